What follows belongs to an exercise in optimizing a design on an open flow for small area; a production flow would make more cautious choices. At most, simulation tests tie the RTL to the original design; equivalence was not proved. The runs stand in the order in which they began. Some may have run side by side, so a run need not build on the results above it, and the first need not be the original design. The series may have gaps, and a smaller design here may also do less where the tests do not look. The RTL of run 11 was laid out without a check of its function. No activity file was given, so power comes from the tool's default toggle rates.

## design/flow/design.v

```verilog
module reg_file_sb #(
   parameter int DATA_W = 32,
   parameter int ADDR_W = 5
) (
   input  logic              clk,
   input  logic              rst_n,
   input  logic [ADDR_W-1:0] ra1,
   input  logic [ADDR_W-1:0] ra2,
   output logic [DATA_W-1:0] rd1,
   output logic [DATA_W-1:0] rd2,
   input  logic              we,
   input  logic [ADDR_W-1:0] wa,
   input  logic [DATA_W-1:0] wd,
   input  logic              rsv,
   input  logic [ADDR_W-1:0] rsv_a,
   output logic              pend1,
   output logic              pend2,
   output logic              stall
);
   localparam int DEPTH = 2 ** ADDR_W;
   localparam logic [DEPTH-1:0] ONE_HOT0 = {{(DEPTH-1){1'b0}}, 1'b1};
   logic [DATA_W-1:0] r_regs [DEPTH];
   logic [DEPTH-1:0]  r_pend;
   logic [DEPTH-1:0]  w_wdec;
   logic [DEPTH-1:0]  w_rdec;
   logic [DEPTH-1:0]  w_pend_nxt;
   logic              w_wr_ok;
   logic              w_byp1;
   logic              w_byp2;
   always_comb begin
      w_wr_ok = we && (wa != '0);
      w_wdec  = '0;
      w_rdec  = '0;
      if (w_wr_ok) begin
         w_wdec = ONE_HOT0 << wa;
      end
      if (rsv && (rsv_a != '0)) begin
         w_rdec = ONE_HOT0 << rsv_a;
      end
      w_pend_nxt = (r_pend & ~w_wdec) | w_rdec;
   end
   always_ff @(posedge clk or negedge rst_n) begin
      if (!rst_n) begin
         for (int i = 0; i < DEPTH; i++) begin
            r_regs[i] <= '0;
         end
      end else begin
         for (int i = 1; i < DEPTH; i++) begin
            if (w_wdec[i]) begin
               r_regs[i] <= wd;
            end
         end
      end
   end
   always_ff @(posedge clk or negedge rst_n) begin
      if (!rst_n) begin
         r_pend <= '0;
      end else begin
         r_pend <= w_pend_nxt;
      end
   end
   always_comb begin
      w_byp1 = w_wr_ok && (ra1 == wa);
      w_byp2 = w_wr_ok && (ra2 == wa);
      rd1    = '0;
      rd2    = '0;
      pend1  = 1'b0;
      pend2  = 1'b0;
      if (rst_n) begin
         rd1   = w_byp1 ? wd : r_regs[ra1];
         rd2   = w_byp2 ? wd : r_regs[ra2];
         pend1 = r_pend[ra1] && !w_byp1;
         pend2 = r_pend[ra2] && !w_byp2;
      end
      stall = pend1 || pend2;
   end
endmodule
```

## design/flow/run.sh

```bash
#!/bin/bash
# synth_recipe.tcl (not shown) runs the flow's synth.tcl, then flattens the netlist and writes it again
# the make line also repeats each setting of config.mk as NAME=value (left out here)
make -C /OpenROAD-flow-scripts/flow DESIGN_CONFIG=/design/flow/config.mk WORK_HOME=/design/flow/orfs CLKGATE_MAP_FILE= SYNTH_SCRIPT=/design/flow/synth_recipe.tcl finish
```

## design/flow/config.mk

```make
export PLATFORM = sky130hd
export DESIGN_NAME = reg_file_sb
export DESIGN_NICKNAME = reg_file_sb
export VERILOG_FILES = /design/flow/design.v
export SDC_FILE = /design/flow/constraint.sdc
export NUM_CORES = 4
export LEC_CHECK = 0
export CAP_MARGIN = 20
export CORE_MARGIN = 2
export CORE_UTILIZATION = 40
export SETUP_SLACK_MARGIN = 0.3
export SLEW_MARGIN = 20
```

## design/flow/constraint.sdc

```tcl
create_clock -name core_clock -period 8.0 [get_ports {clk}]
set_input_delay 1.6000 -clock core_clock [delete_from_list [all_inputs] [get_ports {clk}]]
set_output_delay 1.6000 -clock core_clock [all_outputs]
set_load 0.01 [all_outputs]
```

==> out/results.txt, run 1 <==
Outcome - finished clean
Residual DRC count - 0
Hold Fails Final Rpt - 0
Via count - 45.85k
FF/Latch Area - 0.02562 sq mm
Latest clock arrival within the worst-skew pair - 720 ps
Synth top area share - 48.44%
R2r startpoint - r_regs[25][22]
Synth area leaders - dfrtp_1 48%, mux2_2 22%, a22oi_1 9.0%, mux2i_1 2.6%, buf_2 2.1%
Layout fillers - 11.93k
Inst Count DP - 6,131
Placer Congestion - 0.9980
CP max FO - 13
Root Driver - clkbuf_16
Pin count of the biggest net entering global routing - 81
Fin nets - 4,546
Worst setup SP type - primary input
Final ANT Viol Nets - 0
CTS Buf Count - 111
Die height - 367.6 um
CP startpoint - ra1[1]
Clock transition at the registers of the reported paths - 60 ps
CP Data Required Time - 6400 ps
Post-Route Setup TNS - 0 ps
H-tree depth - 3
Via-per-instance ratio - 7.233
Final setup violation count - 0
Num Clock Sinks - 1,024
Worst R2R Setup Slack - 7140 ps
Post-synth EDFFs - 0
WS Path Type - in -> out
Crit share post-route - 92.30%
Logic pwr share - 15.3%
I/O Buffers - 122
Slew HR - 15.09%
Cells after Synth - 4,474
Post-synthesis average cell area - 11.82 sq um
Warnings from Yosys - 2
DP Worst Slack - 906.0 ps
Max-cap viol count - 0
Worst Reg-to-Reg Cells - 1
Share of layout cells above drive strength 1 - 34.29%
Flop pwr share - 48.0%
Crit Reg-Reg Endpoint - r_regs[25][22]
Critical Path End Type - output pin
Crit path largest cell delay - 700 ps
Slack of the critical path - 616.0 ps
Clock skew - 0 ps
Post-synth ARST share - 100.0%
Max VDD drop - 0.1796 mV
Final cell count without fillers - 6,339
HPWL after detailed placement - 153,600 um
First-pass DRT Iterations - 7
Min Tclk post-route - 7384 ps
Area Overhead vs Synth - 14.29%
Initial antenna violation count - 14
Yosys top cell by area - dfrtp_1
Main synth FF type - dfrtp_1
Area after DPL - 0.05663 sq mm
Core Area - 0.1313 sq mm
Area of the multi-input gates - 0.02565 sq mm
DIE AREA - 0.1352 sq mm
Syn_nets - 4,530
Sw Ratio - 29.39%
Internal Power - 10,610 uW
Post-synth top cells - 1,024 x dfrtp_1, 1,014 x mux2_2, 636 x a22oi_1
Vias in the first global route - 43.89k
Post-CTS setup buffer count - 0
Cell variety after synth - 84
CP Cell Sequence - clkdlybuf4s50_1, buf_4, nand2b_1, nor2_4, buf_4, a22oi_1, nand4_1, a2111oi_0, a31oi_1, clkdlybuf4s50_1
Final Instance Area - 0.06046 sq mm
Die X - 367.6 um
Register area share after synthesis - 48.44%
Starting DRT DRC Count - 8,955
HP Class - reg -> reg
Unrepaired setup endpoints after global routing - no
Most common cell in the netlist - dfrtp_1
Ports - 123
Total routed wirelength - 251,600 um
Clk pwr share - 36.7%
Drt wl/cell - 39.69 um
First-pass GRT wire length - 349,000 um
Pwr Total - 15,020 uW
FF+latch count, synth - 1,024
Fmax - 0.1354 GHz
Grt ovf - 0
Starting Density - 40.29%
Pwr dens - 248.5 mW/mm^2
Cell Rows - 133
Mapped cell area - 0.05290 sq mm
Setup crit end - rd1[7]
CP max stage cell - nor2_4
Data arrival, critical path - 5780 ps
Max-slew violation count - 0
Worst slew pin tran - 1271 ps
Gr usage total - 36.32%
Cts hold-fix bufs - 0
Lkg Pwr - 0.02569 uW
Clk buf depth - 3
Resized Gates After CTS - 0
CTS tree - done
Sw Pwr - 4414 uW
## how the worst min path moves through the flow
stage	depth (start not counted)	slack, ps	to	startpoint
after floorplan	1	440	r_pend[0]	r_pend[0]
after global placement	0	390	r_pend[0]	r_pend[0]
after detailed placement	0	390	r_pend[0]	r_pend[0]
after CTS	0	400	r_pend[0]	r_pend[0]
after global routing	0	410	r_pend[0]	r_pend[0]
final	0	400	r_pend[0]	r_pend[0]
## stage by stage
step / util (%) / hold WS (ps)
after floorplan: - / 441.3
after global placement: 43.11 / 389.6
after detailed placement: 43.13 / 391.1
after CTS: 46.04 / 404.0
after global routing: 46.03 / 414.1
final: 46.05 / 401.3
## power groups by stage
stage	Clock (uW)	Sequential, uW	Combinational, uW
floorplan	0	6830	1540
global placement	0	7200	2190
detailed placement	0	7210	2250
CTS	5520	7130	2250
global route	5730	7280	2430
finish	5520	7210	2290
## kinds of logic (layout without fill, tap and decap cells)
kind of cell    count (synthesis)  count (layout)  synth area share [%]
mux                          1167            1167                 24.77
compound gates               1111            1111                 15.38
flops                        1024            1024                 48.44
simple gates                  702             702                 7.139
buf+inv                       460             562                 4.106
xor+xnor                       10              10                0.1656
other cells                     0               8                     0
## flip-flops by register name, summed over array words and instances, names as in the netlist
signal and flops:
r_pend 32, r_regs 992
## final cells by class
type	count	area share, %
repair buffers	354	5.135
multi-input cells	2990	42.43
well taps	1755	3.632
flip-flops and latches	1024	42.39
inverters	9	0.05588
clock buffers	159	5.290
clock inverters	40	1.037
diodes	8	0.03311
## worst max-delay path: cells and delay by family
kind / cells / cell delay, ps
buffers and inverters: 4 / 2040
AOI/OAI and AO/OA: 3 / 840
and+or+nand+nor: 3 / 1280
## layer usage
layer | up-vias | share of wire, % | global-route usage (%)
li1 | 17230 | - | -
met1 | 23160 | 37 | 47.53
met2 | 4253 | 41 | 50.76
met3 | 1192 | 14 | 12.58
met4 | 14 | 7.9 | 23.55
met5 | - | 0.043 | 0.1781
## placed cells by master, fill, tap and decap left out, drive strengths merged, types with 9 or more instances in the layout
cell,instances
dfrtp,1024
mux2,1016
a22oi,636
buf,250
nor2,188
clkbuf,159
mux2i,139
nand2,138
nand4,137
o21ai,112
clkdlybuf4s50,104
a22o,102
a21oi,64
a31oi,47
nand3,46
nor3,39
nor4,33
a221oi,32
a32oi,21
o22ai,20
nor2b,19
clkinv,19
nand2b,14
and4,14
bufinv,14
and3,13
mux4,12
inv,12
a2111oi,11
a222oi,10
nor3b,10
nand3b,9
==> run 2: changes to the inputs <==
==> design/flow/design.v (replaced) <==
module reg_file_sb #(
   parameter int DATA_W = 32,
   parameter int ADDR_W = 5
) (
   input  logic              clk,
   input  logic              rst_n,
   input  logic [ADDR_W-1:0] ra1,
   input  logic [ADDR_W-1:0] ra2,
   output logic [DATA_W-1:0] rd1,
   output logic [DATA_W-1:0] rd2,
   input  logic              we,
   input  logic [ADDR_W-1:0] wa,
   input  logic [DATA_W-1:0] wd,
   input  logic              rsv,
   input  logic [ADDR_W-1:0] rsv_a,
   output logic              pend1,
   output logic              pend2,
   output logic              stall
);
   localparam int DEPTH = 2 ** ADDR_W;
   logic [DATA_W-1:0] r_regs [1:DEPTH-1];
   logic [DEPTH-1:1]  r_val;
   logic [DEPTH-1:1]  r_pend;
   logic [DEPTH-1:1]  w_wdec;
   logic [DEPTH-1:1]  w_rdec;
   logic [DEPTH-1:1]  w_wdec_n;
   logic [DEPTH-1:1]  w_s1;
   logic [DEPTH-1:1]  w_s2;
   logic              w_byp1;
   logic              w_byp2;
   always_comb begin
      for (int i = 1; i < DEPTH; i++) begin
         w_wdec[i] = we && (wa == ADDR_W'(i));
         w_wdec_n[i] = !w_wdec[i];
         w_rdec[i] = rsv && (rsv_a == ADDR_W'(i));
         w_s1[i]   = (ra1 == ADDR_W'(i)) && !w_wdec[i];
         w_s2[i]   = (ra2 == ADDR_W'(i)) && !w_wdec[i];
      end
      w_byp1 = rst_n && we && (wa != '0) && (ra1 == wa);
      w_byp2 = rst_n && we && (wa != '0) && (ra2 == wa);
   end
   logic [DATA_W-1:0] w_nxt [1:DEPTH-1];
   for (genvar i = 1; i < DEPTH; i++) begin : g_row
      rf_hold #(.W(DATA_W)) u_hold (
         .q(r_regs[i]), .wd(wd), .en(w_wdec[i]), .en_n(w_wdec_n[i]), .d(w_nxt[i])
      );
   end
   always_ff @(posedge clk) begin
      for (int i = 1; i < DEPTH; i++) begin
         r_regs[i] <= w_nxt[i];
      end
   end
   always_ff @(posedge clk or negedge rst_n) begin
      if (!rst_n) begin
         r_val  <= '0;
         r_pend <= '0;
      end else begin
         r_val  <= r_val | w_wdec;
         r_pend <= (r_pend & ~w_wdec) | w_rdec;
      end
   end
   logic [DEPTH-1:0] w_sel1, w_sel2, w_psel1, w_psel2;
   logic [DEPTH-1:0] w_col [DATA_W];
   always_comb begin
      w_sel1[0] = w_byp1;
      w_sel2[0] = w_byp2;
      w_psel1[0] = 1'b0;
      w_psel2[0] = 1'b0;
      for (int i = 1; i < DEPTH; i++) begin
         w_sel1[i]  = w_s1[i] && r_val[i];
         w_sel2[i]  = w_s2[i] && r_val[i];
         w_psel1[i] = w_s1[i] && r_pend[i];
         w_psel2[i] = w_s2[i] && r_pend[i];
      end
      for (int b = 0; b < DATA_W; b++) begin
         w_col[b][0] = wd[b];
         for (int i = 1; i < DEPTH; i++) begin
            w_col[b][i] = r_regs[i][b];
         end
      end
   end
   for (genvar b = 0; b < DATA_W; b++) begin : g_rd
      rf_aomux #(.N(DEPTH)) u_rd1 (.s(w_sel1), .d(w_col[b]), .y(rd1[b]));
      rf_aomux #(.N(DEPTH)) u_rd2 (.s(w_sel2), .d(w_col[b]), .y(rd2[b]));
   end
   assign pend1 = |w_psel1;
   assign pend2 = |w_psel2;
   assign stall = pend1 || pend2;
endmodule
module rf_aomux #(
   parameter int N = 32
) (
   input  logic [N-1:0] s,
   input  logic [N-1:0] d,
   output logic         y
);
   localparam int G = (N + 2) / 3;
   logic [G-1:0] w_n;
   for (genvar g = 0; g < N / 3; g++) begin : g_grp
      rf_ao3i u_ao (.s(s[3*g +: 3]), .d(d[3*g +: 3]), .y(w_n[g]));
   end
   if (N % 3 == 2) begin : g_last
      assign w_n[G-1] = ~|(s[N-2 +: 2] & d[N-2 +: 2]);
   end else if (N % 3 == 1) begin : g_last
      assign w_n[G-1] = ~(s[N-1] & d[N-1]);
   end
   assign y = ~&w_n;
endmodule
module rf_ao3i (
   input  logic [2:0] s,
   input  logic [2:0] d,
   output logic       y
);
   assign y = ~|(s & d);
endmodule
module rf_hold #(
   parameter int W = 32
) (
   input  logic [W-1:0] q,
   input  logic [W-1:0] wd,
   input  logic         en,
   input  logic         en_n,
   output logic [W-1:0] d
);
   assign d = (q & {W{en_n}}) | (wd & {W{en}});
endmodule
--- a/design/flow/config.mk
+++ b/design/flow/config.mk
@@ -11,2 +11,4 @@
 export SETUP_SLACK_MARGIN = 0.3
 export SLEW_MARGIN = 20
+export SYNTH_HIERARCHICAL = 1
+export SYNTH_MINIMUM_KEEP_SIZE = 0
==> out/results.txt, run 2 <==
CP max FO - 18
Final ANT Viol Nets - 0
Worst setup SP type - primary input
Num Clock Sinks - 1,054
HP Class - reg -> reg
Top sig layer - met5
Min Tclk post-route - 7255 ps
Fmax - 0.1378 GHz
Routed wl met2 - 77,630 um
Inst Count DP - 5,132
Top Registers - r_regs: 992 flops, r_pend: 31 flops, r_val: 31 flops
First-pass GRT wire length - 269,700 um
CTS tree - done
Syn_nets - 3,679
CP Cell Sequence - clkdlybuf4s50_1, buf_4, nor4b_4, nand2_2, nand2_1, nor3_2, buf_4, a222oi_1, nand4_1, or4_4, clkdlybuf4s50_1
Latest clock arrival within the worst-skew pair - 680 ps
CP delay by family, top - simple AND/OR/NAND/NOR gates
Synth area leaders - dfxtp_1 46%, a22o_1 20%, a222oi_1 15%, buf_6 5.0%, dfrtp_1 3.6%
Resized Gates After CTS - 0
Ports - 123
Via count - 40.93k
Max reg flops - 992
FF+latch count, synth - 1,054
Cells after Synth - 3,623
Synth top area share - 45.69%
Post-Route Setup TNS - 0 ps
Area of the multi-input gates - 0.02003 sq mm
Final setup violation count - 0
First-pass DRT Iterations - 13
Via-per-instance ratio - 7.668
Register area share after synthesis - 49.26%
Leading cell type in the layout, fill and taps excluded - a22o_1
Starting DRT DRC Count - 10.76k
FF/Latch Area - 0.02141 sq mm
Crit share post-route - 90.69%
Clock transition at the registers of the reported paths - 60 ps
CP max stage cell - or4_4
Cell Rows - 120
Hold Fails Final Rpt - 0
CTS Buf Count - 109
Grt ovf - 0
CP Data Required Time - 6400 ps
Clk buf depth - 3
Crit path largest cell delay - 620 ps
Die height - 333.6 um
Post-synth top cells - 994 x a22o_1, 992 x dfxtp_1, 640 x a222oi_1
WL met3 - 25,770 um
Most frequent cells in the layout - 994 x a22o_1, 992 x dfxtp_1, 640 x a222oi_1
Critical Path End Type - output pin
Unrepaired setup endpoints after global routing - no
Clock skew - 0 ps
Post-CTS setup buffer count - 0
Post-synth ARST share - 5.882%
Gr usage total - 32.06%
Final cell count without fillers - 5,338
WS Path Type - in -> out
Pin count of the biggest net entering global routing - 63
Die X - 333.6 um
Root Driver - clkbuf_16
Area Overhead vs Synth - 15.31%
WL met1 - 73,770 um
Lkg Pwr - 0.01912 uW
Max-slew violation count - 0
Share of layout cells above drive strength 1 - 16.12%
Yosys top cell by area - dfxtp_1
Fin nets - 3,896
I/O Buffers - 122
DIE AREA - 0.1113 sq mm
H-tree depth - 3
Starting Density - 40.48%
WHS - 470.7 ps
Largest Register - r_regs
Slew HR - 22.39%
Post-synthesis average cell area - 12.00 sq um
Max-cap viol count - 0
Most common cell in the netlist - a22o_1
Post-synth EDFFs - 0
DP Worst Slack - 934.0 ps
Drt wl/cell - 35.28 um
Data arrival, critical path - 5660 ps
Cell variety after synth - 65
Vias in the first global route - 37.97k
HPWL after detailed placement - 114,300 um
Core Area - 0.1074 sq mm
Max VDD drop - 0.1743 mV
Worst slew pin tran - 1158 ps
Total routed wirelength - 188,300 um
Layout fillers - 9,687
Pwr dens - 297.5 mW/mm^2
Main synth FF type - dfxtp_1
Buf+Inv Stages, Crit Path - 4
Warnings from Yosys - 12
Placer Congestion - 0.9724
Cts hold-fix bufs - 0
Mapped cell area - 0.04346 sq mm
Residual DRC count - 0
Initial antenna violation count - 3
Slack of the critical path - 744.5 ps
Pwr Total - 14,910 uW
Outcome - finished clean
==> run 2: worst register-to-register path: stages, from the launching register on <==
cell     delay [ps]
dfrtp_1         360
o21ai_0         230
o21ai_0         180
==> run 2: worst paths after layout <==
check	start	endpoint	slack, ps	depth (start not counted)
worst max-delay path	wa[1]	rd1[7]	740	11
worst min-delay path	r_val[29]	r_val[29]	470	1
worst max register to register	r_pend[16]	r_pend[16]	7080	2
worst min register to register	r_val[29]	r_val[29]	470	1
max in group asynchronous	rst_n	r_val[14]	6210	2
min in group asynchronous	rst_n	r_val[26]	1170	2
==> run 2: metrics by stage <==
step | util, % | area [sq um]
floorplan | - | 43460
global placement | 42.87 | 46030
detailed placement | 42.91 | 46060
CTS | 46.67 | 50100
global route | 46.68 | 50110
finish | 46.68 | 50120
==> run 2: power by group <==
part	switching [uW]	total [uW]	internal (uW)
Sequential	830	7150	6320
Combinational	877	2060	1180
Clock	2280	5700	3420
Total	3990	14900	10900
==> run 2: logic make-up after synthesis <==
logic type / after synthesis / synth area share, %
buffers and inverters: 249 / 5.573
AOI/OAI and AO/OA: 1797 / 37.63
DFF: 1054 / 49.26
and+or+nand+nor: 512 / 7.309
muxes: 1 / 0.02303
xor gates and xnor gates: 10 / 0.2015
==> run 2: modules after synthesis, one instance, submodules excluded, a selection <==
module / flops+latches / cells / cell area [sq um]
reg_file_sb: 1054 / 1485 / 23870
rf_ao3i: 0 / 1 / 10.01
==> run 2: layout make-up <==
type / instances / share of cell area (%)
tap: 1403 / 3.503
antenna: 1 / 0.004993
multi-input combinational: 2320 / 39.97
inverter: 36 / 0.2696
clock inverter: 52 / 1.638
sequential: 1054 / 42.72
clock buffer: 153 / 6.419
timing repair buffer: 319 / 5.475
==> run 2: layer usage <==
layer  up-vias  track usage [%]
met5         -                0
met2      3547            45.44
met1     20190            44.33
met3       611            8.623
li1      16580                -
met4         4            16.59
==> run 3: changes to the inputs <==
--- a/design/flow/design.v
+++ b/design/flow/design.v
@@ -24,5 +24,4 @@
    logic [DEPTH-1:1]  w_wdec;
    logic [DEPTH-1:1]  w_rdec;
-   logic [DEPTH-1:1]  w_wdec_n;
    logic [DEPTH-1:1]  w_s1;
    logic [DEPTH-1:1]  w_s2;
@@ -32,5 +31,4 @@
       for (int i = 1; i < DEPTH; i++) begin
          w_wdec[i] = we && (wa == ADDR_W'(i));
-         w_wdec_n[i] = !w_wdec[i];
          w_rdec[i] = rsv && (rsv_a == ADDR_W'(i));
          w_s1[i]   = (ra1 == ADDR_W'(i)) && !w_wdec[i];
@@ -40,13 +38,9 @@
       w_byp2 = rst_n && we && (wa != '0) && (ra2 == wa);
    end
-   logic [DATA_W-1:0] w_nxt [1:DEPTH-1];
-   for (genvar i = 1; i < DEPTH; i++) begin : g_row
-      rf_hold #(.W(DATA_W)) u_hold (
-         .q(r_regs[i]), .wd(wd), .en(w_wdec[i]), .en_n(w_wdec_n[i]), .d(w_nxt[i])
-      );
-   end
    always_ff @(posedge clk) begin
       for (int i = 1; i < DEPTH; i++) begin
-         r_regs[i] <= w_nxt[i];
+         if (w_wdec[i]) begin
+            r_regs[i] <= wd;
+         end
       end
    end
@@ -114,13 +108,2 @@
    assign y = ~|(s & d);
 endmodule
-module rf_hold #(
-   parameter int W = 32
-) (
-   input  logic [W-1:0] q,
-   input  logic [W-1:0] wd,
-   input  logic         en,
-   input  logic         en_n,
-   output logic [W-1:0] d
-);
-   assign d = (q & {W{en_n}}) | (wd & {W{en}});
-endmodule
==> out/results.txt, run 3 <==
Latest clock arrival within the worst-skew pair - 680 ps
Post-CTS setup buffer count - 0
Mapped cell area - 0.04242 sq mm
First-pass GRT wire length - 239,300 um
Total routed wirelength - 175,500 um
Top Registers - r_regs: 992 flops, r_pend: 31 flops, r_val: 31 flops
Residual DRC count - 0
Post-synth EDFFs - 992
Layout fillers - 8,729
FF/Latch Area - 0.03134 sq mm
I/O Buffers - 122
Pin count of the biggest net entering global routing - 63
Min Tclk post-route - 7539 ps
CTS Buf Count - 106
Crit share post-route - 94.24%
Via count - 32.88k
Fin nets - 2,829
Largest Register - r_regs
DIE AREA - 0.1087 sq mm
CP Data Required Time - 6400 ps
Max VDD drop - 0.2001 mV
Via-per-instance ratio - 7.725
Most common cell in the netlist - edfxtp_1
Area Overhead vs Synth - 18.98%
Unrepaired setup endpoints after global routing - no
Cell Rows - 119
Post-Route Setup TNS - 0 ps
Most frequent cells in the layout - 992 x edfxtp_1, 640 x a222oi_1, 132 x nand4_1
Critical Path End Type - output pin
WHS - 461.6 ps
Most Frequent Cell on Critical Path - clkdlybuf4s50_1
Inst Count DP - 4,055
Core Area - 0.1053 sq mm
Area after DPL - 0.04685 sq mm
Cts hold-fix bufs - 0
Initial antenna violation count - 3
Num Clock Sinks - 1,054
Outcome - finished clean
Ports - 123
Worst R2R Setup Slack - 7100 ps
Lkg Pwr - 0.01592 uW
Synth top area share - 70.22%
FF+latch count, synth - 1,054
CP max FO - 32
Cell variety after synth - 52
Root Driver - clkbuf_16
Area of the multi-input gates - 0.01138 sq mm
Placer Congestion - 0.9046
Post-synth ARST share - 5.882%
Gr usage total - 31.38%
Data arrival, critical path - 5940 ps
Drt wl/cell - 41.23 um
Slew HR - 22.81%
Max-slew violation count - 0
Resized Gates After CTS - 0
Register area share after synthesis - 73.88%
Share of layout cells above drive strength 1 - 17.81%
Warnings from Yosys - 11
Crit path largest cell delay - 850 ps
R2r startpoint - r_pend[17]
First-pass DRT Iterations - 12
Max reg flops - 992
Grt ovf - 0
Main synth FF type - edfxtp_1
Worst slew pin tran - 1156 ps
CP Cell Sequence - clkdlybuf4s50_1, or4b_1, o21ai_0, nor3_2, buf_4, a222oi_1, nand4_1, or4_4, clkdlybuf4s50_1
Worst Reg-to-Reg Cells - 2
Hold Crit Start - r_val[14]
Max-cap viol count - 0
Clock skew - 0 ps
Starting DRT DRC Count - 9,375
HP Class - reg -> reg
Syn_nets - 2,503
Fmax - 0.1326 GHz
Clock transition at the registers of the reported paths - 60 ps
Yosys top cell by area - edfxtp_1
Die X - 329.7 um
Worst setup SP type - primary input
Clk buf depth - 3
WS Path Type - in -> out
Post-synth top cells - 992 x edfxtp_1, 640 x a222oi_1, 132 x nand4_1
Crit Reg-Reg Endpoint - r_pend[17]
Pwr dens - 247.0 mW/mm^2
Vias in the first global route - 32.24k
Leading cell type in the layout, fill and taps excluded - edfxtp_1
CP startpoint - wa[0]
H-tree depth - 3
CTS tree - done
CP max stage cell - or4b_1
Cells after Synth - 2,447
Final cell count without fillers - 4,256
Die height - 329.7 um
Final setup violation count - 0
Hold Fails Final Rpt - 0
Setup crit end - rd2[14]
HPWL after detailed placement - 92,550 um
Starting Density - 40.30%
Synth area leaders - edfxtp_1 70%, a222oi_1 15%, dfrtp_1 3.7%, nand4_1 1.9%, or4_4 1.7%
Post-synthesis average cell area - 17.34 sq um
Final ANT Viol Nets - 0
Final Instance Area - 0.05047 sq mm
-- run 3: metrics by stage --
stage / total power, uW / worst slack, ps / util [%]
final: 12470 / 460.7 / 47.95
after detailed placement: 7308 / 616.0 / 44.51
after CTS: 12470 / 602.2 / 48.00
after global placement: 7288 / 655.7 / 44.50
after floorplan: 6748 / 977.4 / -
after global routing: 12740 / 330.4 / 47.94
-- run 3: where the power goes --
part / total [uW] / switching (uW) / leakage [uW] / internal (uW)
sequential: 6230 / 59.4 / 0.00967 / 6170
clock: 5250 / 2190 / 0.00178 / 3060
combinational: 992 / 621 / 0.00447 / 370
-- run 3: logic make-up (layout without fill, tap and decap cells) --
| group | count (synthesis) | in the layout | share of synthesized area, % |
|---|---|---|---|
| flip-flops | 1054 | 1054 | 73.88 |
| AO/OA/AOI/OAI | 828 | 828 | 18.12 |
| AND/OR/NAND/NOR | 499 | 499 | 7.217 |
| other | 0 | 2 | 0 |
| XOR/XNOR | 10 | 10 | 0.2065 |
| multiplexers | 3 | 3 | 0.07079 |
| buffers and inverters | 53 | 469 | 0.5073 |
-- run 3: worst max-delay path, delay by kind of cell --
kind | cells | cell delay (ps)
AND/OR/NAND/NOR | 4 | 1950
buffers and inverters | 3 | 1490
AO/OA/AOI/OAI | 2 | 860
-- run 3: worst min-delay path by stage --
stage / end / cells after the start
after floorplan: r_val[10] / 1
after CTS: r_val[12] / 1
final: r_val[14] / 1
after global placement: r_val[12] / 1
after global routing: r_val[5] / 1
after detailed placement: r_val[23] / 1
-- run 3: final cells by class --
type,count,area share [%]
Inverter,12,0.09916
Timing Repair Buffer,259,4.502
Multi-Input combinational cell,1340,22.56
Sequential cell,1054,62.10
Clock inverter,70,1.725
Antenna cell,2,0.009916
Clock buffer,128,5.563
Tap cell,1391,3.448
-- run 3: metal layers --
metal / GRT usage [%] / wire [um]
met4: 18.35 / 10640
met2: 48.31 / 78680
met5: 0 / 16
met1: 39.45 / 59680
met3: 9.344 / 26440
-- run 3: modules after synthesis (local to each module, per instance), excerpt --
module       flops+latches  area, sq um  times used  cells inside
reg_file_sb           1054        33690           1          1487
rf_ao3i                  0        10.01         640             1
==> run 4: changes to the inputs <==
--- a/design/flow/design.v
+++ b/design/flow/design.v
@@ -24,4 +24,5 @@
    logic [DEPTH-1:1]  w_wdec;
    logic [DEPTH-1:1]  w_rdec;
+   logic [DEPTH-1:1]  w_wdec_n;
    logic [DEPTH-1:1]  w_s1;
    logic [DEPTH-1:1]  w_s2;
@@ -31,4 +32,5 @@
       for (int i = 1; i < DEPTH; i++) begin
          w_wdec[i] = we && (wa == ADDR_W'(i));
+         w_wdec_n[i] = !w_wdec[i];
          w_rdec[i] = rsv && (rsv_a == ADDR_W'(i));
          w_s1[i]   = (ra1 == ADDR_W'(i)) && !w_wdec[i];
@@ -38,9 +40,13 @@
       w_byp2 = rst_n && we && (wa != '0) && (ra2 == wa);
    end
+   logic [DATA_W-1:0] w_nxt [1:DEPTH-1];
+   for (genvar i = 1; i < DEPTH; i++) begin : g_row
+      rf_hold #(.W(DATA_W)) u_hold (
+         .q(r_regs[i]), .wd(wd), .en(w_wdec[i]), .en_n(w_wdec_n[i]), .d(w_nxt[i])
+      );
+   end
    always_ff @(posedge clk) begin
       for (int i = 1; i < DEPTH; i++) begin
-         if (w_wdec[i]) begin
-            r_regs[i] <= wd;
-         end
+         r_regs[i] <= w_nxt[i];
       end
    end
@@ -108,2 +114,13 @@
    assign y = ~|(s & d);
 endmodule
+module rf_hold #(
+   parameter int W = 32
+) (
+   input  logic [W-1:0] q,
+   input  logic [W-1:0] wd,
+   input  logic         en,
+   input  logic         en_n,
+   output logic [W-1:0] d
+);
+   assign d = (q & {W{en_n}}) | (wd & {W{en}});
+endmodule
--- a/design/flow/config.mk
+++ b/design/flow/config.mk
@@ -9,4 +9,7 @@
 export CORE_MARGIN = 2
 export CORE_UTILIZATION = 40
+export CTS_BUF_LIST = sky130_fd_sc_hd__clkbuf_8
+export CTS_CLUSTER_DIAMETER = 60
+export CTS_CLUSTER_SIZE = 16
 export SETUP_SLACK_MARGIN = 0.3
 export SLEW_MARGIN = 20
==> out/results.txt, run 4 <==
Starting Density - 40.48%
FF+latch count, synth - 1,054
Max VDD drop - 0.1208 mV
Final ANT Viol Nets - 0
Max reg flops - 992
DIE AREA - 0.1113 sq mm
Die X - 333.6 um
Syn_nets - 3,679
Post-synthesis average cell area - 12.00 sq um
Lkg Pwr - 0.01805 uW
Most common cell in the netlist - a22o_1
Final core utilization - 44.56%
Post-CTS setup buffer count - 0
Pin count of the biggest net entering global routing - 63
Num Clock Sinks - 1,054
Levels on crit path - 8
Warnings from Yosys - 12
CP max FO - 23
Main synth FF type - dfxtp_1
CP Data Required Time - 6400 ps
Core Area - 0.1074 sq mm
CTS Buf Count - 88
Final setup violation count - 0
Min Tclk post-route - 7251 ps
I/O Buffers - 122
WHS - 476.8 ps
Worst Reg-to-Reg Cells - 2
Cts hold-fix bufs - 0
Crit share post-route - 90.63%
Pwr Total - 12,450 uW
Total routed wirelength - 187,100 um
Max-cap viol count - 0
Data arrival, critical path - 5650 ps
Top Registers - r_regs: 992 flops, r_pend: 31 flops, r_val: 31 flops
Cells after Synth - 3,623
Resized Gates After CTS - 0
Register area share after synthesis - 49.26%
Leading cell type in the layout, fill and taps excluded - a22o_1
Outcome - finished clean
Latest clock arrival within the worst-skew pair - 760 ps
Share of layout cells above drive strength 1 - 14.88%
Placer Congestion - 0.9724
Most Frequent Cell on Critical Path - clkdlybuf4s50_1
Initial antenna violation count - 5
CTS tree - done
Synth top area share - 45.69%
Max-slew violation count - 0
Worst R2R Setup Slack - 7090 ps
Fin nets - 3,875
Ports - 123
Synth area leaders - dfxtp_1 46%, a22o_1 20%, a222oi_1 15%, buf_6 5.0%, dfrtp_1 3.6%
Cell Rows - 120
Vias in the first global route - 37.55k
Die height - 333.6 um
Post-Route Setup TNS - 0 ps
Post-synth EDFFs - 0
Post-synth top cells - 994 x a22o_1, 992 x dfxtp_1, 640 x a222oi_1
First-pass GRT wire length - 267,800 um
Crit path largest cell delay - 900 ps
Drt wl/cell - 35.46 um
CP max stage cell - nor3_2
Residual DRC count - 0
HPWL after detailed placement - 114,300 um
Mapped cell area - 0.04346 sq mm
Area Overhead vs Synth - 10.06%
Fmax - 0.1379 GHz
Starting DRT DRC Count - 10.64k
CP delay by family, top - simple AND/OR/NAND/NOR gates
Cell variety after synth - 65
WS Path Type - in -> out
Worst setup SP type - primary input
Clock transition at the registers of the reported paths - 100 ps
Gr usage total - 31.87%
Yosys top cell by area - dfxtp_1
Largest Register - r_regs
CP Cell Sequence - clkdlybuf4s50_1, nand3b_1, nor3_2, buf_4, a222oi_1, nand4_1, or4_4, clkdlybuf4s50_1
Hold Fails Final Rpt - 0
Clock skew - 0 ps
Slew HR - 22.59%
Post-synth ARST share - 5.882%
HP Class - reg -> reg
Pwr dens - 260.2 mW/mm^2
Layout fillers - 9,891
Buf+Inv Stages, Crit Path - 3
Area of the multi-input gates - 0.02003 sq mm
Most frequent cells in the layout - 994 x a22o_1, 992 x dfxtp_1, 640 x a222oi_1
Critical Path End Type - output pin
Grt ovf - 0
FF/Latch Area - 0.02141 sq mm
Via count - 40.43k
Hold Crit Depth - 1
Unrepaired setup endpoints after global routing - no
Via-per-instance ratio - 7.663
First-pass DRT Iterations - 13
Clk buf depth - 3
Worst slew pin tran - 1158 ps
Root Driver - clkbuf_8
H-tree depth - 3
run 4: worst paths after layout:
check                      startpoint          to
hold / removal              r_val[29]   r_val[29]
min in group asynchronous       rst_n    r_val[3]
setup reg to reg           r_pend[16]  r_pend[16]
max in group asynchronous       rst_n   r_val[20]
setup / recovery               ra2[1]     rd2[17]
hold reg to reg             r_val[29]   r_val[29]
run 4: through the flow:
stage / cells / instance area [sq um] / setup slack, ps
6_report: 5276 / 47840 / 749.5
4_1_cts: 5275 / 47820 / 939.3
5_1_grt: 5276 / 47840 / 789.2
3_5_place_dp: 5132 / 46060 / 934.0
2_1_floorplan: 3623 / 43460 / 1200
3_3_place_gp: 5130 / 46030 / 953.3
run 4: layout make-up:
cell class | instances | share of cell area [%]
antenna | 1 | 0.005231
clock buffer | 94 | 2.705
clock inverter | 49 | 0.9678
inverter | 36 | 0.2825
multi-input combinational | 2320 | 41.88
sequential | 1054 | 44.76
tap | 1403 | 3.670
timing repair buffer | 319 | 5.736
run 4: Yosys stat by module (local to each module, per instance), a selection:
module / cells / times used / flip-flops and latches
reg_file_sb: 1485 / 1 / 1054
rf_ao3i: 1 / 640 / 0
run 4: cell families after synthesis:
kind of cell	count (synthesis)	synth area share, %
compound gates	1797	37.63
flops	1054	49.26
simple gates	512	7.309
buf+inv	249	5.573
xor+xnor	10	0.2015
mux	1	0.02303
run 4: routing by layer:
metal	vias to the layer above	GRT usage (%)	part of all wire [%]
met4	6	16.93	6.1
li1	16490	-	-
met3	581	7.814	14
met5	-	0	0.022
met2	3532	45.18	41
met1	19820	44.38	39
run 4: report_power, final:
part | total [uW] | internal (uW) | switching, uW
sequential | 7130 | 6310 | 828
combinational | 2060 | 1180 | 873
clock | 3260 | 1270 | 1990
total | 12400 | 8760 | 3690
==> run 5: changes to the inputs <==
--- a/design/flow/config.mk
+++ b/design/flow/config.mk
@@ -9,7 +9,7 @@
 export CORE_MARGIN = 2
 export CORE_UTILIZATION = 40
-export CTS_BUF_LIST = sky130_fd_sc_hd__clkbuf_8
-export CTS_CLUSTER_DIAMETER = 60
-export CTS_CLUSTER_SIZE = 16
+export CTS_BUF_LIST = sky130_fd_sc_hd__clkbuf_16
+export CTS_CLUSTER_DIAMETER = 80
+export CTS_CLUSTER_SIZE = 28
 export SETUP_SLACK_MARGIN = 0.3
 export SLEW_MARGIN = 20
==> out/results.txt, run 5 <==
Outcome - finished clean
WS Path Type - in -> out
Register area share after synthesis - 49.26%
Unrepaired setup endpoints after global routing - no
Drt wl/cell - 35.73 um
Die height - 333.6 um
Top Registers - r_regs: 992 flops, r_pend: 31 flops, r_val: 31 flops
Layout fillers - 9,903
CP max FO - 23
Min Tclk post-route - 7307 ps
DIE AREA - 0.1113 sq mm
FF+latch count, synth - 1,054
Pwr dens - 257.5 mW/mm^2
Hold Crit Depth - 1
Most frequent cells in the layout - 994 x a22o_1, 992 x dfxtp_1, 640 x a222oi_1
Max reg flops - 992
Simple-Gate Fraction of Synth Area - 7.309%
Final ANT Viol Nets - 0
Fin nets - 3,835
Area Overhead vs Synth - 9.443%
Max VDD drop - 0.1685 mV
Post-synthesis average cell area - 12.00 sq um
Num Clock Sinks - 1,054
Worst Reg-to-Reg Cells - 2
Data arrival, critical path - 5710 ps
Die X - 333.6 um
Cells after Synth - 3,623
Residual DRC count - 0
Fmax - 0.1369 GHz
Root Driver - clkbuf_16
Share of layout cells above drive strength 1 - 13.40%
Max-slew violation count - 0
Largest family of logic cells by synthesized area - compound AO/OA/AOI/OAI gates
I/O Buffers - 122
HPWL after detailed placement - 114,300 um
Clock transition at the registers of the reported paths - 80 ps
Synth area leaders - dfxtp_1 46%, a22o_1 20%, a222oi_1 15%, buf_6 5.0%, dfrtp_1 3.6%
Starting Density - 40.48%
Starting DRT DRC Count - 10.67k
Post-synthesis xor/xnor area fraction - 0.2015%
Crit share post-route - 91.33%
Post-Route Setup TNS - 0 ps
CP max stage cell - nor3_2
Max-cap viol count - 0
First-pass DRT Iterations - 14
Grt ovf - 0
Yosys top cell by area - dfxtp_1
Warnings from Yosys - 12
Mux share of post-synthesis cell area - 0.02303%
CP Cell Sequence - clkdlybuf4s50_1, nand3b_1, nor3_2, buf_4, a222oi_1, nand4_1, or4_4, clkdlybuf4s50_1
Cell Rows - 120
Gr usage total - 31.68%
Lkg Pwr - 0.01786 uW
Synth top area share - 45.69%
Hold Fails Final Rpt - 0
Via-per-instance ratio - 7.715
Ports - 123
Post-synth ARST share - 5.882%
CTS tree - done
First-pass GRT wire length - 266,500 um
Via count - 40.20k
H-tree depth - 2
Clock skew - 0 ps
Final core utilization - 44.31%
Post-synthesis compound-gate area fraction - 37.63%
Latest clock arrival within the worst-skew pair - 660 ps
Resized Gates After CTS - 0
CTS Buf Count - 48
Post-synth top cells - 994 x a22o_1, 992 x dfxtp_1, 640 x a222oi_1
Post-synth EDFFs - 0
Cts hold-fix bufs - 0
Worst setup SP type - primary input
Total routed wirelength - 186,200 um
Adder-cell area share of the yosys netlist - 0%
Largest Register - r_regs
Leading cell type in the layout, fill and taps excluded - a22o_1
Worst slew pin tran - 1126 ps
Most common cell in the netlist - a22o_1
Final setup violation count - 0
Main synth FF type - dfxtp_1
Cell variety after synth - 65
Syn_nets - 3,679
Post-CTS setup buffer count - 0
Mapped cell area - 0.04346 sq mm
Most Frequent Cell on Critical Path - clkdlybuf4s50_1
Critical Path End Type - output pin
Core Area - 0.1074 sq mm
Crit path largest cell delay - 920 ps
Vias in the first global route - 37.06k
Pin count of the biggest net entering global routing - 63
CP Data Required Time - 6400 ps
HP Class - reg -> reg
Slew HR - 24.68%
Initial antenna violation count - 5
Placer Congestion - 0.9724
Clk buf depth - 3
## run 5: cell types whose count changed in the layout (fill, tap and decap cells not counted), moves of 2 or more
cell	before	now
clkinv_2	5	3
clkinv_1	0	6
inv_1	47	41
clkbuf_16	0	48
inv_8	4	1
clkbuf_8	94	0
clkinv_4	3	1
bufinv_16	4	2
clkinvlp_4	6	2
inv_6	12	4
## run 5: routing by layer
metal | wire (um) | track usage, %
met4 | 10250 | 15.77
met3 | 25220 | 7.640
met5 | 34 | 0
met2 | 77190 | 45.12
met1 | 73470 | 44.40
## run 5: final cells by class
type                            count  area (sq um)  share of cell area, %
Sequential cell                  1054         21410                  45.01
Multi-Input combinational cell   2320         20030                  42.11
Timing Repair Buffer              319          2744                  5.769
Tap cell                         1403          1755                  3.691
Clock buffer                       48          1201                  2.525
Clock inverter                     29         285.3                 0.5997
Inverter                           36         135.1                 0.2841
Antenna cell                        1         2.502               0.005261
## run 5: worst paths after layout
path | start | to | slack, ps
worst max-delay path | ra2[1] | rd2[17] | 690
worst min register to register | r_val[25] | r_val[25] | 480
worst max register to register | r_pend[16] | r_pend[16] | 7070
min in group asynchronous | rst_n | r_pend[16] | 1190
worst min-delay path | r_val[25] | r_val[25] | 480
max in group asynchronous | rst_n | r_val[2] | 6210
## run 5: worst max-delay path: cells and delay by family
family,cells,cell delay (ps)
compound gates,1,180
simple gates,4,2110
buf+inv,3,1790
## run 5: cell families (layout without fill, tap and decap cells)
family,count (synthesis),count (layout)
AO/OA/AOI/OAI,1797,1797
flip-flops,1054,1054
multiplexers,1,1
buffers and inverters,249,432
AND/OR/NAND/NOR,512,512
XOR/XNOR,10,10
other,0,1
## run 5: report_power, final
part	internal, uW	switching, uW	total (uW)
clock network	1210	1850	3060
registers	6310	827	7130
logic	1180	875	2060
## run 5: modules after synthesis, one instance, submodules excluded, a selection
module	cell area, sq um	copies in the design
rf_ao3i	10.01	640
reg_file_sb	23870	1
## run 5: metrics by stage
| step | setup slack [ps] | instances | power [uW] | hold slack (ps) | area (sq um) |
|---|---|---|---|---|---|
| finish | 693.4 | 5210 | 12250 | 479.2 | 47570 |
| CTS | 940.5 | 5209 | 12160 | 476.5 | 47550 |
| floorplan | 1200 | 3623 | 8342 | 434.6 | 43460 |
| global route | 775.7 | 5209 | 12650 | 488.7 | 47560 |
| detailed placement | 934.0 | 5132 | 9188 | 452.2 | 46060 |
| global placement | 953.3 | 5130 | 9121 | 449.9 | 46030 |
==> run 6: changes to the inputs <==
==> design/flow/flow/run.sh (new file) <==
#!/bin/bash
# The standard ORFS layout with three changes:
#  * every combinational cell is set to drive strength 1 right after
#    floorplan (flow/downsize.tcl); placement repair and the timing repair
#    after CTS size up what needs it;
#  * the clock tree uses clkbuf_16 sink buffers over larger sink clusters and
#    no dummy loads;
#  * port buffers are buf_1 instead of clkdlybuf4s50_1.
# Each step's full log is under orfs/logs/; make's output goes to flow.log.
set -euo pipefail
HERE=$(pwd)
CTS="-sink_clustering_enable -repair_clock_nets -dont_use_dummy_load -sink_clustering_size 28 -sink_clustering_max_diameter 80 -buf_list sky130_fd_sc_hd__clkbuf_16"
bash standard.sh \
  "CTS_ARGS=$CTS" \
  "BUFFER_PORTS_ARGS=-buffer_cell sky130_fd_sc_hd__buf_1" \
  "POST_FLOORPLAN_TCL=$HERE/flow/downsize.tcl" \
  finish > flow.log 2>&1
==> design/flow/flow/downsize.tcl (new file) <==
# Set every combinational standard cell to the drive strength 1 variant of
# its family before placement. The placement and CTS repair steps then size
# up only the cells whose load, slew or timing needs it. Registers and
# physical-only cells keep their cells.
set n_down 0
foreach inst [get_cells *] {
  set ref [get_property $inst ref_name]
  if {![regexp {^(sky130_fd_sc_hd__([a-z0-9]+))_([0-9]+)$} $ref -> base fam drv]} {
    continue
  }
  if {[regexp {^(s?e?df|dl|tap|conb|fill|decap|diode|lpflow|probe)} $fam]} {
    continue
  }
  if {$drv <= 1} {
    continue
  }
  set cand [get_lib_cells -quiet */${base}_1]
  if {[llength $cand] == 0} {
    continue
  }
  if {[get_property [lindex $cand 0] dont_use]} {
    continue
  }
  replace_cell $inst [lindex $cand 0]
  incr n_down
}
puts "downsize: $n_down cells set to drive strength 1"
==> design/flow/standard.sh (new file) <==
#!/bin/bash
# synth_recipe.tcl (not shown) runs the flow's synth.tcl, then flattens the netlist and writes it again
# the make line also repeats each setting of config.mk as NAME=value (left out here)
make -C /OpenROAD-flow-scripts/flow DESIGN_CONFIG=/design/flow/config.mk WORK_HOME=/design/flow/orfs CLKGATE_MAP_FILE= SYNTH_SCRIPT=/design/flow/synth_recipe.tcl "${@:-finish}"
==> design/flow/config.mk (replaced) <==
export PLATFORM = sky130hd
export DESIGN_NAME = reg_file_sb
export DESIGN_NICKNAME = reg_file_sb
export VERILOG_FILES = /design/flow/design.v
export SDC_FILE = /design/flow/constraint.sdc
export NUM_CORES = 4
export LEC_CHECK = 0
export CAP_MARGIN = 0
export CORE_MARGIN = 2
export CORE_UTILIZATION = 40
export SETUP_SLACK_MARGIN = 0.3
export SLEW_MARGIN = 0
export SYNTH_HIERARCHICAL = 1
export SYNTH_MINIMUM_KEEP_SIZE = 0
removed: design/flow/run.sh
==> out/results.txt, run 6 <==
Core Area - 0.1074 sq mm
Worst Reg-to-Reg Cells - 2
Max-cap viol count - 0
Final ANT Viol Nets - 0
Logic pwr share - 15.9%
Max VDD drop - 0.1317 mV
Most frequent cells in the layout - 1,056 x a22o_1, 992 x dfxtp_1, 640 x a222oi_1
Main synth FF type - dfxtp_1
Post-CTS setup buffer count - 0
Final Instance Area - 0.04586 sq mm
Pwr dens - 257.1 mW/mm^2
CP Cell Sequence - buf_1, nand4_1, nor2_4, inv_1, buf_4, nand2_1, nor3_4, buf_4, a222oi_1, nand4_1, or4_1, buf_1
Slew HR - 14.78%
Buf+Inv Stages, Crit Path - 5
HPWL after detailed placement - 113,800 um
Top Registers - r_regs: 992 flops, r_pend: 31 flops, r_val: 31 flops
First-pass GRT wire length - 273,700 um
Max reg flops - 992
Hold Crit Depth - 1
Pin count of the biggest net entering global routing - 63
Via count - 40.60k
Crit path largest cell delay - 720 ps
Max-slew violation count - 0
Flop pwr share - 60.5%
Grt ovf - 0
Final setup violation count - 0
I/O Buffers - 122
Starting DRT DRC Count - 11.41k
Register area share after synthesis - 49.26%
CTS Buf Count - 47
CP max FO - 33
Outcome - finished clean
Synth top area share - 45.69%
Syn_nets - 3,679
Worst slew pin tran - 1271 ps
Final cell count without fillers - 5,150
Largest Register - r_regs
Initial antenna violation count - 13
Area after DPL - 0.04468 sq mm
Share of layout cells above drive strength 1 - 8.700%
Inst Count DP - 5,103
Cells after Synth - 3,623
Vias in the first global route - 37.15k
Leading cell type in the layout, fill and taps excluded - a22o_1
CP max stage cell - or4_1
WS Path Type - in -> out
Post-synth ARST share - 5.882%
Sw Ratio - 28.92%
Levels on crit path - 12
Fmax - 0.1339 GHz
DIE AREA - 0.1113 sq mm
Post-Route Setup TNS - 0 ps
Synth area leaders - dfxtp_1 46%, a22o_1 20%, a222oi_1 15%, buf_6 5.0%, dfrtp_1 3.6%
CP delay by family, top - simple AND/OR/NAND/NOR gates
Post-synth top cells - 994 x a22o_1, 992 x dfxtp_1, 640 x a222oi_1
Most common cell in the netlist - a22o_1
Ports - 123
FF+latch count, synth - 1,054
Clock transition at the registers of the reported paths - 70 ps
Sw Pwr - 3410 uW
Cell variety after synth - 65
CTS tree - done
Resized Gates After CTS - 0
First-pass DRT Iterations - 15
Warnings from Yosys - 12
Clk pwr share - 23.6%
Placer Congestion - 1.032
Die height - 333.6 um
Worst setup SP type - primary input
Num Clock Sinks - 1,054
Area Overhead vs Synth - 5.507%
Hold Fails Final Rpt - 0
Clk buf depth - 3
Yosys top cell by area - dfxtp_1
Layout fillers - 10.04k
Internal Power - 8381 uW
CP Data Required Time - 6400 ps
Mapped cell area - 0.04346 sq mm
Critical Path End Type - output pin
Min Tclk post-route - 7468 ps
Gr usage total - 32.96%
Residual DRC count - 0
Total routed wirelength - 195,100 um
H-tree depth - 2
Die X - 333.6 um
Clock skew - 0 ps
Area of the multi-input gates - 0.01962 sq mm
Starting Density - 40.48%
Post-synthesis average cell area - 12.00 sq um
ANT cells - 0
Fin nets - 3,805
Drt wl/cell - 37.88 um
Cell Rows - 120
Unrepaired setup endpoints after global routing - no
FF/Latch Area - 0.02141 sq mm
Cts hold-fix bufs - 0
Latest clock arrival within the worst-skew pair - 630 ps
Via-per-instance ratio - 7.883
HP Class - reg -> reg
Post-synth EDFFs - 0
Root Driver - clkbuf_16
Data arrival, critical path - 5870 ps
Pwr Total - 11,790 uW
Lkg Pwr - 0.01729 uW
Crit share post-route - 93.34%
==> run 6: changes by cell type in the layout (fill, tap and decap cells not counted), sizes merged <==
| cell | delta |
|---|---|
| clkdlybuf4s50 | -121 |
| bufinv | -2 |
| clkinv | -13 |
| diode | -1 |
| buf | +71 |
| clkinvlp | -2 |
| inv | -12 |
| clkbuf | +20 |
==> run 6: power by group through the flow <==
stage	combinational [uW]	clock (uW)	sequential, uW
2_1_floorplan	1370	0	6970
3_3_place_gp	1780	0	7160
3_5_place_dp	1820	0	7180
4_1_cts	1820	2790	7070
5_1_grt	1970	2940	7230
6_report	1880	2780	7130
==> run 6: logic make-up after synthesis <==
kind of cell           after synthesis  share of synthesized area (%)
multiplexers                         1                        0.02303
flip-flops                        1054                          49.26
buffers and inverters              249                          5.573
AO/OA/AOI/OAI                     1797                          37.63
AND/OR/NAND/NOR                    512                          7.309
XOR/XNOR                            10                         0.2015
==> run 6: path summary, 6_finish.rpt <==
path | start | to | slack [ps]
hold / removal | r_val[3] | r_val[3] | 460
hold reg to reg | r_val[3] | r_val[3] | 460
min in group asynchronous | rst_n | r_val[19] | 1240
max in group asynchronous | rst_n | r_val[6] | 6130
setup reg to reg | r_pend[5] | r_pend[5] | 7020
setup / recovery | we | rd2[19] | 530
==> run 6: worst reg2reg max path, delay by kind of cell (launching register included) <==
family	cells	cell delay, ps
AOI/OAI and AO/OA	2	440
DFF	1	390
==> run 6: area by class of cell <==
class                           instances  share of cell area [%]
Clock buffer                           47                   2.565
Inverter                               36                  0.2947
Sequential cell                      1054                   46.69
Multi-Input combinational cell       2320                   42.78
Tap cell                             1403                   3.828
Timing Repair Buffer                  290                   3.836
==> run 6: per-module statistics from Yosys, one instance, submodules excluded, excerpt <==
| module | cells inside | flops+latches | copies in the design |
|---|---|---|---|
| reg_file_sb | 1485 | 1054 | 1 |
| rf_ao3i | 1 | 0 | 640 |
==> run 6: through the flow <==
step	utilization, %	setup WS, ps	hold slack (ps)
after floorplan	-	1200	434.6
after CTS	42.71	810.1	467.0
after global routing	42.71	490.4	471.4
final	42.71	532.5	464.3
after global placement	41.62	956.6	446.3
after detailed placement	41.62	835.8	450.1
==> run 6: per-layer routing <==
layer	part of all wire (%)	GRT usage, %	up-vias
li1	-	-	16300
met1	38	43.11	19900
met2	42	48.54	3655
met3	14	10.22	721
met4	5.9	17.30	24
met5	0.11	0.5211	-
==> run 7: changes to the inputs <==
--- a/design/flow/config.mk
+++ b/design/flow/config.mk
@@ -6,9 +6,9 @@
 export NUM_CORES = 4
 export LEC_CHECK = 0
-export CAP_MARGIN = 0
+export CAP_MARGIN = 20
 export CORE_MARGIN = 2
-export CORE_UTILIZATION = 40
+export CORE_UTILIZATION = 60
 export SETUP_SLACK_MARGIN = 0.3
-export SLEW_MARGIN = 0
+export SLEW_MARGIN = 20
 export SYNTH_HIERARCHICAL = 1
 export SYNTH_MINIMUM_KEEP_SIZE = 0
==> out/results.txt, run 7 <==
Placer Congestion - 1.000
Cts hold-fix bufs - 0
Cell Rows - 98
Drt wl/cell - 41.15 um
Total routed wirelength - 193,400 um
Most frequent cells in the layout - 1,056 x a22o_1, 992 x dfxtp_1, 640 x a222oi_1
Synth top area share - 45.69%
Num Clock Sinks - 1,054
Area Overhead vs Synth - 4.151%
Slack of the critical path - 812.3 ps
Post-synth ARST share - 5.882%
Initial antenna violation count - 16
Ports - 123
Warnings from Yosys - 12
Hold Fails Final Rpt - 0
Vias in the first global route - 40.03k
Post-synth top cells - 994 x a22o_1, 992 x dfxtp_1, 640 x a222oi_1
FF+latch count, synth - 1,054
Fmax - 0.1391 GHz
Final setup violation count - 0
Crit share post-route - 89.85%
Outcome - finished clean
Slew HR - 20.22%
I/O Buffers - 122
Hold Crit Depth - 1
First-pass GRT wire length - 273,900 um
Residual DRC count - 0
CP Cell Sequence - buf_1, nand2_1, nor3b_1, nand2_1, nand2_1, nor3_2, buf_4, a222oi_1, nand4_1, or4_1, buf_1
Worst setup SP type - primary input
CP Data Required Time - 6400 ps
Clock skew - 0 ps
Post-CTS setup buffer count - 0
Die height - 273.1 um
Post-synthesis average cell area - 12.00 sq um
R2r startpoint - r_pend[9]
Root Driver - clkbuf_16
Unrepaired setup endpoints after global routing - no
Final core utilization - 63.21%
Most common cell in the netlist - a22o_1
Synth area leaders - dfxtp_1 46%, a22o_1 20%, a222oi_1 15%, buf_6 5.0%, dfrtp_1 3.6%
Latest clock arrival within the worst-skew pair - 640 ps
Cell variety after synth - 65
Clk buf depth - 3
Post-synth EDFFs - 0
Lkg Pwr - 0.01721 uW
H-tree depth - 2
Pwr dens - 262.2 mW/mm^2
Post-Route Setup TNS - 0 ps
Final cell count without fillers - 4,700
HPWL after detailed placement - 111,900 um
Share of layout cells above drive strength 1 - 8.060%
CTS Buf Count - 49
Via count - 42.59k
Clock transition at the registers of the reported paths - 70 ps
Pin count of the biggest net entering global routing - 63
Data arrival, critical path - 5590 ps
Grt ovf - 0
Gr usage total - 49.13%
Worst Reg-to-Reg Cells - 2
Hold Path End - r_val[2]
Leading cell type in the layout, fill and taps excluded - a22o_1
Cells after Synth - 3,623
Mapped cell area - 0.04346 sq mm
Main synth FF type - dfxtp_1
CTS tree - done
Hold Crit Start - r_val[2]
Worst R2R Setup Slack - 7000 ps
Crit Reg-Reg Endpoint - r_pend[9]
Yosys top cell by area - dfxtp_1
CP max stage cell - or4_1
CP max FO - 32
Worst slew pin tran - 1197 ps
Layout fillers - 5,733
Critical Path End Type - output pin
Starting DRT DRC Count - 12.49k
Max VDD drop - 0.2755 mV
DP Worst Slack - 1196 ps
Most Frequent Cell on Critical Path - nand2_1
Fin nets - 3,805
First-pass DRT Iterations - 17
WS Path Type - in -> out
Final ANT Viol Nets - 0
Min Tclk post-route - 7188 ps
Pwr Total - 11,870 uW
HP Class - reg -> reg
Core Area - 0.07161 sq mm
Top Registers - r_regs: 992 flops, r_pend: 31 flops, r_val: 31 flops
Largest Register - r_regs
Inst Count DP - 4,647
Via-per-instance ratio - 9.062
Resized Gates After CTS - 0
Max-slew violation count - 0
DIE AREA - 0.07461 sq mm
Die X - 273.1 um
Register area share after synthesis - 49.26%
Syn_nets - 3,679
Max-cap viol count - 0
Max reg flops - 992
Crit path largest cell delay - 700 ps
Starting Density - 60.69%
==> run 7: cell counts after synthesis <==
Identical to the previous run, type by type.
==> run 7: final cells by class <==
cell class	instances	area, sq um	share of cell area (%)
flip-flops and latches	1054	21410	47.30
well taps	950	1189	2.626
diodes	3	7.507	0.01658
clock buffers	49	1226	2.709
repair buffers	288	1725	3.812
inverters	36	135.1	0.2985
multi-input cells	2320	19570	43.24
==> run 7: worst max path at each step <==
stage / startpoint / end / slack (ps) / depth (start not counted)
floorplan: wa[3] / rd1[0] / 1200 / 9
global placement: wa[0] / rd2[26] / 1280 / 10
detailed placement: wa[0] / rd2[6] / 1200 / 12
CTS: wa[0] / rd2[6] / 1170 / 12
global route: we / rd1[14] / 810 / 11
finish: we / rd1[19] / 810 / 11
==> run 7: stage by stage <==
| step | cell area [sq um] | hold slack, ps |
|---|---|---|
| finish | 45270 | 472.8 |
| global route | 45260 | 484.5 |
| CTS | 45250 | 470.7 |
| detailed placement | 44020 | 452.2 |
| global placement | 44020 | 448.6 |
| floorplan | 43460 | 434.6 |
==> run 7: cell families after synthesis <==
logic type                count (synthesis)  synth area share, %
muxes                                     1              0.02303
AOI/OAI and AO/OA                      1797                37.63
DFF                                    1054                49.26
and+or+nand+nor                         512                7.309
xor gates and xnor gates                 10               0.2015
buffers and inverters                   249                5.573
==> run 7: per-module statistics from Yosys, one instance, submodules excluded, excerpt <==
module,flip-flops and latches,cells,times used
rf_ao3i,0,1,640
reg_file_sb,1054,1485,1
==> run 7: per-layer routing <==
layer / track usage, % / part of all wire (%) / up-vias
met4: 29.72 / 7.1 / 16
li1: - / - / 16300
met2: 69.12 / 40 / 4653
met5: 0 / 0.053 / -
met1: 63.72 / 35 / 20540
met3: 18.59 / 18 / 1087
==> run 7: critical path: cells and delay by family <==
family                 cells  cell delay [ps]
AOI/OAI and AO/OA          1              560
buffers and inverters      3              950
and+or+nand+nor            7             2460
==> run 7: power breakdown <==
group | internal, uW | switching (uW)
registers | 6310 | 844
clock network | 1100 | 1710
logic | 1020 | 893
==> run 8: changes to the inputs <==
--- a/design/flow/config.mk
+++ b/design/flow/config.mk
@@ -8,5 +8,5 @@
 export CAP_MARGIN = 20
 export CORE_MARGIN = 2
-export CORE_UTILIZATION = 60
+export CORE_UTILIZATION = 40
 export SETUP_SLACK_MARGIN = 0.3
 export SLEW_MARGIN = 20
==> out/results.txt, run 8 <==
Post-synth top cells - 994 x a22o_1, 992 x dfxtp_1, 640 x a222oi_1
Worst R2R Setup Slack - 7020 ps
Slew HR - 14.78%
Max reg flops - 992
Crit share post-route - 93.34%
Clk buf depth - 3
Min Tclk post-route - 7468 ps
Most common cell in the netlist - a22o_1
HPWL after detailed placement - 113,800 um
Num Clock Sinks - 1,054
Syn_nets - 3,679
H-tree depth - 2
Clock transition at the registers of the reported paths - 70 ps
Worst Reg-to-Reg Cells - 2
Core Area - 0.1074 sq mm
Data arrival, critical path - 5870 ps
Most frequent cells in the layout - 1,056 x a22o_1, 992 x dfxtp_1, 640 x a222oi_1
R2r startpoint - r_pend[5]
CP Cell Sequence - buf_1, nand4_1, nor2_4, inv_1, buf_4, nand2_1, nor3_4, buf_4, a222oi_1, nand4_1, or4_1, buf_1
Pin count of the biggest net entering global routing - 63
Post-synth ARST share - 5.882%
Max-cap viol count - 0
Hold Crit Start - r_val[3]
Synth area leaders - dfxtp_1 46%, a22o_1 20%, a222oi_1 15%, buf_6 5.0%, dfrtp_1 3.6%
CP delay by family, top - simple AND/OR/NAND/NOR gates
Latest clock arrival within the worst-skew pair - 630 ps
Starting Density - 40.48%
Levels on crit path - 12
Area Overhead vs Synth - 5.507%
Warnings from Yosys - 12
Clock skew - 0 ps
Fmax - 0.1339 GHz
Die X - 333.6 um
Starting DRT DRC Count - 11.41k
Via-per-instance ratio - 7.883
Initial antenna violation count - 13
Buf+Inv Stages, Crit Path - 5
Hold Fails Final Rpt - 0
Via count - 40.60k
Grt ovf - 0
Vias in the first global route - 37.15k
First-pass DRT Iterations - 15
Residual DRC count - 0
Crit path largest cell delay - 720 ps
Post-CTS setup buffer count - 0
Synth top area share - 45.69%
Mapped cell area - 0.04346 sq mm
Main synth FF type - dfxtp_1
Post-synth EDFFs - 0
Worst setup SP type - primary input
WHS - 464.3 ps
HP Class - reg -> reg
CP Data Required Time - 6400 ps
I/O Buffers - 122
Cell Rows - 120
WS Path Type - in -> out
Die height - 333.6 um
Gr usage total - 32.96%
CP max stage cell - or4_1
Final ANT Viol Nets - 0
Pwr dens - 257.1 mW/mm^2
Cts hold-fix bufs - 0
Hold Path End - r_val[3]
Final setup violation count - 0
Ports - 123
ANT cells - 0
Slack of the critical path - 532.5 ps
Root Driver - clkbuf_16
Total routed wirelength - 195,100 um
DP Worst Slack - 835.8 ps
Critical Path End Type - output pin
Crit Reg-Reg Endpoint - r_pend[5]
Cells after Synth - 3,623
Outcome - finished clean
Max VDD drop - 0.1317 mV
Register area share after synthesis - 49.26%
FF+latch count, synth - 1,054
Drt wl/cell - 37.88 um
Fin nets - 3,805
Top Registers - r_regs: 992 flops, r_pend: 31 flops, r_val: 31 flops
DIE AREA - 0.1113 sq mm
CTS Buf Count - 47
Hold Crit Depth - 1
First-pass GRT wire length - 273,700 um
Worst slew pin tran - 1271 ps
CTS tree - done
Share of layout cells above drive strength 1 - 8.700%
Unrepaired setup endpoints after global routing - no
Max-slew violation count - 0
Largest Register - r_regs
Leading cell type in the layout, fill and taps excluded - a22o_1
Yosys top cell by area - dfxtp_1
Post-synthesis average cell area - 12.00 sq um
Resized Gates After CTS - 0
Post-Route Setup TNS - 0 ps
Cell variety after synth - 65
Placer Congestion - 1.032
Lkg Pwr - 0.01729 uW
CP max FO - 33
run 8: worst max-delay path by stage:
| stage | start | to | slack, ps |
|---|---|---|---|
| after global placement | we | rd2[19] | 960 |
| after detailed placement | we | rd1[14] | 840 |
| final | we | rd2[19] | 530 |
| after CTS | we | rd1[14] | 810 |
| after global routing | we | rd1[14] | 490 |
| after floorplan | wa[3] | rd1[0] | 1200 |
run 8: final cells by class:
cell class / instances / area, sq um
tap: 1403 / 1755
sequential: 1054 / 21410
timing repair buffer: 290 / 1759
clock buffer: 47 / 1176
fill: 10040 / 61500
inverter: 36 / 135.1
multi-input combinational: 2320 / 19620
run 8: stage by stage:
| step | instance area, sq um | utilization [%] | power [uW] | instances |
|---|---|---|---|---|
| 6_report | 45860 | 42.71 | 11790 | 5150 |
| 5_1_grt | 45860 | 42.71 | 12150 | 5150 |
| 4_1_cts | 45860 | 42.71 | 11680 | 5150 |
| 3_5_place_dp | 44680 | 41.62 | 9000 | 5103 |
| 3_3_place_gp | 44680 | 41.62 | 8936 | 5103 |
| 2_1_floorplan | 43460 | - | 8342 | 3623 |
run 8: per-module statistics from Yosys (local to each module, per instance), a selection:
module | times used | flip-flops and latches
reg_file_sb | 1 | 1054
rf_ao3i | 640 | 0
run 8: cell families after synthesis:
family,Yosys count,share of synthesized area [%]
simple gates,512,7.309
compound gates,1797,37.63
buf+inv,249,5.573
mux,1,0.02303
flops,1054,49.26
xor+xnor,10,0.2015
run 8: power breakdown:
group / internal (uW) / total, uW / leakage [uW] / switching, uW
sequential: 6310 / 7130 / 0.00899 / 825
combinational: 1020 / 1880 / 0.00772 / 862
clock: 1060 / 2780 / 0.000579 / 1720
total: 8380 / 11800 / 0.0173 / 3410
run 8: routing by layer:
metal / share of wire [%] / global-route usage, % / up-vias / wire (um)
li1: - / - / 16300 / -
met1: 38 / 43.11 / 19900 / 73190
met2: 42 / 48.54 / 3655 / 82370
met3: 14 / 10.22 / 721 / 27700
met4: 5.9 / 17.30 / 24 / 11600
met5: 0.11 / 0.5211 / - / 219
run 8: worst register-to-register path: stages (launching register included):
cell	delay (ps)
dfrtp_1	390
o21ai_0	240
o21ai_0	200
==> run 9: changes to the inputs <==
--- a/design/flow/design.v
+++ b/design/flow/design.v
@@ -29,15 +29,29 @@
    logic              w_byp1;
    logic              w_byp2;
+   logic [3:0]        w_wh;
+   logic [7:0]        w_wl;
+   logic [DEPTH-1:1]  w_vk;
+   logic              w_bok;
    always_comb begin
+      for (int j = 0; j < 4; j++) begin
+         w_wh[j] = we && (wa[4:3] == 2'(j));
+      end
+      for (int k = 0; k < 8; k++) begin
+         w_wl[k] = (wa[2:0] == 3'(k));
+      end
       for (int i = 1; i < DEPTH; i++) begin
-         w_wdec[i] = we && (wa == ADDR_W'(i));
-         w_wdec_n[i] = !w_wdec[i];
          w_rdec[i] = rsv && (rsv_a == ADDR_W'(i));
-         w_s1[i]   = (ra1 == ADDR_W'(i)) && !w_wdec[i];
-         w_s2[i]   = (ra2 == ADDR_W'(i)) && !w_wdec[i];
+         w_s1[i]   = (ra1 == ADDR_W'(i));
+         w_s2[i]   = (ra2 == ADDR_W'(i));
+         w_vk[i]   = r_val[i] && w_wdec_n[i];
       end
-      w_byp1 = rst_n && we && (wa != '0) && (ra1 == wa);
-      w_byp2 = rst_n && we && (wa != '0) && (ra2 == wa);
+      w_bok = rst_n && we && (wa != '0);
    end
+   for (genvar i = 1; i < DEPTH; i++) begin : g_dec
+      rf_and2  u_en  (.a(w_wh[i / 8]), .b(w_wl[i % 8]), .y(w_wdec[i]));
+      rf_nand2 u_enn (.a(w_wh[i / 8]), .b(w_wl[i % 8]), .y(w_wdec_n[i]));
+   end
+   rf_and2 u_byp1 (.a(w_bok), .b(ra1 == wa), .y(w_byp1));
+   rf_and2 u_byp2 (.a(w_bok), .b(ra2 == wa), .y(w_byp2));
    logic [DATA_W-1:0] w_nxt [1:DEPTH-1];
    for (genvar i = 1; i < DEPTH; i++) begin : g_row
@@ -57,19 +71,17 @@
       end else begin
          r_val  <= r_val | w_wdec;
-         r_pend <= (r_pend & ~w_wdec) | w_rdec;
+         r_pend <= (r_pend & w_wdec_n) | w_rdec;
       end
    end
    logic [DEPTH-1:0] w_sel1, w_sel2, w_psel1, w_psel2;
    logic [DEPTH-1:0] w_col [DATA_W];
+   assign w_sel1[0] = w_byp1;
+   assign w_sel2[0] = w_byp2;
    always_comb begin
-      w_sel1[0] = w_byp1;
-      w_sel2[0] = w_byp2;
       w_psel1[0] = 1'b0;
       w_psel2[0] = 1'b0;
       for (int i = 1; i < DEPTH; i++) begin
-         w_sel1[i]  = w_s1[i] && r_val[i];
-         w_sel2[i]  = w_s2[i] && r_val[i];
-         w_psel1[i] = w_s1[i] && r_pend[i];
-         w_psel2[i] = w_s2[i] && r_pend[i];
+         w_psel1[i] = w_s1[i] && r_pend[i] && w_wdec_n[i];
+         w_psel2[i] = w_s2[i] && r_pend[i] && w_wdec_n[i];
       end
       for (int b = 0; b < DATA_W; b++) begin
@@ -79,4 +91,8 @@
          end
       end
+   end
+   for (genvar i = 1; i < DEPTH; i++) begin : g_sel
+      rf_and2 u_s1 (.a(w_s1[i]), .b(w_vk[i]), .y(w_sel1[i]));
+      rf_and2 u_s2 (.a(w_s2[i]), .b(w_vk[i]), .y(w_sel2[i]));
    end
    for (genvar b = 0; b < DATA_W; b++) begin : g_rd
@@ -125,2 +141,16 @@
    assign d = (q & {W{en_n}}) | (wd & {W{en}});
 endmodule
+module rf_and2 (
+   input  logic a,
+   input  logic b,
+   output logic y
+);
+   assign y = a & b;
+endmodule
+module rf_nand2 (
+   input  logic a,
+   input  logic b,
+   output logic y
+);
+   assign y = ~(a & b);
+endmodule
--- a/design/flow/config.mk
+++ b/design/flow/config.mk
@@ -9,4 +9,5 @@
 export CORE_MARGIN = 2
 export CORE_UTILIZATION = 40
+export PLACE_DENSITY = 0.75
 export SETUP_SLACK_MARGIN = 0.3
 export SLEW_MARGIN = 20
==> out/results.txt, run 9 <==
WS Path Type - in -> out
I/O Buffers - 122
Slack of the critical path - 552.5 ps
Pin count of the biggest net entering global routing - 63
Cell Rows - 121
Buf+Inv Stages, Crit Path - 4
Synth top area share - 45.37%
Max-slew violation count - 0
Clock skew - 0 ps
FF+latch count, synth - 1,054
Post-Route Setup TNS - 0 ps
Final ANT Viol Nets - 0
Cts hold-fix bufs - 0
Initial antenna violation count - 10
Area of the multi-input gates - 0.01986 sq mm
Worst slew pin tran - 1288 ps
Synth area leaders - dfxtp_1 45%, a22o_1 20%, a222oi_1 15%, buf_6 4.9%, dfrtp_1 3.5%
Residual DRC count - 0
Min Tclk post-route - 7448 ps
Top Registers - r_regs: 992 flops, r_pend: 31 flops, r_val: 31 flops
Area Overhead vs Synth - 4.117%
Warnings from Yosys - 12
Crit share post-route - 93.09%
CP delay by family, top - simple AND/OR/NAND/NOR gates
HPWL after detailed placement - 110,700 um
Yosys top cell by area - dfxtp_1
Drt wl/cell - 38.01 um
Clock transition at the registers of the reported paths - 100 ps
Post-CTS setup buffer count - 0
Root Driver - clkbuf_16
Starting DRT DRC Count - 14.92k
CP startpoint - wa[0]
CP max FO - 35
Top sig layer - met5
Syn_nets - 3,744
Cells after Synth - 3,688
Mapped cell area - 0.04377 sq mm
CP max stage cell - or4_1
DP Worst Slack - 1141 ps
Main synth FF type - dfxtp_1
Max reg flops - 992
CP Data Required Time - 6400 ps
CP Cell Sequence - buf_1, nor3_1, buf_4, nand2_2, buf_4, and2_1, and2_2, a222oi_1, nand4_1, or4_1, buf_1
Hold Fails Final Rpt - 0
Inst Count DP - 5,135
Ports - 123
Max-cap viol count - 0
WL met1 - 68,560 um
Final cell count without fillers - 5,185
Most frequent cells in the layout - 1,056 x a22o_1, 992 x dfxtp_1, 640 x a222oi_1
CTS tree - done
Unrepaired setup endpoints after global routing - no
Lkg Pwr - 0.01697 uW
Cell variety after synth - 56
HP Class - reg -> reg
Max VDD drop - 0.1661 mV
Post-synthesis average cell area - 11.87 sq um
WL met3 - 39,330 um
First-pass DRT Iterations - 27
DIE AREA - 0.1121 sq mm
Outcome - finished clean
Worst setup SP type - primary input
Final setup violation count - 0
Die height - 334.8 um
Core Area - 0.1087 sq mm
Vias in the first global route - 39.84k
Latest clock arrival within the worst-skew pair - 630 ps
WHS - 467.5 ps
Crit path largest cell delay - 740 ps
Post-synth EDFFs - 0
Register area share after synthesis - 48.92%
Starting Density - 40.26%
Via-per-instance ratio - 8.207
FF/Latch Area - 0.02141 sq mm
Leading cell type in the layout, fill and taps excluded - a22o_1
Post-synth top cells - 994 x a22o_1, 992 x dfxtp_1, 640 x a222oi_1
Pwr dens - 257.6 mW/mm^2
Total routed wirelength - 197,100 um
Data arrival, critical path - 5850 ps
R2r startpoint - r_pend[14]
H-tree depth - 2
Num Clock Sinks - 1,054
Resized Gates After CTS - 0
Fmax - 0.1343 GHz
Layout fillers - 10.31k
Share of layout cells above drive strength 1 - 6.640%
Placer Congestion - 1.025
Post-synth ARST share - 5.882%
Pwr Total - 11,740 uW
Largest Register - r_regs
Die X - 334.8 um
First-pass GRT wire length - 276,300 um
Via count - 42.55k
Gr usage total - 32.94%
Hold Crit Start - r_val[27]
Routed wl met2 - 74,390 um
Clk buf depth - 3
CTS Buf Count - 44
Grt ovf - 0
Most common cell in the netlist - a22o_1
Critical Path End Type - output pin
Fin nets - 3,823
Slew HR - 14.12%
run 9: cell types whose count changed after synthesis, sizes merged, moves of 4 or more:
cell,change
and2,+125
nor2,+59
nor3,-48
inv,-35
o21ai,-24
nand2b,-21
or2,+19
o22ai,-7
nand2,-5
buf,+4
or3b,+4
run 9: cell type report:
type                    count  share of cell area [%]
flip-flops and latches   1054                   46.98
multi-input cells        2419                   43.58
well taps                1414                   3.882
repair buffers            247                   3.092
clock buffers              44                   2.416
diodes                      6                 0.03295
inverters                   1                0.008237
run 9: where the power goes:
part	leakage, uW	internal [uW]	switching (uW)	total [uW]
Clock	0.000542	994	1690	2690
Combinational	0.00744	1030	874	1900
Sequential	0.00899	6310	843	7150
Total	0.0170	8330	3410	11700
run 9: cell families after synthesis:
logic type | share of synthesized area (%)
AO/OA/AOI/OAI | 36.92
XOR/XNOR | 0.2001
buffers and inverters | 5.197
flip-flops | 48.92
AND/OR/NAND/NOR | 8.765
run 9: per-module statistics from Yosys (local to each module, per instance), a selection:
| module | cells | flops+latches | times used | cell area, sq um |
|---|---|---|---|---|
| rf_nand2 | 1 | 0 | 31 | 3.754 |
| reg_file_sb | 1424 | 1054 | 1 | 23470 |
| rf_and2 | 1 | 0 | 95 | 6.256 |
| rf_ao3i | 1 | 0 | 640 | 10.01 |
run 9: stage by stage:
step	instance area, sq um	util, %
final	45570	41.92
after global routing	45560	41.91
after CTS	45550	41.91
after detailed placement	44450	40.89
after global placement	44450	40.89
after floorplan	43770	-
run 9: metal layers:
metal  up-vias  GRT usage, %
met5         -         1.607
met4        17         20.38
met3      1110         15.64
met2      4907         43.33
met1     20180         42.67
li1      16340             -
run 9: path summary, 6_finish.rpt:
check | end | slack (ps) | depth (start not counted)
min | r_val[27] | 470 | 1
min reg2reg | r_val[27] | 470 | 1
max | rd1[29] | 550 | 11
max reg2reg | r_pend[14] | 7000 | 2
min in group asynchronous | r_val[20] | 1220 | 2
max in group asynchronous | r_pend[7] | 6140 | 2
==> run 10: changes to the inputs <==
--- a/design/flow/config.mk
+++ b/design/flow/config.mk
@@ -9,5 +9,4 @@
 export CORE_MARGIN = 2
 export CORE_UTILIZATION = 40
-export PLACE_DENSITY = 0.75
 export SETUP_SLACK_MARGIN = 0.3
 export SLEW_MARGIN = 20
==> out/results.txt, run 10 <==
Fmax - 0.1380 GHz
Logic pwr share - 15.8%
Vias in the first global route - 37.71k
CP Cell Sequence - buf_1, and3_1, buf_4, nand2_2, buf_4, and2_1, and2_2, a222oi_1, nand4_1, or4_1, buf_1
Met1 usage - 44.74%
Cell variety after synth - 56
Levels on crit path - 11
Area Overhead vs Synth - 4.205%
Ports - 123
Starting DRT DRC Count - 11.28k
Clock transition at the registers of the reported paths - 90 ps
Starting Density - 40.26%
Worst Reg-to-Reg Cells - 2
Cts hold-fix bufs - 0
Post-synth ARST share - 5.882%
Clk pwr share - 23.8%
Latest clock arrival within the worst-skew pair - 650 ps
Via-per-instance ratio - 7.851
Synth area leaders - dfxtp_1 45%, a22o_1 20%, a222oi_1 15%, buf_6 4.9%, dfrtp_1 3.5%
Drt wl/cell - 37.86 um
Synth top area share - 45.37%
First-pass DRT Iterations - 15
Die X - 334.8 um
Main synth FF type - dfxtp_1
Syn_nets - 3,744
Initial antenna violation count - 12
Clock skew - 0 ps
FF+latch count, synth - 1,054
Total routed wirelength - 195,800 um
Slew HR - 14.85%
CTS tree - done
Critical Path End Type - output pin
Warnings from Yosys - 12
Final ANT Viol Nets - 0
Residual DRC count - 0
Buf+Inv Stages, Crit Path - 4
Met2 Usage GRT - 46.39%
Crit path largest cell delay - 740 ps
Flop pwr share - 60.4%
Gr usage total - 32.98%
Core Area - 0.1087 sq mm
Outcome - finished clean
Data arrival, critical path - 5640 ps
Top Registers - r_regs: 992 flops, r_pend: 31 flops, r_val: 31 flops
H-tree depth - 2
HP Class - reg -> reg
Sw Pwr - 3386 uW
Pwr dens - 258.6 mW/mm^2
Unrepaired setup endpoints after global routing - no
Post-synth top cells - 994 x a22o_1, 992 x dfxtp_1, 640 x a222oi_1
WS Path Type - in -> out
Die height - 334.8 um
Num Clock Sinks - 1,054
Max-cap viol count - 0
Via count - 40.61k
Fin nets - 3,808
CTS Buf Count - 48
I/O Buffers - 122
WHS - 464.5 ps
Sw Ratio - 28.70%
Clk buf depth - 3
GR Util met3 - 10.92%
Placer Congestion - 1.004
Pin count of the biggest net entering global routing - 63
Lkg Pwr - 0.01698 uW
Root Driver - clkbuf_16
Worst setup SP type - primary input
Grt ovf - 0
Most frequent cells in the layout - 1,056 x a22o_1, 992 x dfxtp_1, 640 x a222oi_1
GR peak layer - met2
First-pass GRT wire length - 274,100 um
CP delay by family, top - simple AND/OR/NAND/NOR gates
Register area share after synthesis - 48.92%
Crit share post-route - 90.55%
Max reg flops - 992
Mapped cell area - 0.04377 sq mm
Largest Register - r_regs
Cells after Synth - 3,688
Internal Power - 8410 uW
Max-slew violation count - 0
Hold Fails Final Rpt - 0
CP max stage cell - or4_1
CP Data Required Time - 6400 ps
Resized Gates After CTS - 0
CP max FO - 34
HPWL after detailed placement - 111,600 um
Min Tclk post-route - 7244 ps
Post-synth EDFFs - 0
Max VDD drop - 0.1483 mV
Share of layout cells above drive strength 1 - 7.333%
Final setup violation count - 0
Worst slew pin tran - 1277 ps
Most common cell in the netlist - a22o_1
Yosys top cell by area - dfxtp_1
Cell Rows - 121
Post-Route Setup TNS - 0 ps
Post-synthesis average cell area - 11.87 sq um
Leading cell type in the layout, fill and taps excluded - a22o_1
DIE AREA - 0.1121 sq mm
Hold Crit Depth - 1
Post-CTS setup buffer count - 0
run 10: cell count changes in the layout (fill, tap and decap cells not counted), moves of 2 or more:
cell / delta
clkbuf_2: +9
buf_1: -9
and2_2: +26
nand2_2: +3
nand2_1: -3
diode_2: +2
and2_4: +2
and2_1: -28
clkbuf_16: +4
buf_4: -20
run 10: layout make-up:
| type | count | area [sq um] |
|---|---|---|
| Sequential cell | 1054 | 21410 |
| Clock buffer | 48 | 1201 |
| Tap cell | 1414 | 1769 |
| Inverter | 1 | 3.754 |
| Fill cell | 10400 | 63090 |
| Timing Repair Buffer | 228 | 1297 |
| Multi-Input combinational cell | 2419 | 19910 |
| Antenna cell | 8 | 20.02 |
run 10: per-module statistics from Yosys, one instance, submodules excluded, excerpt:
module       flops+latches  cells
rf_ao3i                  0      1
reg_file_sb           1054   1424
rf_nand2                 0      1
rf_and2                  0      1
run 10: power by group through the flow:
stage	Combinational, uW	Clock (uW)	Sequential (uW)
floorplan	1370	0	6970
global placement	1760	0	7150
detailed placement	1800	0	7170
CTS	1800	2800	7070
global route	1950	2980	7230
finish	1860	2810	7130
run 10: layer usage:
| metal | part of all wire [%] | vias to the layer above |
|---|---|---|
| met5 | 0.022 | - |
| met4 | 5.6 | 8 |
| met2 | 40 | 3793 |
| met3 | 16 | 629 |
| met1 | 38 | 19860 |
| li1 | - | 16320 |
run 10: per-stage QoR:
step                utilization, %  setup slack [ps]  cell area, sq um  cells  power [uW]
detailed placement           40.81              1052             44360   5115        8979
floorplan                        -              1934             43770   3688        8348
global route                 41.94             734.8             45590   5166       12160
CTS                          41.91              1042             45560   5163       11670
finish                       41.96             755.9             45610   5172       11800
global placement             40.81              1086             44360   5115        8910
run 10: worst paths after layout:
path / slack (ps) / end / from
max: 760 / rd1[0] / wa[4]
min: 460 / r_val[31] / r_val[31]
max reg2reg: 7220 / r_pend[28] / r_pend[28]
min reg2reg: 460 / r_val[31] / r_val[31]
max in group asynchronous: 6180 / r_val[21] / rst_n
min in group asynchronous: 1210 / r_pend[30] / rst_n
run 10: cell families after synthesis:
kind of cell / count (synthesis) / share of synthesized area (%)
AO/OA/AOI/OAI: 1765 / 36.92
flip-flops: 1054 / 48.92
AND/OR/NAND/NOR: 644 / 8.765
buffers and inverters: 215 / 5.197
XOR/XNOR: 10 / 0.2001
run 10: worst reg2reg max path, delay by kind of cell (launching register included):
kind | cells | cell delay [ps]
AOI/OAI and AO/OA | 1 | 100
DFF | 1 | 420
and+or+nand+nor | 1 | 130
==> run 11: changes to the inputs <==
--- a/design/flow/design.v
+++ b/design/flow/design.v
@@ -48,7 +48,12 @@
       w_bok = rst_n && we && (wa != '0);
    end
+   localparam int HW = DATA_W / 2;
+   logic [DEPTH-1:1]  w_wdec_h1;
+   logic [DEPTH-1:1]  w_wdec_n_h1;
    for (genvar i = 1; i < DEPTH; i++) begin : g_dec
-      rf_and2  u_en  (.a(w_wh[i / 8]), .b(w_wl[i % 8]), .y(w_wdec[i]));
-      rf_nand2 u_enn (.a(w_wh[i / 8]), .b(w_wl[i % 8]), .y(w_wdec_n[i]));
+      rf_and2  u_en0  (.a(w_wh[i / 8]), .b(w_wl[i % 8]), .y(w_wdec[i]));
+      rf_nand2 u_enn0 (.a(w_wh[i / 8]), .b(w_wl[i % 8]), .y(w_wdec_n[i]));
+      rf_and2  u_en1  (.a(w_wh[i / 8]), .b(w_wl[i % 8]), .y(w_wdec_h1[i]));
+      rf_nand2 u_enn1 (.a(w_wh[i / 8]), .b(w_wl[i % 8]), .y(w_wdec_n_h1[i]));
    end
    rf_and2 u_byp1 (.a(w_bok), .b(ra1 == wa), .y(w_byp1));
@@ -56,6 +61,11 @@
    logic [DATA_W-1:0] w_nxt [1:DEPTH-1];
    for (genvar i = 1; i < DEPTH; i++) begin : g_row
-      rf_hold #(.W(DATA_W)) u_hold (
-         .q(r_regs[i]), .wd(wd), .en(w_wdec[i]), .en_n(w_wdec_n[i]), .d(w_nxt[i])
+      rf_hold #(.W(HW)) u_hold0 (
+         .q(r_regs[i][HW-1:0]), .wd(wd[HW-1:0]), .en(w_wdec[i]), .en_n(w_wdec_n[i]),
+         .d(w_nxt[i][HW-1:0])
+      );
+      rf_hold #(.W(DATA_W - HW)) u_hold1 (
+         .q(r_regs[i][DATA_W-1:HW]), .wd(wd[DATA_W-1:HW]), .en(w_wdec_h1[i]),
+         .en_n(w_wdec_n_h1[i]), .d(w_nxt[i][DATA_W-1:HW])
       );
    end
@@ -74,6 +84,8 @@
       end
    end
-   logic [DEPTH-1:0] w_sel1, w_sel2, w_psel1, w_psel2;
+   logic [DEPTH-1:0] w_sel1, w_sel2, w_sel1b, w_sel2b, w_psel1, w_psel2;
    logic [DEPTH-1:0] w_col [DATA_W];
+   rf_and2 u_byp1b (.a(w_bok), .b(ra1 == wa), .y(w_sel1b[0]));
+   rf_and2 u_byp2b (.a(w_bok), .b(ra2 == wa), .y(w_sel2b[0]));
    assign w_sel1[0] = w_byp1;
    assign w_sel2[0] = w_byp2;
@@ -93,10 +105,17 @@
    end
    for (genvar i = 1; i < DEPTH; i++) begin : g_sel
-      rf_and2 u_s1 (.a(w_s1[i]), .b(w_vk[i]), .y(w_sel1[i]));
-      rf_and2 u_s2 (.a(w_s2[i]), .b(w_vk[i]), .y(w_sel2[i]));
+      rf_and2 u_s1  (.a(w_s1[i]), .b(w_vk[i]), .y(w_sel1[i]));
+      rf_and2 u_s2  (.a(w_s2[i]), .b(w_vk[i]), .y(w_sel2[i]));
+      rf_and2 u_s1b (.a(w_s1[i]), .b(w_vk[i]), .y(w_sel1b[i]));
+      rf_and2 u_s2b (.a(w_s2[i]), .b(w_vk[i]), .y(w_sel2b[i]));
    end
    for (genvar b = 0; b < DATA_W; b++) begin : g_rd
-      rf_aomux #(.N(DEPTH)) u_rd1 (.s(w_sel1), .d(w_col[b]), .y(rd1[b]));
-      rf_aomux #(.N(DEPTH)) u_rd2 (.s(w_sel2), .d(w_col[b]), .y(rd2[b]));
+      if (b < HW) begin : g_lo
+         rf_aomux #(.N(DEPTH)) u_rd1 (.s(w_sel1), .d(w_col[b]), .y(rd1[b]));
+         rf_aomux #(.N(DEPTH)) u_rd2 (.s(w_sel2), .d(w_col[b]), .y(rd2[b]));
+      end else begin : g_hi
+         rf_aomux #(.N(DEPTH)) u_rd1 (.s(w_sel1b), .d(w_col[b]), .y(rd1[b]));
+         rf_aomux #(.N(DEPTH)) u_rd2 (.s(w_sel2b), .d(w_col[b]), .y(rd2[b]));
+      end
    end
    assign pend1 = |w_psel1;
@@ -117,5 +136,5 @@
    end
    if (N % 3 == 2) begin : g_last
-      assign w_n[G-1] = ~|(s[N-2 +: 2] & d[N-2 +: 2]);
+      rf_ao2i u_ao (.s(s[N-2 +: 2]), .d(d[N-2 +: 2]), .y(w_n[G-1]));
    end else if (N % 3 == 1) begin : g_last
       assign w_n[G-1] = ~(s[N-1] & d[N-1]);
@@ -141,4 +160,11 @@
    assign d = (q & {W{en_n}}) | (wd & {W{en}});
 endmodule
+module rf_ao2i (
+   input  logic [1:0] s,
+   input  logic [1:0] d,
+   output logic       y
+);
+   assign y = ~|(s & d);
+endmodule
 module rf_and2 (
    input  logic a,
==> out/results.txt, run 11 <==
Data arrival, critical path - 5650 ps
Post-synthesis average cell area - 11.82 sq um
WHS - 454.6 ps
Post-synth EDFFs - 0
Final setup violation count - 0
Clock transition at the registers of the reported paths - 80 ps
Hold Fails Final Rpt - 0
Final cell count without fillers - 5,375
Final ANT Viol Nets - 0
WL met1 - 72,190 um
Most common cell in the netlist - dfxtp_1
Clk buf depth - 3
DIE AREA - 0.1172 sq mm
Fmax - 0.1379 GHz
Most frequent cells in the layout - 992 x a22o_1, 992 x dfxtp_1, 640 x a222oi_1
Worst R2R Setup Slack - 7150 ps
I/O Buffers - 122
CTS Buf Count - 49
Cts hold-fix bufs - 0
Grt ovf - 0
Post-CTS setup buffer count - 0
HPWL after detailed placement - 123,900 um
Pwr dens - 256.1 mW/mm^2
CTS tree - done
Gr usage total - 29.68%
Main synth FF type - dfxtp_1
Pwr Total - 11,810 uW
Cells after Synth - 3,876
Root Driver - clkbuf_16
Slew HR - 24.00%
Initial antenna violation count - 15
CP Data Required Time - 6400 ps
Resized Gates After CTS - 0
Num Clock Sinks - 1,054
H-tree depth - 2
Max-cap viol count - 0
Share of layout cells above drive strength 1 - 4.562%
Worst slew pin tran - 1140 ps
Unrepaired setup endpoints after global routing - no
Via count - 40.37k
Synth area leaders - dfxtp_1 43%, a222oi_1 14%, a22o_1 12%, a22o_2 8.1%, buf_6 4.7%
Top Registers - r_regs: 992 flops, r_pend: 31 flops, r_val: 31 flops
Post-Route Setup TNS - 0 ps
Ports - 123
First-pass DRT Iterations - 14
Lkg Pwr - 0.01686 uW
Area of the multi-input gates - 0.02041 sq mm
Area after DPL - 0.04487 sq mm
Latest clock arrival within the worst-skew pair - 680 ps
Placer Congestion - 0.9618
Yosys top cell by area - dfxtp_1
Syn_nets - 3,932
Final Instance Area - 0.04611 sq mm
Mapped cell area - 0.04580 sq mm
Max-slew violation count - 0
Clock skew - 0 ps
CP max FO - 18
WL met3 - 21,790 um
Crit path largest cell delay - 670 ps
Min Tclk post-route - 7251 ps
Register area share after synthesis - 46.75%
Starting DRT DRC Count - 10.70k
Routed wl met2 - 79,820 um
Die height - 342.4 um
Vias in the first global route - 36.78k
Inst Count DP - 5,321
Post-synth ARST share - 5.882%
First-pass GRT wire length - 263,800 um
FF+latch count, synth - 1,054
Residual DRC count - 0
Critical Path End Type - output pin
Via-per-instance ratio - 7.511
HP Class - reg -> reg
Post-synth top cells - 992 x dfxtp_1, 640 x a222oi_1, 620 x a22o_1
Pin count of the biggest net entering global routing - 45
Max VDD drop - 0.1938 mV
Worst setup SP type - primary input
Crit share post-route - 90.64%
Warnings from Yosys - 12
Top sig layer - met5
Cell Rows - 124
Total routed wirelength - 184,000 um
WS Path Type - in -> out
FF/Latch Area - 0.02141 sq mm
Largest Register - r_regs
Area Overhead vs Synth - 0.6748%
Max reg flops - 992
Drt wl/cell - 34.24 um
Core Area - 0.1139 sq mm
Die X - 342.4 um
Starting Density - 40.22%
Cell variety after synth - 57
Outcome - finished clean
Layout fillers - 10.96k
CP max stage cell - a222oi_1
Synth top area share - 43.36%
Fin nets - 3,916
CP Cell Sequence - buf_1, nor3b_2, buf_4, nand2_1, and2_1, and2_1, a222oi_1, nand4_1, or3_1, buf_1
run 11: cell count changes after synthesis, moves of 64 or more:
cell,before,now
a22oi_2,0,64
or3_1,1,65
nand3_1,16,80
or4_4,64,0
a22o_2,62,372
a22o_1,994,620
and2_1,126,221
run 11: area by class of cell:
class,instances,area share [%]
antenna,5,0.02714
sequential,1054,46.44
multi-input combinational,2545,44.26
clock buffer,49,2.659
tap,1512,4.103
timing repair buffer,209,2.505
inverter,1,0.008141
run 11: metal layers:
metal | vias to the layer above | GRT usage, %
met5 | - | 0
met4 | 26 | 14.02
met3 | 473 | 4.949
met2 | 3181 | 44.84
met1 | 20000 | 41.15
li1 | 16690 | -
run 11: per-module statistics from Yosys, one instance, submodules excluded, excerpt:
module	cells	flip-flops and latches
rf_ao2i	1	0
rf_nand2	1	0
rf_ao3i	1	0
rf_and2	1	0
reg_file_sb	1424	1054
run 11: report_power, final:
part	total, uW	switching, uW	internal, uW
Clock	2820	1720	1100
Combinational	1850	819	1030
Sequential	7140	831	6310
run 11: cells by family after synthesis:
group / Yosys count / synth area share [%]
xor+xnor: 10 / 0.1912
simple gates: 770 / 9.404
buf+inv: 277 / 6.999
compound gates: 1765 / 36.66
flops: 1054 / 46.75
run 11: through the flow:
stage	utilization [%]	worst slack (ps)
final	40.49	748.7
after global placement	39.40	1006
after global routing	40.48	698.2
after CTS	40.48	944.8
after detailed placement	39.40	941.5
after floorplan	-	1670
run 11: critical path: cells and delay by family:
kind                   cells  cell delay, ps
AOI/OAI and AO/OA          1             670
buffers and inverters      3             840
and+or+nand+nor            6            2510
run 11: worst paths after layout:
check                                 from         end  depth (start not counted)
worst max-delay path                 wa[1]     rd1[14]                         10
worst min-delay path             r_val[17]   r_val[17]                          1
worst max register to register  r_pend[23]  r_pend[23]                          2
worst min register to register   r_val[17]   r_val[17]                          1
max in group asynchronous            rst_n  r_pend[15]                          2
min in group asynchronous            rst_n   r_val[15]                          1
==> run 12: changes to the inputs <==
==> design/flow/design.v: back to that of run 9 <==
--- a/design/flow/flow/run.sh
+++ b/design/flow/flow/run.sh
@@ -10,5 +10,5 @@
 set -euo pipefail
 HERE=$(pwd)
-CTS="-sink_clustering_enable -repair_clock_nets -dont_use_dummy_load -sink_clustering_size 28 -sink_clustering_max_diameter 80 -buf_list sky130_fd_sc_hd__clkbuf_16"
+CTS="-sink_clustering_enable -repair_clock_nets -dont_use_dummy_load -sink_clustering_size 32 -sink_clustering_max_diameter 60 -buf_list sky130_fd_sc_hd__clkbuf_16"
 bash standard.sh \
   "CTS_ARGS=$CTS" \
==> out/results.txt, run 12 <==
Synth top area share - 45.37%
Most common cell in the netlist - a22o_1
Total routed wirelength - 196,500 um
Ports - 123
Die X - 334.8 um
Fin nets - 3,828
Clk buf depth - 3
CP Data Required Time - 6400 ps
Yosys top cell by area - dfxtp_1
Data arrival, critical path - 5710 ps
Die height - 334.8 um
R2r startpoint - r_pend[22]
Cts hold-fix bufs - 0
Lkg Pwr - 0.01723 uW
Via count - 40.74k
Cell Rows - 121
Initial antenna violation count - 11
Final setup violation count - 0
Starting Density - 40.26%
Worst slew pin tran - 1277 ps
Buf+Inv Stages, Crit Path - 4
CTS Buf Count - 69
Drt wl/cell - 37.86 um
Post-CTS setup buffer count - 0
Syn_nets - 3,744
Mapped cell area - 0.04377 sq mm
Cell variety after synth - 56
Outcome - finished clean
Root Driver - clkbuf_16
DIE AREA - 0.1121 sq mm
CTS tree - done
Cells after Synth - 3,688
Latest clock arrival within the worst-skew pair - 640 ps
HPWL after detailed placement - 111,600 um
DP Worst Slack - 1052 ps
Min Tclk post-route - 7305 ps
Post-synth top cells - 994 x a22o_1, 992 x dfxtp_1, 640 x a222oi_1
Post-synth ARST share - 5.882%
Num Clock Sinks - 1,054
Register area share after synthesis - 48.92%
Max reg flops - 992
Levels on crit path - 11
Max-slew violation count - 0
Warnings from Yosys - 12
HP Class - reg -> reg
CP max FO - 34
Most frequent cells in the layout - 1,056 x a22o_1, 992 x dfxtp_1, 640 x a222oi_1
Post-synthesis average cell area - 11.87 sq um
First-pass GRT wire length - 274,800 um
Placer Congestion - 1.004
Starting DRT DRC Count - 11.20k
Leading cell type in the layout, fill and taps excluded - a22o_1
Top Registers - r_regs: 992 flops, r_pend: 31 flops, r_val: 31 flops
Layout fillers - 10.36k
Worst R2R Setup Slack - 7210 ps
Core Area - 0.1087 sq mm
CP Cell Sequence - buf_1, and3_1, buf_4, nand2_2, buf_4, and2_1, and2_2, a222oi_1, nand4_1, or4_1, buf_1
Max VDD drop - 0.2138 mV
Slack of the critical path - 695.0 ps
Post-Route Setup TNS - 0 ps
Area Overhead vs Synth - 5.337%
Main synth FF type - dfxtp_1
Hold Fails Final Rpt - 0
Unrepaired setup endpoints after global routing - no
Resized Gates After CTS - 0
CP max stage cell - or4_1
I/O Buffers - 122
WS Path Type - in -> out
Clock skew - 0 ps
Setup crit end - rd1[14]
Hold Crit Depth - 1
First-pass DRT Iterations - 13
Slew HR - 14.86%
Clock transition at the registers of the reported paths - 50 ps
Gr usage total - 33.13%
Worst setup SP type - primary input
Pin count of the biggest net entering global routing - 63
Max-cap viol count - 0
Synth area leaders - dfxtp_1 45%, a22o_1 20%, a222oi_1 15%, buf_6 4.9%, dfrtp_1 3.5%
Post-synth EDFFs - 0
Fmax - 0.1369 GHz
Share of layout cells above drive strength 1 - 7.825%
Final ANT Viol Nets - 0
CP startpoint - wa[4]
CP delay by family, top - simple AND/OR/NAND/NOR gates
Vias in the first global route - 37.96k
Residual DRC count - 0
Crit share post-route - 91.31%
Critical Path End Type - output pin
Pwr dens - 268.1 mW/mm^2
Largest Register - r_regs
H-tree depth - 3
Via-per-instance ratio - 7.848
Crit path largest cell delay - 780 ps
Worst Reg-to-Reg Cells - 2
FF+latch count, synth - 1,054
Grt ovf - 0
Crit Reg-Reg Endpoint - r_pend[22]
[run 12: changes by cell type after synthesis, sizes merged]
cell | previous run | this run
a22o | 992 | 1056
a22oi | 64 | 0
and2 | 221 | 126
buf | 267 | 205
nand2 | 105 | 138
nand3 | 80 | 16
or3 | 67 | 3
or4 | 1 | 65
[run 12: worst register-to-register path: cells and delay by family, from the launching register on]
family | cells | cell delay, ps
compound gates | 1 | 120
simple gates | 1 | 180
flops | 1 | 360
[run 12: worst min path at each step]
| stage | from | to | slack [ps] |
|---|---|---|---|
| after global routing | r_val[7] | r_val[7] | 470 |
| after floorplan | r_val[30] | r_val[30] | 430 |
| after CTS | r_val[21] | r_val[21] | 450 |
| final | r_val[21] | r_val[21] | 450 |
| after detailed placement | r_val[22] | r_val[22] | 440 |
| after global placement | r_val[24] | r_val[24] | 440 |
[run 12: layout make-up]
type,instances,area (sq um),share of cell area [%]
Sequential cell,1054,21410,46.44
Antenna cell,7,17.52,0.03799
Tap cell,1414,1769,3.837
Multi-Input combinational cell,2419,19910,43.18
Inverter,1,3.754,0.008142
Timing Repair Buffer,227,1270,2.755
Clock buffer,69,1727,3.745
[run 12: per-module statistics from Yosys, one instance, submodules excluded, excerpt]
module	area [sq um]	flip-flops and latches
reg_file_sb	23470	1054
rf_and2	6.256	0
rf_ao3i	10.01	0
rf_nand2	3.754	0
[run 12: cells by family (layout without fill, tap and decap cells)]
| kind of cell | after synthesis | count (layout) | share of synthesized area [%] |
|---|---|---|---|
| flops | 1054 | 1054 | 48.92 |
| other cells | 0 | 7 | 0 |
| compound gates | 1765 | 1765 | 36.92 |
| xor+xnor | 10 | 10 | 0.2001 |
| buf+inv | 215 | 297 | 5.197 |
| simple gates | 644 | 644 | 8.765 |
[run 12: routing by layer]
metal	global-route usage, %	share of wire [%]
met1	44.42	38
met2	46.71	40
met3	11.83	16
met4	16.53	5.8
met5	0	0.016
[run 12: power breakdown]
group / leakage (uW) / switching, uW / internal [uW]
sequential: 0.00899 / 823 / 6310
clock: 0.000850 / 1830 / 1530
combinational: 0.00739 / 836 / 1030
[run 12: stage by stage]
step | hold slack [ps] | power, uW | utilization, % | cells | cell area (sq um)
3_5_place_dp | 441.0 | 8979 | 40.81 | 5115 | 44360
4_1_cts | 452.7 | 12240 | 42.39 | 5184 | 46080
5_1_grt | 470.5 | 12740 | 42.40 | 5186 | 46090
3_3_place_gp | 437.4 | 8910 | 40.81 | 5115 | 44360
2_1_floorplan | 427.2 | 8348 | - | 3688 | 43770
6_report | 454.9 | 12360 | 42.41 | 5191 | 46100

-- static timing again, ports no longer ideal --
The results above use ideal ports. As a check the final layouts listed here were re-extracted and re-timed, cells and wires unchanged. Step 1 assumes that a clkbuf_16 drives the clock port and a buf_2 every other input. Step 2 adds t to the input delays and takes it off the output delays; t is the mean of the earliest and latest rising clock arrival at the registers after step 1. Input paths then give back, and output paths get back, about the clock's delay inside the block. Three values: ideal ports, drivers, drivers and shift; two values: the first two.
run | t (ns) | slack for setup (ns) | clock arrival spread, ns | worst register clock-pin slew, ns | worst data-port slew with drivers (ns)
run 1 | 0.796 | 0.616 / 0.592 / 0.592 | 0.069 / 0.069 | 0.07 / 0.07 | 0.12
run 2 | 0.770 | 0.745 / 0.724 / 0.724 | 0.053 / 0.053 | 0.07 / 0.07 | 0.05
run 3 | 0.764 | 0.461 / 0.436 / 0.436 | 0.044 / 0.044 | 0.07 / 0.07 | 0.17
run 4 | 0.837 | 0.749 / 0.728 / 0.728 | 0.068 / 0.067 | 0.12 / 0.12 | 0.05
run 5 | 0.728 | 0.693 / 0.672 / 0.672 | 0.052 / 0.051 | 0.11 / 0.11 | 0.05
run 6 | 0.718 | 0.532 / 0.505 / 0.505 | 0.059 / 0.059 | 0.12 / 0.12 | 0.16
run 7 | 0.707 | 0.812 / 0.746 / 0.746 | 0.071 / 0.071 | 0.12 / 0.12 | 0.10
run 8 | 0.718 | 0.532 / 0.505 / 0.505 | 0.059 / 0.059 | 0.12 / 0.12 | 0.16
run 9 | 0.714 | 0.552 / 0.533 / 0.533 | 0.068 / 0.068 | 0.12 / 0.12 | 0.08
run 10 | 0.727 | 0.756 / 0.641 / 0.641 | 0.064 / 0.064 | 0.11 / 0.11 | 0.27
run 11 | 0.716 | 0.749 / 0.639 / 0.639 | 0.068 / 0.068 | 0.12 / 0.12 | 0.18
run 12 | 0.711 | 0.695 / 0.626 / 0.626 | 0.077 / 0.076 | 0.10 / 0.10 | 0.25
After both steps every run listed still meets setup and hold. For run 10, which loses most, drivers alone change the setup slack by -0.115 ns; drivers and shift together by -0.115 ns.
